What follows belongs to an exercise in optimizing a design on an open flow for small area; a production flow would make more cautious choices.
Function was checked by simulation only, so behaviour that the tests miss may differ from the original.
Order is by start time. A run may have started before the one above it ended, and the first run may already hold edits.
Not every run is shown, and edits may drop behaviour that the tests do not exercise.
No activity file was given, so power comes from the tool's default toggle rates.

[config.mk]
export PLATFORM = sky130hd
export DESIGN_NAME = regfile_scoreboard
export DESIGN_NICKNAME = regfile_scoreboard
export VERILOG_FILES = /design/flow/design.v
export SDC_FILE = /design/flow/constraint.sdc
export NUM_CORES = 4
export LEC_CHECK = 0
export CAP_MARGIN = 20
export CORE_MARGIN = 2
export CORE_UTILIZATION = 30
export PLACE_DENSITY = 0.4
export SLEW_MARGIN = 20
[constraint.sdc]
create_clock -name core_clock -period 8.0 [get_ports {clock}]
set_input_delay 1.6000 -clock core_clock [delete_from_list [all_inputs] [get_ports {clock}]]
set_output_delay 1.6000 -clock core_clock [all_outputs]
set_load 0.01 [all_outputs]
[design.v]
module regfile_scoreboard #(
    parameter int unsigned WIDTH    = 32,
    parameter int unsigned DEPTH    = 32,
    parameter int unsigned ZERO_REG = 1
) (
    input  logic                       clock,
    input  logic                       reset,
    input  logic                       clear,
    input  logic [$clog2(DEPTH)-1:0]   rd_sel1,
    input  logic [$clog2(DEPTH)-1:0]   rd_sel2,
    output logic [WIDTH-1:0]           rd_data1,
    output logic [WIDTH-1:0]           rd_data2,
    output logic                       rd_busy1,
    output logic                       rd_busy2,
    input  logic                       we,
    input  logic [$clog2(DEPTH)-1:0]   wr_sel,
    input  logic [WIDTH-1:0]           wr_data,
    input  logic                       claim,
    input  logic [$clog2(DEPTH)-1:0]   claim_sel,
    output logic [$clog2(DEPTH):0]     busy_count
);
    localparam int unsigned AW = $clog2(DEPTH);
    localparam int unsigned CW = AW + 1;
    logic [WIDTH-1:0] r_regs [DEPTH];
    logic [DEPTH-1:0] r_busy;
    logic [CW-1:0]    r_busy_count;
    logic             w_we_ok;
    logic             w_claim_ok;
    logic [DEPTH-1:0] w_busy_nxt;
    logic [CW-1:0]    w_count_nxt;
    assign w_we_ok    = we    && !((ZERO_REG != 0) && (wr_sel    == AW'(0)));
    assign w_claim_ok = claim && !((ZERO_REG != 0) && (claim_sel == AW'(0)));
    always_comb begin
        w_busy_nxt = r_busy;
        if (w_we_ok) begin
            w_busy_nxt[wr_sel] = 1'b0;
        end
        if (w_claim_ok) begin
            w_busy_nxt[claim_sel] = 1'b1;
        end
        if (clear) begin
            w_busy_nxt = '0;
        end
    end
    always_comb begin
        w_count_nxt = '0;
        for (int unsigned i = 0; i < DEPTH; i++) begin
            w_count_nxt = w_count_nxt + CW'(w_busy_nxt[i]);
        end
    end
    always_ff @(posedge clock or posedge reset) begin
        if (reset) begin
            for (int unsigned i = 0; i < DEPTH; i++) begin
                r_regs[i] <= '0;
            end
        end else if (clear) begin
            for (int unsigned i = 0; i < DEPTH; i++) begin
                r_regs[i] <= '0;
            end
        end else if (w_we_ok) begin
            r_regs[wr_sel] <= wr_data;
        end
    end
    always_ff @(posedge clock or posedge reset) begin
        if (reset) begin
            r_busy       <= '0;
            r_busy_count <= '0;
        end else begin
            r_busy       <= w_busy_nxt;
            r_busy_count <= w_count_nxt;
        end
    end
    assign busy_count = r_busy_count;
    always_comb begin
        rd_data1 = r_regs[rd_sel1];
        rd_busy1 = r_busy[rd_sel1];
        if (((ZERO_REG != 0) && (rd_sel1 == AW'(0))) || reset) begin
            rd_data1 = '0;
            rd_busy1 = 1'b0;
        end
    end
    always_comb begin
        rd_data2 = r_regs[rd_sel2];
        rd_busy2 = r_busy[rd_sel2];
        if (((ZERO_REG != 0) && (rd_sel2 == AW'(0))) || reset) begin
            rd_data2 = '0;
            rd_busy2 = 1'b0;
        end
    end
endmodule
[run.sh]
#!/bin/bash
# synth_recipe.tcl (not shown) runs the flow's synth.tcl, then flattens the netlist and writes it again
# the make line also repeats each setting of config.mk as NAME=value (left out here)
make -C /OpenROAD-flow-scripts/flow DESIGN_CONFIG=/design/flow/config.mk WORK_HOME=/design/flow/orfs CLKGATE_MAP_FILE= SYNTH_SCRIPT=/design/flow/synth_recipe.tcl finish
==> summary.txt, run 1 <==
Outcome = no timing/DRC/antenna violations
Post-synthesis cell type count = 77
CTS resizes = 0
Crit path buf inv count = 5
Layout Cells excl Fill = 9423
CTS H-Tree Depth = 4
Period Utilization, post-route = 0.931
Number of antenna violations at the first check in global routing = 41
Synth-to-layout area growth = 19.0%
Post-synthesis instance total = 6797
Clock network latency to the later pin of the worst-skew pair = 810 ps
Cell area power density = 194 nW/um^2
Final count of negative-setup-slack endpoints = 0
Area of the multi-input gates = 27300 sq um
Final wirelength = 410 mm
Sequential power share = 0.412
Setup repair after global routing missed its margin = false
Critical path, cell by cell = clkdlybuf4s50_1 > inv_1 > ha_1 > nor3b_1 > ha_1 > or3b_2 > nor2_1 > buf_4 > nand3_1 > a21oi_1 > fa_1 > inv_1 > fa_1 > fa_1 > fa_1 > fa_1 > inv_1 > fa_1 > ha_1 > fa_1 > a21o_1 > a21oi_1 > xnor2_1
Portion of total power attributed to the clock network = 0.501
Largest fanout of any net on the critical path = 4
Core region area = 183000 sq um
Net count of the mapped netlist = 6895
Prevailing post-synth register cell = dfrtp_1
Slew at the pin closest to its max-slew limit = 1290 ps
Maximum ir drop on the vdd rail = 0.206 mV
Clk_skew = 15.7 ps
Initial Util = 0.303
Async set-reset flop share out of synthesis = 1.00
Port buffer count = 128
Overflow left after global routing = 0
Mean Syn Cell Area = 8.17 sq um
# fillers = 18996
First-pass GRT wire length = 543 mm
Endpoint arrival time on the critical path = 8180 ps
Count of max-cap constraint violations = 0
Switching power = 3.61 mW
Library cell used as clock root buffer = clkbuf_16
Kind of capture point of the worst setup path = flop
Antenna-violating nets left = 0
Nets = 6925
Wire per inst = 43.5 microns
Number of buffers inserted by hold repair at cts = 0
Count of standard-cell rows = 157
Sinks on the clock net = 1030
Setup TNS after final layout = 0 ps
Final Hold Viols = 0
Post-layout total power = 12.8 mW
Dpl cells = 9151
Switching part of the total = 0.281
Relative contribution of combinational cells to total power = 0.087
Post-synthesis instance area = 55500 sq um
Cts bufs inserted = 136
HPWL after detailed placement = 251 mm
Overall Global Routing Usage = 0.426
Cell with the biggest individual delay on the critical path = fa_1
Utilization after layout = 0.360
Type of the tightest min-delay check = reg2reg
Cell Area, Placed = 61400 sq um
Final weighted congestion of routability-driven global placement = 0.986
Number of synthesized register bits = 1030
Register area = 25800 sq um
I/O pin total = 129
Post-CTS Repair Setup Buffers = 0
Fraction of layout cells with a size suffix above 1 = 0.117
Time the final worst path needs with I/O delays and setup = 7450 ps
Via count of the first global-routing pass = 58232
Clock tree from TritonCTS = built
Maximum number of pins on one net before global-route repair = 179
Worst path required time = 8740 ps
Number of DRC violations after detailed-routing iteration 0 = 12445
Final design area excluding fillers = 66100 sq um
Number of enable flip-flop cells after synthesis = 0
Post-synthesis sequential area ratio = 0.464
Number of remaining DRC errors = 0
Most Frequent Cell on Critical Path = fa_1
Slew HR = 0.139
Via total after detailed routing = 62666
Number of synthesis warnings = 2
Hold Worst Slack = 543 ps
Final WS setup = 550 ps
Cell Int Power = 9.24 mW
Element type at the critical path start = input pin
Total die area = 188000 sq um
Total iterations of the first detailed-routing run = 9
Classification of the worst setup path = in2reg
Clock edge transition at the registers on the reported setup and hold paths = 60 ps
Horizontal die dimension = 434 microns
Post-detailed-route via-to-cell ratio = 6.65
Delay-heaviest family, CP = adder cells
Buffer levels on the longest clock path = 3
Delay contributed by the slowest stage of the critical path = 540 ps
Fmax = 134 MHz
Pre-CTS setup slack = -258 ps
Die height = 434 microns
Leakage power = 25.9 nW
Slew Limit Fails = 0
## worst register-to-register path: stages, from the launching register on
cell	delay [ps]
dfrtp_1	430
o21ai_0	200
a21oi_1	260
fa_1	470
inv_1	90
fa_1	460
fa_1	540
fa_1	440
fa_1	500
inv_1	50
fa_1	440
ha_1	230
fa_1	440
a21o_1	190
a21oi_1	160
xnor2_1	130
## cell usage after synthesis (17+ instances only)
master | count | area (sq um)
inv_1 | 59 | 221
a21o_1 | 20 | 150
mux2i_1 | 17 | 170
a222oi_1 | 24 | 240
mux4_2 | 19 | 428
fa_1 | 24 | 480
a21oi_1 | 1084 | 5430
dfrtp_1 | 1030 | 25800
nor3_1 | 79 | 395
a22o_1 | 41 | 359
a221oi_1 | 33 | 289
a22oi_1 | 783 | 5880
nor2b_1 | 17 | 106
and3_1 | 40 | 250
a31oi_1 | 39 | 244
nand3_1 | 67 | 335
clkbuf_1 | 416 | 1560
buf_2 | 165 | 826
o21ai_0 | 56 | 280
nand2b_1 | 17 | 106
nand4_1 | 96 | 601
a32oi_1 | 21 | 184
nor2_1 | 136 | 510
buf_4 | 48 | 360
nor4_1 | 21 | 131
ha_1 | 17 | 213
nand2_1 | 2250 | 8450
## cells in the final DEF, fill, tap and decap left out, types with 31 or more instances in the layout
cell,synthesis,final
a21oi_1,1084,1084
a221oi_1,33,33
a22o_1,41,41
a22oi_1,783,783
a31oi_1,39,39
and3_1,40,38
buf_12,0,48
buf_4,48,356
clkbuf_1,416,33
clkbuf_16,0,143
clkdlybuf4s50_1,0,117
dfrtp_1,1030,1030
diode_2,0,31
inv_1,59,58
nand2_1,2250,2224
nand3_1,67,61
nand4_1,96,96
nor2_1,136,69
nor2_4,9,86
nor3_1,79,76
o21ai_0,56,56
## sequential cells by signal, indices dropped and copies added, names as in the netlist
signal and cells:
r_busy 32, r_busy_count 6, r_regs 992
## power groups by stage
stage | clock network (mW) | registers [mW] | logic (mW)
floorplan | 0 | 5.38 | 0.478
global placement | 0 | 5.39 | 1.05
detailed placement | 0 | 5.39 | 1.06
CTS | 6.45 | 5.29 | 1.06
global route | 6.65 | 5.30 | 1.11
finish | 6.44 | 5.30 | 1.12
## per-layer routing
layer / global-route usage / up-vias / wire [microns]
met2: 0.591 / 5667 / 168000
met5: 0 / - / 211
li1: - / 23922 / -
met1: 0.549 / 31447 / 156000
met3: 0.154 / 1606 / 54600
met4: 0.290 / 24 / 32200
## worst paths after layout
kind,from,end,slack (ps),depth (start not counted)
worst max-delay path,claim_sel[0],r_busy_count[4],550,23
worst min-delay path,r_regs[18][30],r_regs[18][30],540,2
worst max register to register,r_busy[0],r_busy_count[4],2900,15
worst min register to register,r_regs[18][30],r_regs[18][30],540,2
max in group asynchronous,reset,r_busy_count[3],2900,6
min in group asynchronous,reset,r_regs[6][28],1350,2
## logic make-up (layout without fill, tap and decap cells)
| kind of cell | Yosys count | count (layout) | share of synthesized area |
|---|---|---|---|
| flip-flops | 1030 | 1030 | 0.464 |
| XOR/XNOR | 12 | 12 | 0.00189 |
| AO/OA/AOI/OAI | 2155 | 2155 | 0.243 |
| buffers and inverters | 708 | 839 | 0.0567 |
| multiplexers | 46 | 46 | 0.0128 |
| other | 0 | 31 | 0 |
| adder cells (fa/ha/maj) | 41 | 41 | 0.0125 |
| AND/OR/NAND/NOR | 2805 | 2805 | 0.209 |
## cell type report
type,count,share of cell area
multi-input combinational,5059,0.414
sequential,1030,0.390
timing repair buffer,540,0.0766
clock buffer,203,0.0617
tap,2464,0.0467
clock inverter,36,0.00668
inverter,60,0.00347
antenna,31,0.00117
==> run 2: changes to the inputs <==
==> design.v (replaced) <==
module regfile_scoreboard #(
    parameter int unsigned WIDTH    = 32,
    parameter int unsigned DEPTH    = 32,
    parameter int unsigned ZERO_REG = 1
) (
    input  logic                       clock,
    input  logic                       reset,
    input  logic                       clear,
    input  logic [$clog2(DEPTH)-1:0]   rd_sel1,
    input  logic [$clog2(DEPTH)-1:0]   rd_sel2,
    output logic [WIDTH-1:0]           rd_data1,
    output logic [WIDTH-1:0]           rd_data2,
    output logic                       rd_busy1,
    output logic                       rd_busy2,
    input  logic                       we,
    input  logic [$clog2(DEPTH)-1:0]   wr_sel,
    input  logic [WIDTH-1:0]           wr_data,
    input  logic                       claim,
    input  logic [$clog2(DEPTH)-1:0]   claim_sel,
    output logic [$clog2(DEPTH):0]     busy_count
);
    localparam int unsigned AW = $clog2(DEPTH);
    localparam int unsigned CW = AW + 1;
    localparam int unsigned LO = (ZERO_REG != 0) ? 1 : 0;
    logic [WIDTH-1:0] r_data [DEPTH];
    logic [DEPTH-1:0] r_valid;
    logic [DEPTH-1:0] r_busy;
    logic [DEPTH-1:0] w_wdec;    
    logic [DEPTH-1:0] w_cdec;    
    logic [DEPTH-1:0] w_rsel1;   
    logic [DEPTH-1:0] w_rsel2;
    logic [DEPTH-1:0] w_bsel1;   
    logic [DEPTH-1:0] w_bsel2;
    always_comb begin
        for (int unsigned i = 0; i < DEPTH; i++) begin
            w_wdec[i]  = (i >= LO) && we    && (wr_sel    == AW'(i));
            w_cdec[i]  = (i >= LO) && claim && (claim_sel == AW'(i));
            w_bsel1[i] = (i >= LO) && (rd_sel1 == AW'(i));
            w_bsel2[i] = (i >= LO) && (rd_sel2 == AW'(i));
            w_rsel1[i] = w_bsel1[i] && r_valid[i];
            w_rsel2[i] = w_bsel2[i] && r_valid[i];
        end
    end
    for (genvar i = 0; i < DEPTH; i++) begin : g_data
        if (i >= LO) begin : g_reg
            always_ff @(posedge clock) begin
                if (w_wdec[i]) begin
                    r_data[i] <= wr_data;
                end
            end
        end else begin : g_zero
            assign r_data[i] = '0;
        end
    end
    always_ff @(posedge clock or posedge reset) begin
        if (reset) begin
            r_valid <= '0;
        end else if (clear) begin
            r_valid <= '0;
        end else begin
            r_valid <= r_valid | w_wdec;
        end
    end
    always_ff @(posedge clock or posedge reset) begin
        if (reset) begin
            r_busy <= '0;
        end else if (clear) begin
            r_busy <= '0;
        end else begin
            r_busy <= (r_busy & ~w_wdec) | w_cdec;
        end
    end
    always_comb begin
        busy_count = '0;
        for (int unsigned i = 0; i < DEPTH; i++) begin
            busy_count = busy_count + CW'(r_busy[i]);
        end
    end
    always_comb begin
        rd_data1 = '0;
        rd_data2 = '0;
        rd_busy1 = 1'b0;
        rd_busy2 = 1'b0;
        for (int unsigned i = 0; i < DEPTH; i++) begin
            rd_data1 = rd_data1 | ({WIDTH{w_rsel1[i]}} & r_data[i]);
            rd_data2 = rd_data2 | ({WIDTH{w_rsel2[i]}} & r_data[i]);
            rd_busy1 = rd_busy1 | (w_bsel1[i] & r_busy[i]);
            rd_busy2 = rd_busy2 | (w_bsel2[i] & r_busy[i]);
        end
    end
endmodule
==> run 2 against run 1 <==
Effect of this change: still clean; design area decreased by 17%; global-route usage is 10 points lower; fmax fell by 2.0%; critical endpoint is now busy_count[4]; largest cell class is now registers; largest power group is now registers.
==> summary.txt, run 2 <==
Outcome = no timing/DRC/antenna violations
Clock tree from TritonCTS = built
Nets = 3538
Count of max-cap constraint violations = 0
Commonest cells after routing, fill and taps aside = edfxtp_1 (992), a22oi_1 (813), buf_4 (164)
Classification of the worst setup path = reg2out
Setup repair after global routing missed its margin = false
Final WS setup = 395 ps
Utilization after layout = 0.361
Number of antenna violations at the first check in global routing = 22
Most Frequent Cell on Critical Path = fa_1
Mean Syn Cell Area = 14.0 sq um
Total iterations of the first detailed-routing run = 12
I/O pin total = 129
Via total after detailed routing = 38607
Most numerous cell in the Yosys netlist = edfxtp_1
Routed length on met2 = 113 mm
Wire per inst = 46.8 microns
Synth-to-layout area growth = 19.5%
Top register by number of flip-flops = r_data
Type of the tightest min-delay check = reg2reg
Post-CTS Repair Setup Buffers = 0
Async set-reset flop share out of synthesis = 0.0588
Core region area = 152000 sq um
Dpl cells = 5357
Die height = 396 microns
Setup TNS after final layout = 0 ps
Port buffer count = 128
Cell with the biggest individual delay on the critical path = clkdlybuf4s50_1
HPWL after detailed placement = 154 mm
Largest register FFs = 992
Maximum number of pins on one net before global-route repair = 63
Largest fanout of any net on the critical path = 4
Buffer levels on the longest clock path = 3
Clock edge transition at the registers on the reported setup and hold paths = 60 ps
Total die area = 157000 sq um
Number of DRC violations after detailed-routing iteration 0 = 7895
Post-synthesis sequential area ratio = 0.681
Number of remaining DRC errors = 0
Commonest cells in the synthesized netlist = edfxtp_1 (992), a22oi_1 (813), clkbuf_1 (224)
Cell area power density = 223 nW/um^2
CTS H-Tree Depth = 3
Number of synthesized register bits = 1054
Post-synthesis instance total = 3293
Most common cell after layout, fill and taps aside = edfxtp_1
Fmax = 131 MHz
Overflow left after global routing = 0
Library cell used as clock root buffer = clkbuf_16
Net count of the mapped netlist = 3382
Top cells by area in the synthesized netlist = edfxtp_1 (65%), a22oi_1 (13%), dfrtp_1 (3.4%)
Pre-CTS setup slack = 628 ps
Sinks on the clock net = 1054
Time the final worst path needs with I/O delays and setup = 7600 ps
Post-layout total power = 12.3 mW
Maximum ir drop on the vdd rail = 0.207 mV
Clk_skew = 0 ps
Initial Util = 0.303
Routed met1 length = 97.7 mm
Final design area excluding fillers = 55000 sq um
Final count of negative-setup-slack endpoints = 0
Slew HR = 0.129
Via count of the first global-routing pass = 37069
Detailed-routed wire length on met3 = 34.4 mm
Period Utilization, post-route = 0.951
Post-synthesis instance area = 46000 sq um
Endpoint arrival time on the critical path = 6000 ps
Element type at the critical path start = flop
Share of the synthesized area in the top cell type = 0.647
Leakage power = 18.5 nW
Delay contributed by the slowest stage of the critical path = 560 ps
Final wirelength = 262 mm
Number of synthesis warnings = 2
Final weighted congestion of routability-driven global placement = 0.938
Number of enable flip-flop cells after synthesis = 992
Horizontal die dimension = 396 microns
First-pass GRT wire length = 341 mm
R2R setup slack = 6780 ps
Largest area contributor in the synthesized netlist = edfxtp_1
Registers with the highest flip-flop counts = r_data: 992 flops, r_busy: 31 flops, r_valid: 31 flops
Hold Worst Slack = 521 ps
Critical path, cell by cell = fa_1 > fa_1 > inv_1 > fa_1 > inv_1 > fa_1 > fa_1 > inv_1 > fa_1 > inv_1 > ha_1 > inv_1 > fa_1 > inv_1 > a21o_1 > a21oi_1 > xnor2_1 > clkdlybuf4s50_1
Slew Limit Fails = 0
Count of standard-cell rows = 143
Prevailing post-synth register cell = edfxtp_1
Post-detailed-route via-to-cell ratio = 6.91
Fraction of layout cells with a size suffix above 1 = 0.140
Clock network latency to the later pin of the worst-skew pair = 760 ps
Top layer used by detailed routing = met5
Slew at the pin closest to its max-slew limit = 1300 ps
Worst path required time = 6400 ps
Layout Cells excl Fill = 5586
Cts bufs inserted = 118
CTS resizes = 0
Number of buffers inserted by hold repair at cts = 0
Overall Global Routing Usage = 0.323
Cell Area, Placed = 50900 sq um
Final Hold Viols = 0
Antenna-violating nets left = 0
Post-synthesis cell type count = 60
Kind of capture point of the worst setup path = primary output
# fillers = 14562
[run 2: cell types whose count changed in the layout (fill, tap and decap cells not counted), sizes merged, moves of 61 or more]
cell / delta
a21oi: -1029
dfrtp: -968
nand3: +61
clkbuf: -62
nor3: -76
nand2: -2212
or4: +64
and3: +136
buf: -211
edfxtp: +992
[run 2: logic make-up (layout without fill, tap and decap cells)]
logic type / count (synthesis) / in the layout / share of synthesized area
and+or+nand+nor: 814 / 814 / 0.105
AOI/OAI and AO/OA: 1045 / 1045 / 0.170
buffers and inverters: 335 / 588 / 0.0294
xor gates and xnor gates: 3 / 3 / 0.000571
other: 0 / 10 / 0
muxes: 10 / 10 / 0.00231
DFF: 1054 / 1054 / 0.681
adders and majority gates: 32 / 32 / 0.0125
[run 2: path summary, 6_finish.rpt]
kind	startpoint	to	cells past startpoint
setup / recovery	r_busy[23]	busy_count[4]	18
hold / removal	r_valid[7]	r_valid[7]	2
setup reg to reg	r_valid[23]	r_valid[23]	2
hold reg to reg	r_valid[7]	r_valid[7]	2
max in group asynchronous	reset	r_busy[13]	3
min in group asynchronous	reset	r_valid[25]	3
[run 2: layout make-up]
cell class	instances	area, sq um	share of cell area
Tap cell	2030	2540	0.0462
Clock buffer	141	3070	0.0559
Multi-Input combinational cell	1904	13700	0.249
Inverter	43	161	0.00294
Timing Repair Buffer	328	3210	0.0584
Antenna cell	10	25.0	0.000455
Clock inverter	76	927	0.0169
Sequential cell	1054	31300	0.570
[run 2: power breakdown]
part / switching, mW / internal [mW] / total [mW]
logic: 0.269 / 0.0775 / 0.346
registers: 0.0455 / 6.11 / 6.15
clock network: 2.40 / 3.37 / 5.77
total: 2.72 / 9.55 / 12.3
[run 2: metal layers]
layer  GRT usage  up-vias
met2       0.481     3802
li1            -    14075
met5     0.00216        -
met4       0.176       18
met3       0.104      951
met1       0.416    19761
[run 2: worst max-delay path, delay by kind of cell, from the launching register on]
| kind | cells | cell delay [ps] |
|---|---|---|
| AOI/OAI and AO/OA | 2 | 170 |
| xor gates and xnor gates | 1 | 150 |
| adders and majority gates | 8 | 3530 |
| buffers and inverters | 7 | 940 |
| DFF | 1 | 480 |
==> run 3: changes to the inputs <==
--- a/design.v
+++ b/design.v
@@ -70,22 +70,53 @@
             r_busy <= (r_busy & ~w_wdec) | w_cdec;
         end
     end
+    localparam int unsigned NW = $clog2(DEPTH - LO + 1);
+    logic [NW-1:0] w_count;
     always_comb begin
-        busy_count = '0;
-        for (int unsigned i = 0; i < DEPTH; i++) begin
-            busy_count = busy_count + CW'(r_busy[i]);
+        w_count = '0;
+        for (int unsigned i = LO; i < DEPTH; i++) begin
+            w_count = w_count + NW'(r_busy[i]);
         end
     end
-    always_comb begin
-        rd_data1 = '0;
-        rd_data2 = '0;
-        rd_busy1 = 1'b0;
-        rd_busy2 = 1'b0;
-        for (int unsigned i = 0; i < DEPTH; i++) begin
-            rd_data1 = rd_data1 | ({WIDTH{w_rsel1[i]}} & r_data[i]);
-            rd_data2 = rd_data2 | ({WIDTH{w_rsel2[i]}} & r_data[i]);
-            rd_busy1 = rd_busy1 | (w_bsel1[i] & r_busy[i]);
-            rd_busy2 = rd_busy2 | (w_bsel2[i] & r_busy[i]);
+    assign busy_count = CW'(w_count);
+    for (genvar b = 0; b < WIDTH; b++) begin : g_rd
+        logic [DEPTH-1:0] w_col;
+        for (genvar i = 0; i < DEPTH; i++) begin : g_col
+            assign w_col[i] = r_data[i][b];
         end
+        regfile_scoreboard_rdsel #(.N(DEPTH-LO)) u_rd1 (
+            .sel(w_rsel1[DEPTH-1:LO]), .d(w_col[DEPTH-1:LO]), .y(rd_data1[b]));
+        regfile_scoreboard_rdsel #(.N(DEPTH-LO)) u_rd2 (
+            .sel(w_rsel2[DEPTH-1:LO]), .d(w_col[DEPTH-1:LO]), .y(rd_data2[b]));
     end
+    regfile_scoreboard_rdsel #(.N(DEPTH-LO)) u_busy1 (
+        .sel(w_bsel1[DEPTH-1:LO]), .d(r_busy[DEPTH-1:LO]), .y(rd_busy1));
+    regfile_scoreboard_rdsel #(.N(DEPTH-LO)) u_busy2 (
+        .sel(w_bsel2[DEPTH-1:LO]), .d(r_busy[DEPTH-1:LO]), .y(rd_busy2));
 endmodule
+module regfile_scoreboard_rdsel #(
+    parameter int unsigned N = 31
+) (
+    input  logic [N-1:0] sel,
+    input  logic [N-1:0] d,
+    output logic         y
+);
+    localparam int unsigned NF = N / 3;           
+    localparam int unsigned NR = N - 3 * NF;      
+    localparam int unsigned NG = NF + ((NR != 0) ? 1 : 0);
+    logic [NG-1:0] w_n;    
+    for (genvar g = 0; g < NF; g++) begin : g_grp
+        regfile_scoreboard_aoi3 u_g (.sel(sel[3*g +: 3]), .d(d[3*g +: 3]), .yn(w_n[g]));
+    end
+    if (NR != 0) begin : g_rest
+        assign w_n[NG-1] = ~|(sel[N-1:3*NF] & d[N-1:3*NF]);
+    end
+    assign y = ~&w_n;
+endmodule
+module regfile_scoreboard_aoi3 (
+    input  logic [2:0] sel,
+    input  logic [2:0] d,
+    output logic       yn
+);
+    assign yn = ~|(sel & d);
+endmodule
--- a/config.mk
+++ b/config.mk
@@ -7,6 +7,8 @@
 export LEC_CHECK = 0
 export CAP_MARGIN = 20
 export CORE_MARGIN = 2
-export CORE_UTILIZATION = 30
-export PLACE_DENSITY = 0.4
+export CORE_UTILIZATION = 55
+export CTS_BUF_LIST = sky130_fd_sc_hd__clkbuf_4 sky130_fd_sc_hd__clkbuf_8
+export PLACE_DENSITY = 0.65
 export SLEW_MARGIN = 20
+export SYNTH_HIERARCHICAL = 1
==> run 3 against run 2 <==
Effect of this change: non-clock buffer count down 95; hold slack worse by 16 ps; still clean; sequential share of layout area up 6.2 points; first-iteration DRC count up 0.20%; power down 11%; cell count down 28%; utilization up 28 points; count of clock-buffer cells in the layout up 98; register-to-register slack better by 250 ps; flip-flop and latch count unchanged; critical path type unchanged; largest power group unchanged; worst setup slack better by 91 ps.
==> summary.txt, run 3 <==
Relative contribution of combinational cells to total power = 0.026
Slew HR = 0.141
Post-synthesis instance area = 42700 sq um
Mean Syn Cell Area = 17.4 sq um
Top register by number of flip-flops = r_data
Switching part of the total = 0.219
Total die area = 79800 sq um
Worst min-delay path endpoint = r_valid[19]
Time the final worst path needs with I/O delays and setup = 7510 ps
Overflow left after global routing = 0
Type of the tightest min-delay check = reg2reg
Count of standard-cell rows = 102
Nets = 2908
Overall Global Routing Usage = 0.428
Sinks on the clock net = 1054
Count of max-cap constraint violations = 0
Number of synthesized register bits = 1054
Worst R2R Start = r_busy[19]
Endpoint arrival time on the critical path = 5910 ps
Clock network latency to the later pin of the worst-skew pair = 840 ps
R2R setup slack = 7030 ps
Kind of capture point of the worst setup path = primary output
Element type at the critical path start = flop
Via count of the first global-routing pass = 32689
Most numerous cell in the Yosys netlist = edfxtp_1
Share of the synthesized area in the top cell type = 0.698
Number of enable flip-flop cells after synthesis = 992
Antenna-violating nets left = 0
Async set-reset flop share out of synthesis = 0.0588
Largest fanout of any net on the critical path = 4
Area of the multi-input gates = 11300 sq um
Initial Util = 0.553
Setup TNS after final layout = 0 ps
Portion of total power attributed to the clock network = 0.415
Worst hold path stage count = 2
# fillers = 5581
Cell area power density = 221 nW/um^2
Final Hold Viols = 0
Horizontal die dimension = 282 microns
Wire per inst = 43.0 microns
Slew at the pin closest to its max-slew limit = 1290 ps
Number of cells traversed by the worst register-to-register path = 2
Maximum ir drop on the vdd rail = 0.136 mV
Library cell used as clock root buffer = clkbuf_8
Leakage power = 16.6 nW
Clk_skew = 0 ps
Number of buffers inserted by hold repair at cts = 0
Outcome = no timing/DRC/antenna violations
Fraction of layout cells with a size suffix above 1 = 0.163
Slew Limit Fails = 0
Classification of the worst setup path = reg2out
Worst path required time = 6400 ps
Register area = 31300 sq um
HPWL after detailed placement = 98.1 mm
Via total after detailed routing = 33247
Post-synthesis sequential area ratio = 0.735
Clock tree from TritonCTS = built
Final wirelength = 172 mm
CTS H-Tree Depth = 4
Number of remaining DRC errors = 0
Synth-to-layout area growth = 16.2%
Maximum number of pins on one net before global-route repair = 71
Core region area = 77100 sq um
Die height = 282 microns
Prevailing post-synth register cell = edfxtp_1
Hold Worst Slack = 505 ps
Net count of the mapped netlist = 2532
Total iterations of the first detailed-routing run = 14
Registers with the highest flip-flop counts = r_data: 992 flops, r_busy: 31 flops, r_valid: 31 flops
Number of synthesis warnings = 8
Post-detailed-route via-to-cell ratio = 8.30
Post-synthesis instance total = 2445
Number of DRC violations after detailed-routing iteration 0 = 7911
Period Utilization, post-route = 0.939
Most common cell after layout, fill and taps aside = edfxtp_1
Top cells by area in the synthesized netlist = edfxtp_1 (70%), a222oi_1 (15%), dfrtp_1 (3.6%)
Cell Int Power = 8.57 mW
Largest register FFs = 992
Final count of negative-setup-slack endpoints = 0
Fmax = 133 MHz
Port buffer count = 127
Sequential power share = 0.559
Terminus of the critical flop-to-flop path = r_busy[19]
Buffer levels on the longest clock path = 3
I/O pin total = 129
First-pass GRT wire length = 235 mm
Largest area contributor in the synthesized netlist = edfxtp_1
Clock edge transition at the registers on the reported setup and hold paths = 60 ps
Cts bufs inserted = 171
Switching power = 2.40 mW
Setup repair after global routing missed its margin = false
Commonest cells in the synthesized netlist = edfxtp_1 (992), a222oi_1 (660), nand4_1 (134)
Final weighted congestion of routability-driven global placement = 0.895
Number of antenna violations at the first check in global routing = 9
Post-synthesis cell type count = 41
Commonest cells after routing, fill and taps aside = edfxtp_1 (992), a222oi_1 (660), clkbuf_8 (181)
Beginning of the worst hold path = r_valid[19]
## run 3: cell count changes after synthesis, sizes merged, moves of 47 or more
cell,before,now
buf,65,14
a2111o,0,66
a222oi,33,660
clkbuf,227,16
or4,64,0
and3,176,56
a2111oi,47,0
nand3,129,4
a22oi,813,0
## run 3: area by class of cell
type / instances / area share
Tap cell: 1040 / 0.0263
Antenna cell: 7 / 0.000353
Inverter: 55 / 0.00416
Timing Repair Buffer: 233 / 0.0431
Multi-Input combinational cell: 1306 / 0.227
Clock inverter: 71 / 0.00755
Clock buffer: 239 / 0.0590
Sequential cell: 1054 / 0.632
## run 3: metal layers
metal,up-vias,part of all wire,GRT usage
li1,12564,-,-
met3,774,0.19,0.187
met4,8,0.065,0.248
met5,-,0.00093,0.00794
met2,3638,0.43,0.619
met1,16263,0.32,0.536
## run 3: timing repair
action	in CTS	in global routing
hold endpoints to repair	0	0
setup buffers	0	0
endpoints found under the setup margin	0	1
gates resized for setup	0	4
## run 3: Yosys stat by module (local to each module, per instance), a selection
| module | cells inside | cell area (sq um) | flip-flops and latches |
|---|---|---|---|
| regfile_scoreboard_aoi3 | 1 | 10.0 | 0 |
| regfile_scoreboard | 1521 | 34200 | 1054 |
## run 3: how the worst max path moves through the flow
stage,startpoint,end,cells after the start
after global placement,r_busy[18],busy_count[4],15
after CTS,r_busy[18],busy_count[4],15
final,r_busy[18],busy_count[2],13
after global routing,r_busy[18],busy_count[2],13
after detailed placement,r_busy[18],busy_count[4],15
after floorplan,r_busy[18],busy_count[4],14
## run 3: kinds of logic after synthesis
| logic type | count (synthesis) | share of synthesized area |
|---|---|---|
| AOI/OAI and AO/OA | 791 | 0.183 |
| adders and majority gates | 30 | 0.0128 |
| buffers and inverters | 85 | 0.00792 |
| xor gates and xnor gates | 3 | 0.000616 |
| and+or+nand+nor | 481 | 0.0612 |
| DFF | 1054 | 0.735 |
| other | 1 | 0.0000879 |
## run 3: worst max-delay path, stage by stage, from the launching register on
cell and delay, ps:
dfrtp_2 440, fa_1 540, inv_1 60, fa_1 490, inv_1 60, fa_1 490, inv_1 60, fa_1 520
fa_1 430, fa_1 460, fa_2 380, fa_2 410, xnor2_1 160, clkdlybuf4s50_1 560
## run 3: through the flow
step	instance area, sq um	instances	util	worst slack [ps]	power [mW]
floorplan	42700	2445	-	1630	6.33
global placement	46300	3688	0.600	888	6.51
detailed placement	46300	3688	0.600	937	6.53
CTS	49600	3998	0.643	3.85	11.0
global route	49600	4004	0.643	281	11.2
finish	49600	4005	0.643	486	11.0
## run 3: power by group through the flow
stage	sequential, mW	combinational, mW	clock [mW]
floorplan	6.24	0.0928	0
CTS	6.14	0.274	4.55
global route	6.14	0.294	4.79
finish	6.14	0.283	4.55
global placement	6.25	0.263	0
detailed placement	6.25	0.273	0
==> run 4: changes to the inputs <==
==> flow/run.sh (new file) <==
#!/bin/bash
# Standard ORFS layout with two changes: the clock tree is built without dummy
# loads from small clock buffers, and the port buffers are buf_2 cells.
set -euo pipefail
bash standard.sh \
  "CTS_ARGS=-sink_clustering_enable -repair_clock_nets -dont_use_dummy_load -buf_list {sky130_fd_sc_hd__clkbuf_4 sky130_fd_sc_hd__clkbuf_8}" \
  "BUFFER_PORTS_ARGS=-buffer_cell sky130_fd_sc_hd__buf_2" \
  finish > standard_flow.log 2>&1
==> standard.sh (new file) <==
#!/bin/bash
# synth_recipe.tcl (not shown) runs the flow's synth.tcl, then flattens the netlist and writes it again
# the make line also repeats each setting of config.mk as NAME=value (left out here)
make -C /OpenROAD-flow-scripts/flow DESIGN_CONFIG=/design/flow/config.mk WORK_HOME=/design/flow/orfs CLKGATE_MAP_FILE= SYNTH_SCRIPT=/design/flow/synth_recipe.tcl "${@:-finish}"
--- a/config.mk
+++ b/config.mk
@@ -5,10 +5,10 @@
 export SDC_FILE = /design/flow/constraint.sdc
 export NUM_CORES = 4
 export LEC_CHECK = 0
-export CAP_MARGIN = 20
+export CAP_MARGIN = 10
 export CORE_MARGIN = 2
 export CORE_UTILIZATION = 55
 export CTS_BUF_LIST = sky130_fd_sc_hd__clkbuf_4 sky130_fd_sc_hd__clkbuf_8
 export PLACE_DENSITY = 0.65
-export SLEW_MARGIN = 20
+export SLEW_MARGIN = 10
 export SYNTH_HIERARCHICAL = 1
removed: run.sh
==> run 4 against run 3 <==
Effect of this change: still clean on timing, DRC and antenna; critical path depth up 2; wire length down 0.48%; combinational power down 7%; sequential power about the same; hold slack better by 4.2 ps; count of clock-buffer cells in the layout down 70; largest cell class unchanged.
==> summary.txt, run 4 <==
Switching part of the total = 0.212
Slew at the pin closest to its max-slew limit = 1390 ps
Final count of negative-setup-slack endpoints = 0
Maximum number of pins on one net before global-route repair = 71
Maximum ir drop on the vdd rail = 0.140 mV
Total die area = 79800 sq um
Relative contribution of combinational cells to total power = 0.026
Overflow left after global routing = 0
Wire per inst = 44.5 microns
Fraction of synthesized cell area in xor and xnor cells = 0.000616
Cell area power density = 213 nW/um^2
Commonest cells after routing, fill and taps aside = edfxtp_1 (992), a222oi_1 (660), clkbuf_8 (169)
Total iterations of the first detailed-routing run = 14
Type of the tightest min-delay check = reg2reg
Hold Worst Slack = 509 ps
Die height = 282 microns
First-pass GRT wire length = 234 mm
Port buffer count = 127
Time the final worst path needs with I/O delays and setup = 7510 ps
Final weighted congestion of routability-driven global placement = 0.926
Number of synthesis warnings = 8
Clock network latency to the later pin of the worst-skew pair = 800 ps
CTS H-Tree Depth = 4
Clock edge transition at the registers on the reported setup and hold paths = 60 ps
Portion of total power attributed to the clock network = 0.370
Largest fanout of any net on the critical path = 4
Setup TNS after final layout = 0 ps
Post-synthesis sequential area ratio = 0.735
Synth-to-layout area growth = 11.8%
Final design area excluding fillers = 47700 sq um
Share of the synthesized area in the top cell type = 0.698
Top register by number of flip-flops = r_data
Library cell used as clock root buffer = clkbuf_8
Critical path, cell by cell = fa_1 > inv_1 > fa_1 > inv_1 > fa_1 > inv_1 > fa_1 > fa_1 > fa_1 > fa_1 > fa_1 > nand2b_1 > a21oi_1 > xor2_1 > buf_2
Number of synthesized register bits = 1054
Number of antenna violations at the first check in global routing = 18
Outcome = no timing/DRC/antenna violations
HPWL after detailed placement = 93.6 mm
Post-synthesis cell type count = 41
Synthesized-area fraction occupied by ao, oa, aoi and oai cells = 0.183
Post-synthesis instance total = 2445
Classification of the worst setup path = reg2out
Overall Global Routing Usage = 0.428
Horizontal die dimension = 282 microns
Net count of the mapped netlist = 2532
Most Frequent Cell on Critical Path = fa_1
Fmax = 133 MHz
Cts bufs inserted = 169
Slew Limit Fails = 0
I/O pin total = 129
Most common cell after layout, fill and taps aside = edfxtp_1
Simple-Gate Fraction of Synth Area = 0.0612
Number of DRC violations after detailed-routing iteration 0 = 8802
Post-CTS Repair Setup Buffers = 0
Most numerous cell in the Yosys netlist = edfxtp_1
Period Utilization, post-route = 0.939
Async set-reset flop share out of synthesis = 0.0588
Leakage power = 16.0 nW
Sinks on the clock net = 1054
Initial Util = 0.553
Number of remaining DRC errors = 0
Core region area = 77100 sq um
Prevailing post-synth register cell = edfxtp_1
Buffer levels on the longest clock path = 3
Endpoint arrival time on the critical path = 5910 ps
Worst path required time = 6400 ps
Final WS setup = 490 ps
Multiplexer fraction of the synthesized cell area = 0
Cell Int Power = 8.01 mW
Register area = 31300 sq um
Delay contributed by the slowest stage of the critical path = 550 ps
Top cells by area in the synthesized netlist = edfxtp_1 (70%), a222oi_1 (15%), dfrtp_1 (3.6%)
Nets = 2879
Commonest cells in the synthesized netlist = edfxtp_1 (992), a222oi_1 (660), nand4_1 (134)
Cell with the biggest individual delay on the critical path = fa_1
Number of buffers inserted by hold repair at cts = 0
Largest register FFs = 992
Mean Syn Cell Area = 17.4 sq um
Cell Area, Placed = 45300 sq um
Registers with the highest flip-flop counts = r_data: 992 flops, r_busy: 31 flops, r_valid: 31 flops
Kind of capture point of the worst setup path = primary output
Final wirelength = 171 mm
Setup repair after global routing missed its margin = false
Antenna-violating nets left = 0
Count of standard-cell rows = 102
Via count of the first global-routing pass = 32529
Combinational family with the most area after synthesis = compound AO/OA/AOI/OAI gates
Share of synthesized cell area in full adder, half adder and majority cells = 0.0128
Utilization after layout = 0.619
CTS resizes = 0
Sequential power share = 0.604
Largest area contributor in the synthesized netlist = edfxtp_1
Post-synthesis instance area = 42700 sq um
# fillers = 5679
Clock tree from TritonCTS = built
Fraction of layout cells with a size suffix above 1 = 0.172
Pre-CTS setup slack = 1350 ps
Area of the multi-input gates = 11300 sq um
Final Hold Viols = 0
Clk_skew = 0 ps
Number of enable flip-flop cells after synthesis = 992
Count of max-cap constraint violations = 0
Switching power = 2.16 mW
Slew HR = 0.0724
Post-detailed-route via-to-cell ratio = 8.72
Via total after detailed routing = 33534
Element type at the critical path start = flop
-- run 4: cell counts after synthesis --
No cell type changed its count.
-- run 4: layer usage --
layer | share of wire | global-route usage
met5 | 0.0012 | 0.0110
met4 | 0.067 | 0.252
met3 | 0.19 | 0.194
met2 | 0.42 | 0.606
met1 | 0.32 | 0.542
-- run 4: worst max-delay path, delay by kind of cell (launching register included) --
| kind | cells | cell delay (ps) |
|---|---|---|
| flops | 1 | 430 |
| buf+inv | 4 | 310 |
| simple gates | 1 | 150 |
| compound gates | 1 | 150 |
| fa+ha+maj | 8 | 3890 |
| xor+xnor | 1 | 160 |
-- run 4: worst paths after layout --
check                             from             to  slack [ps]  cells past startpoint
setup / recovery            r_busy[18]  busy_count[4]         490                     15
hold / removal             r_valid[11]    r_valid[11]         510                      2
setup reg to reg            r_busy[21]     r_busy[21]        7080                      2
hold reg to reg            r_valid[11]    r_valid[11]         510                      2
max in group asynchronous        reset      r_busy[8]        6360                      3
min in group asynchronous        reset    r_valid[10]        1050                      3
-- run 4: stage by stage --
step	instances	power (mW)
2_1_floorplan	2445	6.33
3_3_place_gp	3661	6.49
3_5_place_dp	3661	6.50
4_1_cts	3830	10.1
5_1_grt	3836	10.4
6_report	3845	10.2
-- run 4: logic make-up (layout without fill, tap and decap cells) --
kind of cell	after synthesis	after routing
AOI/OAI and AO/OA	791	791
xor gates and xnor gates	3	3
adders and majority gates	30	30
buffers and inverters	85	430
DFF	1054	1054
other	1	16
and+or+nand+nor	481	481
-- run 4: Yosys stat by module (local to each module, per instance), excerpt --
module | times used | flops+latches
regfile_scoreboard_aoi3 | 660 | 0
regfile_scoreboard | 1 | 1054
-- run 4: area by class of cell --
class	instances	area share
timing repair buffer	206	0.0258
multi-input combinational	1306	0.236
antenna	15	0.000787
sequential	1054	0.657
inverter	55	0.00433
clock buffer	169	0.0488
tap	1040	0.0273
-- run 4: power by group through the flow --
stage,clock [mW],sequential (mW),combinational (mW)
2_1_floorplan,0,6.24,0.0928
3_3_place_gp,0,6.24,0.244
3_5_place_dp,0,6.25,0.253
4_1_cts,3.76,6.14,0.254
5_1_grt,3.99,6.14,0.275
6_report,3.76,6.14,0.264
==> run 5: changes to the inputs <==
==> flow/run.sh (replaced) <==
#!/bin/bash
# Standard ORFS layout with two changes: the clock tree is built without dummy
# loads, from clkbuf_8 leaf buffers each driving a cluster of up to 16
# flip-flops, and the port buffers are buf_2 cells.
set -euo pipefail
bash standard.sh \
  "CTS_ARGS=-sink_clustering_enable -repair_clock_nets -dont_use_dummy_load -sink_clustering_size 16 -sink_clustering_max_diameter 60 -buf_list {sky130_fd_sc_hd__clkbuf_8}" \
  "BUFFER_PORTS_ARGS=-buffer_cell sky130_fd_sc_hd__buf_2" \
  finish > standard_flow.log 2>&1
==> run 5 against run 4 <==
Effect of this change: still clean; global-route usage is 0.58 points lower; critical path type unchanged; register-to-register slack hardly changed; cell count is 2.3% lower; critical path depth stayed put; critical endpoint unchanged.
==> summary.txt, run 5 <==
Outcome = no timing/DRC/antenna violations
Terminus of the critical flop-to-flop path = r_busy[21]
Number of remaining DRC errors = 0
Top register by number of flip-flops = r_data
Overall Global Routing Usage = 0.422
Maximum number of pins on one net before global-route repair = 71
Relative contribution of combinational cells to total power = 0.029
Most Frequent Cell on Critical Path = fa_1
Cell Int Power = 7.08 mW
Classification of the worst setup path = reg2out
Worst Setup EP = busy_count[4]
Most common cell after layout, fill and taps aside = edfxtp_1
Time the final worst path needs with I/O delays and setup = 7400 ps
Post-synthesis instance total = 2445
Number of enable flip-flop cells after synthesis = 992
Clock network latency to the later pin of the worst-skew pair = 720 ps
Worst R2R Start = r_busy[21]
Commonest cells in the synthesized netlist = edfxtp_1 (992), a222oi_1 (660), nand4_1 (134)
Cell with the biggest individual delay on the critical path = fa_1
Final Hold Viols = 0
Type of the tightest min-delay check = reg2reg
Total die area = 79800 sq um
Synth-to-layout area growth = 9.07%
Maximum ir drop on the vdd rail = 0.129 mV
Synthesized-area fraction occupied by ao, oa, aoi and oai cells = 0.183
Final WS setup = 597 ps
Final count of negative-setup-slack endpoints = 0
Hold Worst Slack = 521 ps
Core region area = 77100 sq um
HPWL after detailed placement = 93.6 mm
Period Utilization, post-route = 0.925
Horizontal die dimension = 282 microns
Post-CTS Repair Setup Buffers = 0
Portion of total power attributed to the clock network = 0.292
Wire per inst = 45.2 microns
Largest area contributor in the synthesized netlist = edfxtp_1
Port buffer count = 127
Number of antenna violations at the first check in global routing = 16
Sinks on the clock net = 1054
Kind of capture point of the worst setup path = primary output
Buffer levels on the longest clock path = 3
Registers with the highest flip-flop counts = r_data: 992 flops, r_busy: 31 flops, r_valid: 31 flops
Nets = 2794
Clock tree from TritonCTS = built
Antenna-violating nets left = 0
Die height = 282 microns
Total iterations of the first detailed-routing run = 14
Worst path required time = 6400 ps
Switching power = 1.94 mW
Final design area excluding fillers = 46500 sq um
Number of synthesis warnings = 8
Beginning of the worst hold path = r_valid[11]
Overflow left after global routing = 0
Count of max-cap constraint violations = 0
Element type at the critical path start = flop
Cell area power density = 194 nW/um^2
Critical path, cell by cell = inv_1 > fa_1 > fa_1 > inv_1 > fa_1 > inv_1 > fa_1 > fa_1 > fa_1 > fa_1 > fa_1 > nand2b_1 > a21oi_1 > xor2_1 > buf_2
Via count of the first global-routing pass = 31806
Most numerous cell in the Yosys netlist = edfxtp_1
Cell Area, Placed = 45300 sq um
Slew HR = 0.0622
Slew at the pin closest to its max-slew limit = 1410 ps
Top cells by area in the synthesized netlist = edfxtp_1 (70%), a222oi_1 (15%), dfrtp_1 (3.6%)
Share of the synthesized area in the top cell type = 0.698
Post-synthesis instance area = 42700 sq um
Post-detailed-route via-to-cell ratio = 8.71
Library cell used as clock root buffer = clkbuf_8
Clock edge transition at the registers on the reported setup and hold paths = 90 ps
Simple-Gate Fraction of Synth Area = 0.0612
Initial Util = 0.553
Cts bufs inserted = 84
Final weighted congestion of routability-driven global placement = 0.926
Leakage power = 15.4 nW
Pre-CTS setup slack = 1350 ps
Number of buffers inserted by hold repair at cts = 0
Sequential power share = 0.679
Post-layout total power = 9.03 mW
R2R setup slack = 7070 ps
Share of synthesized cell area in full adder, half adder and majority cells = 0.0128
Async set-reset flop share out of synthesis = 0.0588
Switching part of the total = 0.215
Final wirelength = 170 mm
Combinational family with the most area after synthesis = compound AO/OA/AOI/OAI gates
Multiplexer fraction of the synthesized cell area = 0
Fraction of layout cells with a size suffix above 1 = 0.146
Setup TNS after final layout = 0 ps
Endpoint arrival time on the critical path = 5800 ps
Clk_skew = 0 ps
Largest fanout of any net on the critical path = 3
Cell count along the critical path = 15
Via total after detailed routing = 32724
CTS resizes = 0
CTS H-Tree Depth = 3
Fraction of synthesized cell area in xor and xnor cells = 0.000616
I/O pin total = 129
Fmax = 135 MHz
Mean Syn Cell Area = 17.4 sq um
Prevailing post-synth register cell = edfxtp_1
Count of standard-cell rows = 102
Setup repair after global routing missed its margin = false
Number of synthesized register bits = 1054
First element of the critical path = r_busy[28]
Largest register FFs = 992
Delay-heaviest family, CP = adder cells
Slew Limit Fails = 0
Number of cells traversed by the worst register-to-register path = 2
First-pass GRT wire length = 232 mm
Delay contributed by the slowest stage of the critical path = 550 ps
Dpl cells = 3661
Utilization after layout = 0.604
Number of DRC violations after detailed-routing iteration 0 = 9000
Layout Cells excl Fill = 3755
Commonest cells after routing, fill and taps aside = edfxtp_1 (992), a222oi_1 (660), nand4_1 (134)
Post-synthesis cell type count = 41
Net count of the mapped netlist = 2532
Crit path buf inv count = 4
Post-synthesis sequential area ratio = 0.735
-- run 5: Yosys stat by module (local to each module, per instance), excerpt --
| module | flip-flops and latches | cells | cell area (sq um) |
|---|---|---|---|
| regfile_scoreboard | 1054 | 1521 | 34200 |
| regfile_scoreboard_aoi3 | 0 | 1 | 10.0 |
-- run 5: area by class of cell --
type / count / area (sq um)
Antenna cell: 10 / 25.0
Multi-Input combinational cell: 1306 / 11300
Fill cell: 5784 / 30600
Clock buffer: 84 / 1160
Tap cell: 1040 / 1300
Inverter: 55 / 206
Timing Repair Buffer: 206 / 1230
Sequential cell: 1054 / 31300
-- run 5: worst min-delay path, cell delays in order, from the launching register on --
cell	delay, ps
dfrtp_1	370
a21oi_1	50
nor2_1	70
-- run 5: worst min path at each step --
stage	end	slack [ps]	cells after the start
global placement	r_valid[16]	480	2
global route	r_valid[11]	540	2
finish	r_valid[11]	520	2
floorplan	r_valid[17]	470	2
detailed placement	r_valid[13]	490	2
CTS	r_valid[11]	520	2
-- run 5: kinds of logic after synthesis --
| logic type | Yosys count |
|---|---|
| other | 1 |
| buffers and inverters | 85 |
| adder cells (fa/ha/maj) | 30 |
| flip-flops | 1054 |
| AND/OR/NAND/NOR | 481 |
| XOR/XNOR | 3 |
| AO/OA/AOI/OAI | 791 |
-- run 5: power by group through the flow --
stage / registers (mW) / logic, mW / clock network, mW
4_1_cts: 6.12 / 0.254 / 2.62
6_report: 6.13 / 0.265 / 2.64
2_1_floorplan: 6.24 / 0.0928 / 0
3_3_place_gp: 6.24 / 0.244 / 0
3_5_place_dp: 6.25 / 0.253 / 0
5_1_grt: 6.13 / 0.275 / 2.82
-- run 5: per-layer routing --
| layer | vias to the layer above | track usage | routed length (microns) |
|---|---|---|---|
| met5 | - | 0.0214 | 462 |
| met4 | 22 | 0.241 | 11500 |
| met3 | 824 | 0.186 | 32500 |
| met2 | 3694 | 0.599 | 71000 |
| met1 | 16013 | 0.539 | 54600 |
| li1 | 12171 | - | - |
==> run 6: changes to the inputs <==
--- a/design.v
+++ b/design.v
@@ -89,10 +89,8 @@
         regfile_scoreboard_rdsel #(.N(DEPTH-LO)) u_rd2 (
             .sel(w_rsel2[DEPTH-1:LO]), .d(w_col[DEPTH-1:LO]), .y(rd_data2[b]));
     end
-    regfile_scoreboard_rdsel #(.N(DEPTH-LO)) u_busy1 (
-        .sel(w_bsel1[DEPTH-1:LO]), .d(r_busy[DEPTH-1:LO]), .y(rd_busy1));
-    regfile_scoreboard_rdsel #(.N(DEPTH-LO)) u_busy2 (
-        .sel(w_bsel2[DEPTH-1:LO]), .d(r_busy[DEPTH-1:LO]), .y(rd_busy2));
+    assign rd_busy1 = r_busy[rd_sel1];
+    assign rd_busy2 = r_busy[rd_sel2];
 endmodule
 module regfile_scoreboard_rdsel #(
     parameter int unsigned N = 31
==> flow/run.sh (replaced) <==
#!/bin/bash
# Standard ORFS layout with two changes: the clock tree is built without dummy
# loads, from clkbuf_8 leaf buffers each driving a cluster of up to 16
# flip-flops, and the port buffers are buf_1 cells.
set -euo pipefail
bash standard.sh \
  "CTS_ARGS=-sink_clustering_enable -repair_clock_nets -dont_use_dummy_load -sink_clustering_size 16 -sink_clustering_max_diameter 60 -buf_list {sky130_fd_sc_hd__clkbuf_8}" \
  "BUFFER_PORTS_ARGS=-buffer_cell sky130_fd_sc_hd__buf_1" \
  finish > standard_flow.log 2>&1
==> run 6 against run 5 <==
Effect of this change: still clean; power decreased by 0.92%; die area decreased by 0.50%; sequential share of layout area is 0.64 points higher; count of clock-buffer cells in the layout down 4; clock skew did not move; synthesized cell count decreased by 1.9%; fmax up 2.1%.
==> summary.txt, run 6 <==
Outcome = no timing/DRC/antenna violations
First element of the critical path = r_busy[18]
Maximum number of pins on one net before global-route repair = 63
Port buffer count = 127
Async set-reset flop share out of synthesis = 0.0588
Worst Setup EP = busy_count[4]
Antenna-violating nets left = 0
Commonest cells in the synthesized netlist = edfxtp_1 (992), a222oi_1 (640), nand4_1 (129)
Number of antenna violations at the first check in global routing = 12
Leakage power = 15.0 nW
Final wirelength = 159 mm
Prevailing post-synth register cell = edfxtp_1
Horizontal die dimension = 282 microns
Via total after detailed routing = 31506
Post-synthesis cell type count = 49
Largest register FFs = 992
Cell with the biggest individual delay on the critical path = fa_1
Post-detailed-route via-to-cell ratio = 8.53
Final count of negative-setup-slack endpoints = 0
Via count of the first global-routing pass = 31280
Post-synthesis instance total = 2399
Initial Util = 0.557
Post-synthesis instance area = 42400 sq um
Worst R2R Start = r_busy[30]
Fmax = 138 MHz
Final design area excluding fillers = 46100 sq um
Kind of capture point of the worst setup path = primary output
Endpoint arrival time on the critical path = 5650 ps
Commonest cells after routing, fill and taps aside = edfxtp_1 (992), a222oi_1 (640), nand4_1 (129)
Overall Global Routing Usage = 0.400
Wire per inst = 43.1 microns
Total iterations of the first detailed-routing run = 13
Clk_skew = 0 ps
Delay contributed by the slowest stage of the critical path = 560 ps
Setup TNS after final layout = 0 ps
Largest area contributor in the synthesized netlist = edfxtp_1
Utilization after layout = 0.605
Total die area = 79400 sq um
Clock edge transition at the registers on the reported setup and hold paths = 70 ps
Net count of the mapped netlist = 2486
Clock tree from TritonCTS = built
Number of DRC violations after detailed-routing iteration 0 = 8389
CTS resizes = 0
Slew at the pin closest to its max-slew limit = 1420 ps
HPWL after detailed placement = 87.6 mm
Final Hold Viols = 0
Largest fanout of any net on the critical path = 4
Number of enable flip-flop cells after synthesis = 992
Top cells by area in the synthesized netlist = edfxtp_1 (70%), a222oi_1 (15%), dfrtp_1 (3.7%)
Most common cell after layout, fill and taps aside = edfxtp_1
Terminus of the critical flop-to-flop path = r_busy[30]
Setup repair after global routing missed its margin = false
Period Utilization, post-route = 0.906
Worst path required time = 6400 ps
Most numerous cell in the Yosys netlist = edfxtp_1
Number of synthesis warnings = 8
Slew Limit Fails = 0
Top register by number of flip-flops = r_data
Maximum ir drop on the vdd rail = 0.141 mV
Post-synthesis sequential area ratio = 0.738
Buffer levels on the longest clock path = 3
Sinks on the clock net = 1054
Registers with the highest flip-flop counts = r_data: 992 flops, r_busy: 31 flops, r_valid: 31 flops
Library cell used as clock root buffer = clkbuf_8
Count of standard-cell rows = 101
Post-CTS Repair Setup Buffers = 0
Number of cells traversed by the worst register-to-register path = 3
R2R setup slack = 7040 ps
Type of the tightest min-delay check = reg2reg
Synth-to-layout area growth = 8.59%
Fraction of layout cells with a size suffix above 1 = 0.104
Final weighted congestion of routability-driven global placement = 0.912
Time the final worst path needs with I/O delays and setup = 7250 ps
Critical path, cell by cell = fa_1 > inv_1 > fa_1 > inv_1 > fa_1 > inv_1 > fa_1 > fa_1 > fa_1 > fa_1 > fa_1 > inv_1 > a21o_1 > a21oi_1 > xnor2_1 > buf_1
Core region area = 76200 sq um
Share of the synthesized area in the top cell type = 0.702
Element type at the critical path start = flop
Count of max-cap constraint violations = 0
First-pass GRT wire length = 222 mm
I/O pin total = 129
Clock network latency to the later pin of the worst-skew pair = 660 ps
Overflow left after global routing = 0
Number of buffers inserted by hold repair at cts = 0
Mean Syn Cell Area = 17.7 sq um
Nets = 2736
Cell area power density = 194 nW/um^2
Die height = 282 microns
Number of synthesized register bits = 1054
Cts bufs inserted = 80
Classification of the worst setup path = reg2out
Number of remaining DRC errors = 0
CTS H-Tree Depth = 3
Slew HR = 0.0560
Most Frequent Cell on Critical Path = fa_1
Cell Area, Placed = 44900 sq um
[run 6: how the worst min path moves through the flow]
stage / cells past startpoint / endpoint / start / slack [ps]
6_report: 2 / r_valid[3] / r_valid[3] / 520
5_1_grt: 2 / r_valid[22] / r_valid[22] / 550
3_5_place_dp: 2 / r_valid[22] / r_valid[22] / 510
4_1_cts: 2 / r_valid[15] / r_valid[15] / 520
2_1_floorplan: 2 / r_valid[10] / r_valid[10] / 470
3_3_place_gp: 2 / r_valid[25] / r_valid[25] / 490
[run 6: layer usage]
| metal | up-vias | global-route usage | routed length [microns] |
|---|---|---|---|
| met5 | - | 0.00244 | 29 |
| li1 | 11904 | - | - |
| met2 | 3442 | 0.592 | 69100 |
| met3 | 722 | 0.129 | 27100 |
| met1 | 15436 | 0.526 | 52500 |
| met4 | 2 | 0.225 | 10400 |
[run 6: worst max-delay path: cells and delay by family (launching register included)]
family | cells | cell delay (ps)
adders and majority gates | 8 | 3840
DFF | 1 | 430
buffers and inverters | 5 | 400
AOI/OAI and AO/OA | 2 | 170
xor gates and xnor gates | 1 | 140
[run 6: power breakdown]
| group | internal (mW) | leakage (nW) | total, mW | switching [mW] |
|---|---|---|---|---|
| Clock | 0.898 | 0.575 | 2.57 | 1.67 |
| Sequential | 6.09 | 9.80 | 6.13 | 0.0320 |
| Combinational | 0.0470 | 4.66 | 0.244 | 0.197 |
[run 6: per-stage QoR]
stage	worst slack [ps]	hold slack [ps]	cells	total power [mW]
6_report	748	524	3692	8.94
5_1_grt	532	550	3686	9.15
4_1_cts	704	525	3674	8.93
3_5_place_dp	1420	508	3594	6.49
3_3_place_gp	1400	486	3594	6.47
2_1_floorplan	1700	472	2399	6.33
[run 6: Yosys stat by module (local to each module, per instance), a selection]
| module | copies in the design | flip-flops and latches | cells inside |
|---|---|---|---|
| regfile_scoreboard_aoi3 | 640 | 0 | 1 |
| regfile_scoreboard | 1 | 1054 | 1503 |
[run 6: layout make-up]
cell class / instances / area [sq um]
Sequential cell: 1054 / 31300
Fill cell: 5672 / 30100
Multi-Input combinational cell: 1264 / 11100
Tap cell: 1030 / 1290
Clock buffer: 80 / 1100
Timing Repair Buffer: 197 / 1040
Inverter: 52 / 195
Antenna cell: 15 / 37.5
[run 6: kinds of logic after synthesis]
kind of cell	count (synthesis)	share of synthesized area
flip-flops	1054	0.738
AO/OA/AOI/OAI	768	0.179
AND/OR/NAND/NOR	440	0.0530
buffers and inverters	81	0.00761
adder cells (fa/ha/maj)	30	0.0129
multiplexers	22	0.00855
XOR/XNOR	3	0.000619
other	1	0.0000884
==> run 7: changes to the inputs <==
--- a/config.mk
+++ b/config.mk
@@ -7,8 +7,8 @@
 export LEC_CHECK = 0
 export CAP_MARGIN = 10
 export CORE_MARGIN = 2
-export CORE_UTILIZATION = 55
+export CORE_UTILIZATION = 65
 export CTS_BUF_LIST = sky130_fd_sc_hd__clkbuf_4 sky130_fd_sc_hd__clkbuf_8
-export PLACE_DENSITY = 0.65
+export PLACE_DENSITY = 0.75
 export SLEW_MARGIN = 10
 export SYNTH_HIERARCHICAL = 1
==> run 7 against run 6 <==
Effect of this change: worst setup slack worse by 4.4 ps; combinational power barely moved; still clean; sequential share of layout area grew 0.49 points; highest routed layer unchanged; fmax barely moved; clock skew stayed put; hold slack got worse by 1.2 ps; largest cell class unchanged; largest power group unchanged.
==> summary.txt, run 7 <==
Outcome = no timing/DRC/antenna violations
Post-synthesis instance area = 42400 sq um
Prevailing post-synth register cell = edfxtp_1
Largest area contributor in the synthesized netlist = edfxtp_1
Number of synthesis warnings = 8
Commonest cells after routing, fill and taps aside = edfxtp_1 (992), a222oi_1 (640), nand4_1 (129)
Maximum ir drop on the vdd rail = 0.141 mV
Clock edge transition at the registers on the reported setup and hold paths = 100 ps
Cell with the biggest individual delay on the critical path = fa_1
Setup repair after global routing missed its margin = false
Fmax = 138 MHz
Library cell used as clock root buffer = clkbuf_8
Sequential power share = 0.689
Number of synthesized register bits = 1054
I/O pin total = 129
Most common cell after layout, fill and taps aside = edfxtp_1
Async set-reset flop share out of synthesis = 0.0588
Registers with the highest flip-flop counts = r_data: 992 flops, r_busy: 31 flops, r_valid: 31 flops
Period Utilization, post-route = 0.907
Cell Int Power = 7.02 mW
Slew HR = 0.0709
Number of remaining DRC errors = 0
Core region area = 64500 sq um
Initial Util = 0.658
Wire per inst = 44.1 microns
Delay contributed by the slowest stage of the critical path = 520 ps
Overflow left after global routing = 0
Cell area power density = 194 nW/um^2
Post-synthesis cell type count = 49
Antenna-violating nets left = 0
CTS resizes = 0
Slew at the pin closest to its max-slew limit = 1390 ps
Element type at the critical path start = flop
Top register by number of flip-flops = r_data
CTS H-Tree Depth = 3
Slew Limit Fails = 0
Horizontal die dimension = 260 microns
Count of max-cap constraint violations = 0
Post-CTS Repair Setup Buffers = 0
Die height = 260 microns
Cts bufs inserted = 78
Largest register FFs = 992
Count of standard-cell rows = 93
Kind of capture point of the worst setup path = primary output
Final Hold Viols = 0
Number of enable flip-flop cells after synthesis = 992
Sinks on the clock net = 1054
Number of DRC violations after detailed-routing iteration 0 = 9145
Portion of total power attributed to the clock network = 0.284
Relative contribution of combinational cells to total power = 0.027
Clock tree from TritonCTS = built
Nets = 2728
Via total after detailed routing = 31773
Mean Syn Cell Area = 17.7 sq um
HPWL after detailed placement = 82.9 mm
Post-synthesis sequential area ratio = 0.738
Clk_skew = 0 ps
Maximum number of pins on one net before global-route repair = 63
First-pass GRT wire length = 214 mm
Classification of the worst setup path = reg2out
Total iterations of the first detailed-routing run = 12
Final count of negative-setup-slack endpoints = 0
Switching power = 1.88 mW
Synth-to-layout area growth = 7.81%
Leakage power = 15.0 nW
Post-synthesis instance total = 2399
Hold Worst Slack = 523 ps
Switching part of the total = 0.211
Type of the tightest min-delay check = reg2reg
Clock network latency to the later pin of the worst-skew pair = 660 ps
Worst path required time = 6400 ps
Critical path, cell by cell = fa_1 > inv_1 > fa_1 > inv_1 > fa_1 > inv_1 > fa_1 > fa_1 > fa_1 > fa_1 > fa_1 > inv_1 > a21o_1 > a21oi_1 > xnor2_1 > buf_1
Final weighted congestion of routability-driven global placement = 0.915
Endpoint arrival time on the critical path = 5660 ps
Number of buffers inserted by hold repair at cts = 0
Top cells by area in the synthesized netlist = edfxtp_1 (70%), a222oi_1 (15%), dfrtp_1 (3.7%)
Setup TNS after final layout = 0 ps
Largest fanout of any net on the critical path = 4
Commonest cells in the synthesized netlist = edfxtp_1 (992), a222oi_1 (640), nand4_1 (129)
Via count of the first global-routing pass = 31162
# fillers = 4097
Share of the synthesized area in the top cell type = 0.702
Net count of the mapped netlist = 2486
Delay-heaviest family, CP = adder cells
Fraction of layout cells with a size suffix above 1 = 0.0921
Post-detailed-route via-to-cell ratio = 9.07
Buffer levels on the longest clock path = 3
Total die area = 67400 sq um
Final wirelength = 155 mm
Time the final worst path needs with I/O delays and setup = 7260 ps
Number of antenna violations at the first check in global routing = 12
Port buffer count = 127
Overall Global Routing Usage = 0.456
Crit path buf inv count = 5
Most Frequent Cell on Critical Path = fa_1
Most numerous cell in the Yosys netlist = edfxtp_1
==> run 7: cell type report <==
class | instances | area, sq um | share of cell area
Antenna cell | 10 | 25.0 | 0.000547
Sequential cell | 1054 | 31300 | 0.685
Inverter | 52 | 195 | 0.00427
Timing Repair Buffer | 191 | 987 | 0.0216
Clock buffer | 78 | 1070 | 0.0235
Multi-Input combinational cell | 1264 | 11100 | 0.242
Tap cell | 855 | 1070 | 0.0234
==> run 7: path summary, 6_finish.rpt <==
kind | start | end | slack [ps] | cells after the start
max | r_busy[20] | busy_count[4] | 740 | 16
min | r_valid[18] | r_valid[18] | 520 | 2
max reg2reg | r_busy[21] | r_busy[21] | 7060 | 3
min reg2reg | r_valid[18] | r_valid[18] | 520 | 2
max in group asynchronous | reset | r_valid[9] | 6280 | 3
min in group asynchronous | reset | r_busy[20] | 1090 | 3
==> run 7: power groups by stage <==
stage / sequential (mW) / combinational (mW) / clock [mW]
after CTS: 6.13 / 0.230 / 2.49
final: 6.13 / 0.242 / 2.52
after floorplan: 6.24 / 0.0894 / 0
after global placement: 6.24 / 0.220 / 0
after global routing: 6.13 / 0.256 / 2.68
after detailed placement: 6.25 / 0.230 / 0
==> run 7: modules after synthesis (local to each module, per instance), excerpt <==
module	copies in the design	cells inside
regfile_scoreboard_aoi3	640	1
regfile_scoreboard	1	1503
==> run 7: worst min-delay path, cell delays in order (launching register included) <==
cell and delay (ps):
dfrtp_1 360, nor2_1 50, nor2_1 80
==> run 7: metrics by stage <==
step | instances | area [sq um] | setup WS [ps] | power, mW | util
6_report | 3504 | 45800 | 744 | 8.89 | 0.710
5_1_grt | 3503 | 45800 | 560 | 9.07 | 0.710
4_1_cts | 3491 | 45700 | 705 | 8.84 | 0.709
3_5_place_dp | 3413 | 44600 | 1440 | 6.48 | 0.692
3_3_place_gp | 3413 | 44600 | 1450 | 6.46 | 0.692
2_1_floorplan | 2399 | 42400 | 1700 | 6.33 | -
==> run 7: cell families (layout without fill, tap and decap cells) <==
group | count (synthesis) | count (layout) | share of synthesized area
flip-flops | 1054 | 1054 | 0.738
AO/OA/AOI/OAI | 768 | 768 | 0.179
XOR/XNOR | 3 | 3 | 0.000619
adder cells (fa/ha/maj) | 30 | 30 | 0.0129
buffers and inverters | 81 | 321 | 0.00761
AND/OR/NAND/NOR | 440 | 440 | 0.0530
other | 1 | 11 | 0.0000884
multiplexers | 22 | 22 | 0.00855
==> run 7: per-layer routing <==
layer  global-route usage  up-vias  share of wire
li1                     -    11888              -
met1                0.570    15278           0.30
met2                0.660     3748           0.43
met3                0.191      853           0.19
met4                0.292        6          0.077
met5              0.00783        -        0.00043
==> run 8: changes to the inputs <==
--- a/config.mk
+++ b/config.mk
@@ -5,10 +5,10 @@
 export SDC_FILE = /design/flow/constraint.sdc
 export NUM_CORES = 4
 export LEC_CHECK = 0
-export CAP_MARGIN = 10
+export CAP_MARGIN = 0
 export CORE_MARGIN = 2
 export CORE_UTILIZATION = 65
 export CTS_BUF_LIST = sky130_fd_sc_hd__clkbuf_4 sky130_fd_sc_hd__clkbuf_8
 export PLACE_DENSITY = 0.75
-export SLEW_MARGIN = 10
+export SLEW_MARGIN = 0
 export SYNTH_HIERARCHICAL = 1
==> run 8 against run 7 <==
Effect of this change: still clean; clock power about the same; clock skew unchanged; area after synthesis is the same; design area fell by 0.10%; utilization down 0.074 points; non-clock buffer count decreased by 3; count of clock-buffer cells in the layout unchanged; critical path depth did not move; sequential share of layout area rose by 0.071 points; power about the same; critical endpoint unchanged; highest routed layer unchanged.
==> summary.txt, run 8 <==
Critical path, cell by cell = fa_1 > inv_1 > fa_1 > inv_1 > fa_1 > inv_1 > fa_1 > fa_1 > fa_1 > fa_1 > fa_1 > inv_1 > a21o_1 > a21oi_1 > xnor2_1 > buf_1
Number of remaining DRC errors = 0
I/O pin total = 129
Post-synthesis sequential area ratio = 0.738
Total die area = 67400 sq um
Final wirelength = 155 mm
Most Frequent Cell on Critical Path = fa_1
Combinational family with the most area after synthesis = compound AO/OA/AOI/OAI gates
Final weighted congestion of routability-driven global placement = 0.915
GR met3 Demand/Resource = 0.199
Fraction of layout cells with a size suffix above 1 = 0.0876
Number of cells traversed by the worst register-to-register path = 3
Port buffer count = 127
Delay-heaviest family, CP = adder cells
Worst R2R Start = r_busy[21]
Period Utilization, post-route = 0.907
Initial Util = 0.658
Top register by number of flip-flops = r_data
HPWL after detailed placement = 83.0 mm
Slew HR = 0.0424
Commonest cells after routing, fill and taps aside = edfxtp_1 (992), a222oi_1 (640), nand4_1 (129)
Worst path required time = 6400 ps
Prevailing post-synth register cell = edfxtp_1
Outcome = no timing/DRC/antenna violations
Beginning of the worst hold path = r_valid[18]
Share of synthesized cell area in full adder, half adder and majority cells = 0.0129
Pre-CTS setup slack = 1450 ps
Nets = 2725
Clk_skew = 0 ps
Largest register FFs = 992
Cell area power density = 195 nW/um^2
Overflow left after global routing = 0
Synthesized-area fraction occupied by ao, oa, aoi and oai cells = 0.179
Sinks on the clock net = 1054
Endpoint arrival time on the critical path = 5660 ps
Overall Global Routing Usage = 0.456
Post-detailed-route via-to-cell ratio = 9.05
Net count of the mapped netlist = 2486
Simple-Gate Fraction of Synth Area = 0.0530
Library cell used as clock root buffer = clkbuf_8
Leakage power = 14.9 nW
Kind of capture point of the worst setup path = primary output
Terminus of the critical flop-to-flop path = r_busy[21]
Most numerous cell in the Yosys netlist = edfxtp_1
Slew Limit Fails = 0
Synth-to-layout area growth = 7.70%
Cell with the biggest individual delay on the critical path = fa_1
Horizontal die dimension = 260 microns
Post-layout total power = 8.89 mW
Global-route track usage on met2 = 0.655
Count of max-cap constraint violations = 0
R2R setup slack = 7070 ps
Clock tree from TritonCTS = built
Number of antenna violations at the first check in global routing = 13
Element type at the critical path start = flop
Worst hold path stage count = 2
Count of standard-cell rows = 93
Setup repair after global routing missed its margin = false
Number of synthesis warnings = 8
Final Hold Viols = 0
Setup TNS after final layout = 0 ps
Fraction of synthesized cell area in xor and xnor cells = 0.000619
Time the final worst path needs with I/O delays and setup = 7260 ps
Number of DRC violations after detailed-routing iteration 0 = 8834
Mean Syn Cell Area = 17.7 sq um
Number of enable flip-flop cells after synthesis = 992
Met1 layer usage reported by global route = 0.569
Largest fanout of any net on the critical path = 4
Via total after detailed routing = 31698
Fmax = 138 MHz
Antenna-violating nets left = 0
Worst min-delay path endpoint = r_valid[18]
Crit path buf inv count = 5
Clock network latency to the later pin of the worst-skew pair = 660 ps
Classification of the worst setup path = reg2out
Multiplexer fraction of the synthesized cell area = 0.00855
Die height = 260 microns
CTS resizes = 0
Slew at the pin closest to its max-slew limit = 1440 ps
Registers with the highest flip-flop counts = r_data: 992 flops, r_busy: 31 flops, r_valid: 31 flops
Maximum ir drop on the vdd rail = 0.174 mV
Largest area contributor in the synthesized netlist = edfxtp_1
Most common cell after layout, fill and taps aside = edfxtp_1
Post-synthesis instance total = 2399
Post-synthesis instance area = 42400 sq um
Async set-reset flop share out of synthesis = 0.0588
Delay contributed by the slowest stage of the critical path = 520 ps
Share of the synthesized area in the top cell type = 0.702
Core region area = 64500 sq um
Top cells by area in the synthesized netlist = edfxtp_1 (70%), a222oi_1 (15%), dfrtp_1 (3.7%)
Final count of negative-setup-slack endpoints = 0
Post-synthesis cell type count = 49
Commonest cells in the synthesized netlist = edfxtp_1 (992), a222oi_1 (640), nand4_1 (129)
Via count of the first global-routing pass = 31212
Layer with the highest usage after global routing = met2
Clock edge transition at the registers on the reported setup and hold paths = 100 ps
Post-CTS Repair Setup Buffers = 0
Final WS setup = 744 ps
Total iterations of the first detailed-routing run = 14
Number of buffers inserted by hold repair at cts = 0
CTS H-Tree Depth = 3
Wire per inst = 44.1 microns
Maximum number of pins on one net before global-route repair = 63
First-pass GRT wire length = 214 mm
Type of the tightest min-delay check = reg2reg
Buffer levels on the longest clock path = 3
Cts bufs inserted = 78
Number of synthesized register bits = 1054
==> run 8: cell counts after synthesis <==
Identical to the previous run, type by type.
==> run 8: where the power goes <==
part	switching [mW]	total [mW]	internal [mW]
sequential	0.0329	6.13	6.10
clock	1.65	2.52	0.876
combinational	0.194	0.239	0.0443
==> run 8: routing by layer <==
metal | vias to the layer above | part of all wire
met5 | - | 0.00026
met4 | 6 | 0.080
met3 | 894 | 0.20
met2 | 3727 | 0.43
met1 | 15189 | 0.30
li1 | 11882 | -
==> run 8: cell type report <==
class	count	area (sq um)
Antenna cell	12	30.0
Inverter	52	195
Fill cell	4113	18800
Tap cell	855	1070
Clock buffer	78	1070
Multi-Input combinational cell	1264	11100
Sequential cell	1054	31300
Timing Repair Buffer	188	936
==> run 8: cells by family (layout without fill, tap and decap cells) <==
logic type	after synthesis	count (layout)
DFF	1054	1054
AOI/OAI and AO/OA	768	768
and+or+nand+nor	440	440
buffers and inverters	81	318
adders and majority gates	30	30
muxes	22	22
xor gates and xnor gates	3	3
other	1	13
==> run 8: how the worst max path moves through the flow <==
stage	startpoint	endpoint	slack [ps]	cells past startpoint
floorplan	r_busy[18]	busy_count[4]	1700	15
global route	r_busy[20]	busy_count[4]	540	16
CTS	r_busy[20]	busy_count[4]	710	16
global placement	r_busy[18]	busy_count[4]	1450	16
finish	r_busy[20]	busy_count[4]	740	16
detailed placement	r_busy[18]	busy_count[4]	1450	16
==> run 8: per-stage QoR <==
step	utilization	area, sq um	instances	hold slack [ps]
after global routing	0.709	45700	3500	561
after detailed placement	0.692	44600	3413	503
after floorplan	-	42400	2399	472
after global placement	0.692	44600	3413	486
after CTS	0.709	45700	3491	521
final	0.709	45700	3503	522
==> run 8: worst reg2reg max path, cell delays in order (launching register included) <==
cell and delay [ps]:
dfrtp_1 410, inv_1 160, a2bb2oi_1 180, nor2_1 50
==> run 8: modules after synthesis, one instance, submodules excluded, excerpt <==
module / flip-flops and latches / times used / cell area [sq um]
regfile_scoreboard: 1054 / 1 / 34300
regfile_scoreboard_aoi3: 0 / 640 / 10.0

-- afterwards: timing with drivers on the ports --
No port has a modelled driver above. Below, the same layouts with a new extraction and two added sets of constraints. Step 1, drivers: a clkbuf_16 drives clock and a buf_2 each remaining input, both assumed. Step 2, shift: input delay + t, output delay - t, t = (earliest + latest rising clock arrival at the registers) / 2. This alone moves slack from input paths to output paths. Three values: ideal ports, drivers, drivers and shift; two values: the first two.
| run | t (ns) | slack for setup (ns) | clock arrival spread, ns | pins driven straight from the clock port |
|---|---|---|---|---|
| run 1 | 0.898 | 0.550 / 0.613 / -0.285 | 0.043 / 0.044 | 1 |
| run 2 | 0.829 | 0.395 / 0.316 / 0.349 | 0.034 / 0.035 | 1 |
| run 3 | 0.889 | 0.486 / 0.421 / 0.752 | 0.038 / 0.038 | 1 |
| run 4 | 0.871 | 0.490 / 0.422 / 1.293 | 0.064 / 0.064 | 1 |
| run 5 | 0.775 | 0.597 / 0.529 / 1.304 | 0.075 / 0.074 | 1 |
| run 6 | 0.760 | 0.748 / 0.684 / 1.171 | 0.069 / 0.069 | 1 |
| run 7 | 0.764 | 0.744 / 0.676 / 1.364 | 0.083 / 0.082 | 1 |
| run 8 | 0.758 | 0.744 / 0.679 / 1.372 | 0.073 / 0.073 | 1 |
Met with ideal ports but missed after step 2: setup timing in run 1. The setup slack of run 1, which loses most, moves by +0.063 ns with the drivers and by -0.835 ns with both steps.
